This design comes from an exercise in tuning for small area, a short achievable clock period and few clock cycles on the open sky130 flow, not from production work. Only simulation tests tie the RTL to the original design; equivalence was not proved. Order is by start time. A run may have started before the one above it ended, and the first run may already hold edits. The series may have gaps, and a smaller design here may also do less where the tests do not look. Power figures rest on the tool's default switching activity, not on a simulated workload.

===== flow/config.mk =====
export PLATFORM = sky130hd
export DESIGN_NAME = ex_stage
export DESIGN_NICKNAME = ex_stage
export VERILOG_FILES = /design/flow/design.v
export SDC_FILE = /design/flow/constraint.sdc
export NUM_CORES = 4
export LEC_CHECK = 0
export CAP_MARGIN = 20
export CORE_MARGIN = 2
export CORE_UTILIZATION = 40
export SLEW_MARGIN = 20

===== flow/constraint.sdc =====
create_clock -name core_clock -period 11.0 [get_ports {clk}]
set_input_delay 2.2000 -clock core_clock [delete_from_list [all_inputs] [get_ports {clk}]]
set_output_delay 2.2000 -clock core_clock [all_outputs]
set_load 0.01 [all_outputs]

===== flow/design.v =====
package ex_pkg;
    localparam int INST_W = 32;
    localparam logic [6:0] OPC_OP_IMM = 7'b0010011;
    localparam logic [6:0] OPC_OP     = 7'b0110011;
    localparam logic [6:0] OPC_LOAD   = 7'b0000011;
    localparam logic [6:0] OPC_STORE  = 7'b0100011;
    localparam logic [6:0] OPC_BRANCH = 7'b1100011;
    localparam logic [6:0] OPC_JAL    = 7'b1101111;
    localparam logic [6:0] OPC_JALR   = 7'b1100111;
    localparam logic [6:0] OPC_LUI    = 7'b0110111;
    localparam logic [6:0] OPC_AUIPC  = 7'b0010111;
    localparam logic [2:0] F3_ADD_SUB = 3'b000;
    localparam logic [2:0] F3_SLL     = 3'b001;
    localparam logic [2:0] F3_SLT     = 3'b010;
    localparam logic [2:0] F3_SLTU    = 3'b011;
    localparam logic [2:0] F3_XOR     = 3'b100;
    localparam logic [2:0] F3_SR      = 3'b101;
    localparam logic [2:0] F3_OR      = 3'b110;
    localparam logic [2:0] F3_AND     = 3'b111;
    localparam logic [2:0] F3_BEQ  = 3'b000;
    localparam logic [2:0] F3_BNE  = 3'b001;
    localparam logic [2:0] F3_BLT  = 3'b100;
    localparam logic [2:0] F3_BGE  = 3'b101;
    localparam logic [2:0] F3_BLTU = 3'b110;
    localparam logic [2:0] F3_BGEU = 3'b111;
    localparam logic [2:0] F3_DIV  = 3'b100;
    localparam logic [2:0] F3_DIVU = 3'b101;
    localparam logic [6:0] F7_MULDIV = 7'b0000001;
    typedef enum logic [3:0] {
        ALU_ADD,
        ALU_SUB,
        ALU_SLL,
        ALU_SLT,
        ALU_SLTU,
        ALU_XOR,
        ALU_SRL,
        ALU_SRA,
        ALU_OR,
        ALU_AND
    } alu_op_e;
endpackage
`timescale 1ns/1ps
module ex_decode #(
    parameter int XLEN = 32
) (
    input  logic [ex_pkg::INST_W-1:0] inst_i,
    input  logic [XLEN-1:0]           inst_addr_i,
    input  logic [XLEN-1:0]           rs1_data_i,
    input  logic [XLEN-1:0]           rs2_data_i,
    output logic [XLEN-1:0]           op1_o,
    output logic [XLEN-1:0]           op2_o,
    output ex_pkg::alu_op_e           alu_op_o,
    output logic [XLEN-1:0]           jump_base_o,
    output logic [XLEN-1:0]           jump_offset_o,
    output logic                      is_branch_o,
    output logic                      is_jump_o,
    output logic                      mem_r_ena_o,
    output logic                      mem_w_ena_o,
    output logic                      reg_w_ena_o,
    output logic                      div_req_o,
    output logic                      div_signed_o
);
    logic [6:0]      opcode;
    logic [2:0]      funct3;
    logic [6:0]      funct7;
    logic [XLEN-1:0] imm_i;
    logic [XLEN-1:0] imm_s;
    logic [XLEN-1:0] imm_b;
    logic [XLEN-1:0] imm_u;
    logic [XLEN-1:0] imm_j;
    logic            is_muldiv;
    ex_pkg::alu_op_e alu_op_fn;                         
    assign opcode = inst_i[6:0];
    assign funct3 = inst_i[14:12];
    assign funct7 = inst_i[31:25];
    assign imm_i = XLEN'($signed(inst_i[31:20]));
    assign imm_s = XLEN'($signed({inst_i[31:25], inst_i[11:7]}));
    assign imm_b = XLEN'($signed({inst_i[31], inst_i[7], inst_i[30:25], inst_i[11:8], 1'b0}));
    assign imm_u = XLEN'($signed({inst_i[31:12], 12'b0}));
    assign imm_j = XLEN'($signed({inst_i[31], inst_i[19:12], inst_i[20], inst_i[30:21], 1'b0}));
    assign is_muldiv    = (funct7 == ex_pkg::F7_MULDIV);
    assign div_req_o    = (opcode == ex_pkg::OPC_OP) && is_muldiv &&
                          ((funct3 == ex_pkg::F3_DIV) || (funct3 == ex_pkg::F3_DIVU));
    assign div_signed_o = div_req_o && (funct3 == ex_pkg::F3_DIV);
    always_comb begin
        case (funct3)
            ex_pkg::F3_ADD_SUB: begin
                if ((opcode == ex_pkg::OPC_OP) && inst_i[30]) begin
                    alu_op_fn = ex_pkg::ALU_SUB;        
                end else begin
                    alu_op_fn = ex_pkg::ALU_ADD;
                end
            end
            ex_pkg::F3_SLL:  alu_op_fn = ex_pkg::ALU_SLL;
            ex_pkg::F3_SLT:  alu_op_fn = ex_pkg::ALU_SLT;
            ex_pkg::F3_SLTU: alu_op_fn = ex_pkg::ALU_SLTU;
            ex_pkg::F3_XOR:  alu_op_fn = ex_pkg::ALU_XOR;
            ex_pkg::F3_SR: begin
                if (inst_i[30]) begin
                    alu_op_fn = ex_pkg::ALU_SRA;
                end else begin
                    alu_op_fn = ex_pkg::ALU_SRL;
                end
            end
            ex_pkg::F3_OR:   alu_op_fn = ex_pkg::ALU_OR;
            default:         alu_op_fn = ex_pkg::ALU_AND;
        endcase
    end
    always_comb begin
        op1_o         = '0;
        op2_o         = '0;
        alu_op_o      = ex_pkg::ALU_ADD;
        jump_base_o   = '0;
        jump_offset_o = '0;
        is_branch_o   = 1'b0;
        is_jump_o     = 1'b0;
        mem_r_ena_o   = 1'b0;
        mem_w_ena_o   = 1'b0;
        reg_w_ena_o   = 1'b0;
        case (opcode)
            ex_pkg::OPC_OP_IMM: begin
                op1_o       = rs1_data_i;
                op2_o       = imm_i;                    
                alu_op_o    = alu_op_fn;
                reg_w_ena_o = 1'b1;
            end
            ex_pkg::OPC_OP: begin
                if (!is_muldiv) begin
                    op1_o       = rs1_data_i;
                    op2_o       = rs2_data_i;
                    alu_op_o    = alu_op_fn;
                    reg_w_ena_o = 1'b1;
                end else begin
                    reg_w_ena_o = div_req_o;            
                end
            end
            ex_pkg::OPC_LOAD: begin
                op1_o       = rs1_data_i;
                op2_o       = imm_i;
                mem_r_ena_o = 1'b1;
                reg_w_ena_o = 1'b1;
            end
            ex_pkg::OPC_STORE: begin
                op1_o       = rs1_data_i;
                op2_o       = imm_s;
                mem_w_ena_o = 1'b1;
            end
            ex_pkg::OPC_BRANCH: begin
                jump_base_o   = inst_addr_i;
                jump_offset_o = imm_b;
                is_branch_o   = 1'b1;
            end
            ex_pkg::OPC_JAL: begin
                op1_o         = inst_addr_i;            
                op2_o         = XLEN'(4);
                jump_base_o   = inst_addr_i;
                jump_offset_o = imm_j;
                is_jump_o     = 1'b1;
                reg_w_ena_o   = 1'b1;
            end
            ex_pkg::OPC_JALR: begin
                op1_o         = inst_addr_i;
                op2_o         = XLEN'(4);
                jump_base_o   = rs1_data_i;
                jump_offset_o = imm_i;
                is_jump_o     = 1'b1;
                reg_w_ena_o   = 1'b1;
            end
            ex_pkg::OPC_LUI: begin
                op1_o       = imm_u;
                reg_w_ena_o = 1'b1;
            end
            ex_pkg::OPC_AUIPC: begin
                op1_o       = inst_addr_i;
                op2_o       = imm_u;
                reg_w_ena_o = 1'b1;
            end
            default: begin
            end
        endcase
    end
endmodule
`timescale 1ns/1ps
module ex_alu #(
    parameter int XLEN = 32
) (
    input  logic [XLEN-1:0] op1_i,
    input  logic [XLEN-1:0] op2_i,
    input  ex_pkg::alu_op_e alu_op_i,
    output logic [XLEN-1:0] result_o
);
    localparam int SHW = $clog2(XLEN);
    logic [SHW-1:0]  shamt;
    logic [XLEN-1:0] sum;
    logic [XLEN-1:0] diff;
    logic            lt_s;
    logic            lt_u;
    logic [XLEN-1:0] sra_res;
    assign shamt   = op2_i[SHW-1:0];
    assign sum     = op1_i + op2_i;
    assign diff    = op1_i - op2_i;
    assign lt_s    = $signed(op1_i) < $signed(op2_i);
    assign lt_u    = op1_i < op2_i;
    assign sra_res = $unsigned($signed(op1_i) >>> shamt);   
    always_comb begin
        case (alu_op_i)
            ex_pkg::ALU_ADD: begin
                result_o = sum;
            end
            ex_pkg::ALU_SUB: begin
                result_o = diff;
            end
            ex_pkg::ALU_SLL: begin
                result_o = op1_i << shamt;
            end
            ex_pkg::ALU_SLT: begin
                result_o = XLEN'(lt_s);                 
            end
            ex_pkg::ALU_SLTU: begin
                result_o = XLEN'(lt_u);
            end
            ex_pkg::ALU_XOR: begin
                result_o = op1_i ^ op2_i;
            end
            ex_pkg::ALU_SRL: begin
                result_o = op1_i >> shamt;
            end
            ex_pkg::ALU_SRA: begin
                result_o = sra_res;
            end
            ex_pkg::ALU_OR: begin
                result_o = op1_i | op2_i;
            end
            ex_pkg::ALU_AND: begin
                result_o = op1_i & op2_i;
            end
            default: begin
                result_o = '0;
            end
        endcase
    end
endmodule
`timescale 1ns/1ps
module ex_branch #(
    parameter int XLEN = 32
) (
    input  logic [2:0]      funct3_i,
    input  logic [XLEN-1:0] rs1_i,
    input  logic [XLEN-1:0] rs2_i,
    input  logic [XLEN-1:0] jump_base_i,
    input  logic [XLEN-1:0] jump_offset_i,
    input  logic            is_branch_i,
    input  logic            is_jump_i,
    output logic            jump_flag_o,
    output logic [XLEN-1:0] jump_addr_o
);
    logic [XLEN-1:0] target;
    logic            lt_s;
    logic            lt_u;
    logic            cond;
    assign target = jump_base_i + jump_offset_i;        
    assign lt_s   = $signed(rs1_i) < $signed(rs2_i);
    assign lt_u   = rs1_i < rs2_i;
    always_comb begin
        case (funct3_i)
            ex_pkg::F3_BEQ:  cond = (rs1_i == rs2_i);
            ex_pkg::F3_BNE:  cond = (rs1_i != rs2_i);
            ex_pkg::F3_BLT:  cond = lt_s;
            ex_pkg::F3_BGE:  cond = !lt_s;
            ex_pkg::F3_BLTU: cond = lt_u;
            ex_pkg::F3_BGEU: cond = !lt_u;
            default:         cond = 1'b0;               
        endcase
    end
    assign jump_flag_o = is_jump_i || (is_branch_i && cond);
    assign jump_addr_o = jump_flag_o ? target : '0;
endmodule
`timescale 1ns/1ps
module ex_div #(
    parameter int XLEN = 32
) (
    input  logic            clk,
    input  logic            rst_n_i,
    input  logic            req_i,
    input  logic            signed_i,
    input  logic [XLEN-1:0] dividend_i,
    input  logic [XLEN-1:0] divisor_i,
    output logic            busy_o,
    output logic            done_o,
    output logic [XLEN-1:0] quotient_o
);
    localparam int CW = $clog2(XLEN);
    typedef enum logic [1:0] {
        S_IDLE,
        S_RUN,
        S_DONE
    } state_e;
    state_e          state;
    logic [CW-1:0]   cnt;
    logic [XLEN-1:0] quo;                               
    logic [XLEN-1:0] rem;
    logic [XLEN-1:0] dsr;
    logic            neg;
    logic            div_zero;
    logic [XLEN-1:0] a_mag;
    logic [XLEN-1:0] b_mag;
    logic [XLEN:0]   shifted;
    logic [XLEN:0]   trial;
    assign a_mag = (signed_i && dividend_i[XLEN-1]) ? -dividend_i : dividend_i;
    assign b_mag = (signed_i && divisor_i[XLEN-1]) ? -divisor_i : divisor_i;
    assign shifted = {rem, quo[XLEN-1]};
    assign trial   = shifted - {1'b0, dsr};
    always_ff @(posedge clk or negedge rst_n_i) begin
        if (!rst_n_i) begin
            state <= S_IDLE;
            cnt   <= '0;
        end else begin
            case (state)
                S_IDLE: begin
                    if (req_i) begin
                        state <= S_RUN;
                        cnt   <= CW'(XLEN - 1);
                    end
                end
                S_RUN: begin
                    if (cnt == '0) begin
                        state <= S_DONE;
                    end else begin
                        cnt <= cnt - 1'b1;
                    end
                end
                default: begin
                    state <= S_IDLE;                    
                end
            endcase
        end
    end
    always_ff @(posedge clk) begin
        if (state == S_IDLE && req_i) begin
            quo      <= a_mag;
            rem      <= '0;
            dsr      <= b_mag;
            neg      <= signed_i && (dividend_i[XLEN-1] ^ divisor_i[XLEN-1]);
            div_zero <= (divisor_i == '0);
        end else if (state == S_RUN) begin
            if (!trial[XLEN]) begin
                rem <= trial[XLEN-1:0];
                quo <= {quo[XLEN-2:0], 1'b1};
            end else begin
                rem <= shifted[XLEN-1:0];
                quo <= {quo[XLEN-2:0], 1'b0};
            end
        end
    end
    assign busy_o     = (state == S_RUN);
    assign done_o     = (state == S_DONE);
    assign quotient_o = div_zero ? '1 : (neg ? -quo : quo);
endmodule
`timescale 1ns/1ps
module ex_stage #(
    parameter int XLEN = 32
) (
    input  logic                      clk,
    input  logic                      rst_n_i,
    input  logic [ex_pkg::INST_W-1:0] inst_i,
    input  logic [XLEN-1:0]           inst_addr_i,
    input  logic [XLEN-1:0]           rs1_data_i,
    input  logic [XLEN-1:0]           rs2_data_i,
    output logic                      reg_w_ena_o,
    output logic [4:0]                reg_w_addr_o,
    output logic [XLEN-1:0]           reg_w_data_o,
    output logic                      mem_r_ena_o,
    output logic [XLEN-1:0]           mem_r_addr_o,
    output logic                      mem_w_ena_o,
    output logic [XLEN-1:0]           mem_w_addr_o,
    output logic [XLEN-1:0]           mem_w_data_o,
    output logic                      jump_flag_o,
    output logic [XLEN-1:0]           jump_addr_o,
    output logic                      div_hold_o
);
    logic [XLEN-1:0] op1;
    logic [XLEN-1:0] op2;
    ex_pkg::alu_op_e alu_op;
    logic [XLEN-1:0] alu_result;
    logic [XLEN-1:0] jump_base;
    logic [XLEN-1:0] jump_offset;
    logic            is_branch;
    logic            is_jump;
    logic            dec_reg_w_ena;
    logic            div_req;
    logic            div_signed;
    logic            div_busy;
    logic            div_done;
    logic [XLEN-1:0] div_quotient;
    ex_decode #(.XLEN(XLEN)) u_decode (
        .inst_i        (inst_i),
        .inst_addr_i   (inst_addr_i),
        .rs1_data_i    (rs1_data_i),
        .rs2_data_i    (rs2_data_i),
        .op1_o         (op1),
        .op2_o         (op2),
        .alu_op_o      (alu_op),
        .jump_base_o   (jump_base),
        .jump_offset_o (jump_offset),
        .is_branch_o   (is_branch),
        .is_jump_o     (is_jump),
        .mem_r_ena_o   (mem_r_ena_o),
        .mem_w_ena_o   (mem_w_ena_o),
        .reg_w_ena_o   (dec_reg_w_ena),
        .div_req_o     (div_req),
        .div_signed_o  (div_signed)
    );
    ex_alu #(.XLEN(XLEN)) u_alu (
        .op1_i    (op1),
        .op2_i    (op2),
        .alu_op_i (alu_op),
        .result_o (alu_result)
    );
    ex_branch #(.XLEN(XLEN)) u_branch (
        .funct3_i      (inst_i[14:12]),
        .rs1_i         (rs1_data_i),
        .rs2_i         (rs2_data_i),
        .jump_base_i   (jump_base),
        .jump_offset_i (jump_offset),
        .is_branch_i   (is_branch),
        .is_jump_i     (is_jump),
        .jump_flag_o   (jump_flag_o),
        .jump_addr_o   (jump_addr_o)
    );
    ex_div #(.XLEN(XLEN)) u_div (
        .clk        (clk),
        .rst_n_i    (rst_n_i),
        .req_i      (div_req),
        .signed_i   (div_signed),
        .dividend_i (rs1_data_i),
        .divisor_i  (rs2_data_i),
        .busy_o     (div_busy),
        .done_o     (div_done),
        .quotient_o (div_quotient)
    );
    assign div_hold_o   = div_req && !div_done;         
    assign reg_w_ena_o  = dec_reg_w_ena && !div_hold_o;
    assign reg_w_addr_o = inst_i[11:7];
    always_comb begin
        if (div_req) begin
            reg_w_data_o = div_quotient;
        end else if (dec_reg_w_ena && !mem_r_ena_o) begin
            reg_w_data_o = alu_result;
        end else begin
            reg_w_data_o = '0;                          
        end
    end
    assign mem_r_addr_o = mem_r_ena_o ? alu_result : '0;
    assign mem_w_addr_o = mem_w_ena_o ? alu_result : '0;
    assign mem_w_data_o = mem_w_ena_o ? rs2_data_i : '0;
endmodule

===== flow/run.sh =====
#!/bin/bash
# synth_recipe.tcl (not shown) runs the flow's synth.tcl, then flattens the netlist and writes it again
# the make line also repeats each setting of config.mk as NAME=value (left out here)
make -C /OpenROAD-flow-scripts/flow DESIGN_CONFIG=/design/flow/config.mk WORK_HOME=/design/flow/orfs CLKGATE_MAP_FILE= SYNTH_SCRIPT=/design/flow/synth_recipe.tcl finish

==> run summary, run 1 <==
Top FF cell, synth=edfxtp_1; CTS Buffer Depth=2; via count=~27000; fmax=between 90 and 100 MHz; VDD IR-drop max=95.59 uV; CP endpoint kind=output pin; endpoints failing setup=0; Clock Sinks=between 100 and 150; syn_nets=between 3000 and 4000; Fill cells=~5400; Arrival @ worst endpoint=8.51 ns; CTS tree=done; Die X=approximately 240 um; drt drc=0; CP Class=in2out; crit path launch=inst_i[2]; met2 GRT Util=slightly above 60%; dpl cells=4050; Setup Fix Bufs, Post-CTS=0; Post-synth EDFFs=66; worst-case reg-to-reg path depth=15; post-synth top area share=11.44%; final worst slack=slightly below 0.3 ns; core area=between 50000 and 60000 um2; placed wire-length estimate=roughly 99000 um; Setup crit start kind=primary input; leakage=roughly 11 nW; register area=roughly 2800 um2; Num CTS Buffers=9; initial core utilization=40.44%; Ys Warns=5; initial antenna violation count=6; hold slack=0.4895 ns; area of the multi-input gates=17480 um2; CP Cell Sequence=clkdlybuf4s50_1, nand4bb_4, or3_1, a21oi_2, buf_4, a221oi_1, ha_1, nor3_1, o31ai_1, a31oi_1, nor3_1, o211ai_1, a311oi_2, o41ai_2, a21boi_1, or3_1, a31oi_1, a41o_1, clkdlybuf4s50_1; GR Layer Usage met1=53.40%; FF-to-FF Start=u_div.quo[31]; vias in the first global route=25256; first-pass GRT wire length=roughly 170000 um; GRT Util Overall=between 40% and 50%; Max-slew headroom=roughly 18%; GRT Max-Usage Layer=met2; actual slew at the worst max-slew pin=~1.2 ns; Iter 0 DRT Violations=around 3500; num ports=300; skew final=0.01623 ns; area grow syn2layout=19.89%; remaining antenna violation count=0; Wirelength per Cell=30.18 um; outcome=no timing/DRC/antenna violations; Root Driver=clkbuf_16; post-synthesis sequential area ratio=about an eighth; Resize count post-CTS=0; reg2reg setup slack=between 6 and 7 ns; DR pass1 iterations=9; hold path startpoint=u_div.rem[27]; fin crit share=a little over nine tenths; slowest cell on the critical path=or3_1; CTS Hold Bufs=0; FP Rows=85; ys async rst share=approximately 6.7%; final WL=between 100000 and 150000 um; Final Hold Viols=0; RSZ-0062 raised after global routing=no; nets=3700; Power Dens Cells=roughly 80 nW/um2; ratio of cells with drive above 1 in the final layout=under 10%; met3 global-route usage=12.01%; die area=56290 um2; min cycle time layout=between 10 and 15 ns; clock latency on the worst-skew pair=0.38 ns; largest net degree at the start of global routing=94; H-tree level count=3; fin. max-slew vios=0; post-place setup slack=0.2060 ns; CP Max Fanout=19; area leader, netlist=ha_1; total power=roughly 2.0 mW; number of port buffers=around 300; Hold Crit Class=reg2reg; synth top area cells=ha_1 11%, edfxtp_1 9.1%, o21ai_0 6.6%, a21oi_1 6.3%, nor2_1 6.2%; Vias/cell=6.749; GRT overflow=0; Crit path largest cell delay=0.57 ns; Synth Instances=approximately 3100; setup tns final=0 ns; Synth cell types=102; Netlist Area Pre-Place=between 20000 and 25000 um2; syn_area_per_cell=between 6 and 7 um2; MaxCap Viol Count=0; #FFs+latches synth=105; CP required=about 9 ns; clock slew at reported path FFs=around 0.09 ns; Hold Crit Depth=2; Die Span Y=237.3 um; routability cong.=between 1 and 1.5; post-route insts no fill=between 4000 and 5000
==> cells by family (layout without fill, tap and decap cells) <==
family	Yosys count	after routing	synth area share (%)
xor gates and xnor gates	152	152	6.117
DFF	105	105	12.85
AOI/OAI and AO/OA	1169	1170	36.02
adders and majority gates	203	203	11.81
buffers and inverters	399	629	7.606
and+or+nand+nor	1038	1038	22.07
other	0	3	0
muxes	75	75	3.530
==> cells in the final DEF (no fill, tap or decap), types with 33 or more instances in the layout <==
cell type          n
a211oi_1          56
a221oi_1          36
o31ai_1           33
a21o_1            56
ha_1             199
clkdlybuf4s50_1  299
a21oi_1          271
xor2_1            45
edfxtp_1          66
xnor2_1          107
nand2_1          280
nor2_1           356
o211ai_1          53
buf_4            125
nor3_1            57
a22o_1            40
o21ai_0          289
inv_1            177
nand3_1          102
nand2b_1          52
mux2i_1           61
==> metrics by stage <==
stage / cell area (um2) / utilization, %
2_1_floorplan: 21760 / -
3_3_place_gp: 25730 / 47.81
3_5_place_dp: 25730 / 47.81
4_1_cts: 26020 / 48.34
5_1_grt: 26080 / 48.47
6_report: 26090 / 48.48
==> worst max-delay path: cells and delay by family <==
family | cells | cell delay (ns)
fa+ha+maj | 1 | 0.35
buf+inv | 3 | 1.33
simple gates | 5 | 1.87
compound gates | 10 | 2.73
==> layout make-up <==
| class | count | area share (%) |
|---|---|---|
| inverter | 188 | 2.709 |
| timing repair buffer | 425 | 15.11 |
| sequential | 105 | 10.72 |
| clock inverter | 6 | 0.2206 |
| multi-input combinational | 2638 | 66.99 |
| antenna | 3 | 0.02877 |
| tap | 696 | 3.338 |
| clock buffer | 10 | 0.8776 |
==> cells in the mapped netlist (all sizes together) (25+ instances only) <==
master / number
nor2: 361
o21ai: 302
nand2: 287
a21oi: 279
ha: 199
inv: 185
clkbuf: 131
xnor2: 107
nand3: 103
buf: 80
edfxtp: 66
nor3: 62
mux2i: 61
a211oi: 60
a21o: 56
o211ai: 53
nand2b: 52
xor2: 45
a22o: 40
a221oi: 36
o31ai: 33
a31oi: 32
dfxtp: 32
o21a: 30
or3: 27
a32oi: 25
nor2b: 25
==> worst paths after layout <==
path / end
worst min-delay path: u_div.rem[27]
worst min register to register: u_div.rem[27]
min in group asynchronous: u_div.state[1]
worst max register to register: u_div.rem[27]
max in group asynchronous: u_div.cnt[1]
worst max-delay path: reg_w_data_o[31]
==> registers in the layout, indices dropped and copies added, names as in the netlist <==
signal and cells:
u_div.quo 32, u_div.neg 1, u_div.state 2, u_div.div_zero 1
u_div.dsr 32, u_div.rem 32, u_div.cnt 5
==> metal layers <==
| layer | up-vias | routed length, um |
|---|---|---|
| met3 | 455 | 15480 |
| met4 | 6 | 8611 |
| met2 | 2009 | 50460 |
| li1 | 12033 | - |
| met1 | 12974 | 48260 |
| met5 | - | 36 |
==> power by group <==
group          switching (mW)  leakage [nW]  total, mW  internal, mW
sequential             0.0503         0.956      0.529         0.479
combinational           0.716          9.60       1.17         0.458
clock                   0.172         0.143      0.331         0.159
total                   0.938          10.7       2.03          1.10
Testbench counts, summed over its fixed seeds: cycles 19,444.
==> inputs of run 2 (changes only) <==
==> flow/design.v (replaced) <==
package ex_pkg;
    localparam int INST_W = 32;
    localparam logic [6:0] OPC_OP_IMM = 7'b0010011;
    localparam logic [6:0] OPC_OP     = 7'b0110011;
    localparam logic [6:0] OPC_LOAD   = 7'b0000011;
    localparam logic [6:0] OPC_STORE  = 7'b0100011;
    localparam logic [6:0] OPC_BRANCH = 7'b1100011;
    localparam logic [6:0] OPC_JAL    = 7'b1101111;
    localparam logic [6:0] OPC_JALR   = 7'b1100111;
    localparam logic [6:0] OPC_LUI    = 7'b0110111;
    localparam logic [6:0] OPC_AUIPC  = 7'b0010111;
    localparam logic [2:0] F3_ADD_SUB = 3'b000;
    localparam logic [2:0] F3_SLL     = 3'b001;
    localparam logic [2:0] F3_SLT     = 3'b010;
    localparam logic [2:0] F3_SLTU    = 3'b011;
    localparam logic [2:0] F3_XOR     = 3'b100;
    localparam logic [2:0] F3_SR      = 3'b101;
    localparam logic [2:0] F3_OR      = 3'b110;
    localparam logic [2:0] F3_AND     = 3'b111;
    localparam logic [2:0] F3_BEQ  = 3'b000;
    localparam logic [2:0] F3_BNE  = 3'b001;
    localparam logic [2:0] F3_BLT  = 3'b100;
    localparam logic [2:0] F3_BGE  = 3'b101;
    localparam logic [2:0] F3_BLTU = 3'b110;
    localparam logic [2:0] F3_BGEU = 3'b111;
    localparam logic [2:0] F3_DIV  = 3'b100;
    localparam logic [2:0] F3_DIVU = 3'b101;
    localparam logic [6:0] F7_MULDIV = 7'b0000001;
    typedef enum logic [3:0] {
        ALU_ADD,
        ALU_SUB,
        ALU_SLL,
        ALU_SLT,
        ALU_SLTU,
        ALU_XOR,
        ALU_SRL,
        ALU_SRA,
        ALU_OR,
        ALU_AND
    } alu_op_e;
endpackage
`timescale 1ns/1ps
module ex_shift (
    input  logic [31:0] a_i,
    input  logic [4:0]  shamt_i,
    input  logic        left_i,
    input  logic        arith_i,
    output logic [31:0] res_o
);
    logic [31:0] x;
    logic [31:0] y;
    logic        fill;
    logic signed [32:0] t;
    always_comb begin
        for (int i = 0; i < 32; i++) begin
            x[i] = left_i ? a_i[31-i] : a_i[i];
        end
    end
    assign fill = arith_i && !left_i && a_i[31];
    assign t    = $signed({fill, x}) >>> shamt_i;
    assign y    = t[31:0];
    always_comb begin
        for (int i = 0; i < 32; i++) begin
            res_o[i] = left_i ? y[31-i] : y[i];
        end
    end
endmodule
`timescale 1ns/1ps
module ex_div (
    input  logic        clk,
    input  logic        rst_n_i,
    input  logic        req_i,         
    input  logic        early_i,       
    input  logic        b_zero_i,
    input  logic        signed_i,
    input  logic [31:0] a_i,
    input  logic [31:0] b_i,
    output logic        hold_o,
    output logic [31:0] quotient_o
);
    logic        busy;
    logic [31:0] rem;
    logic [31:0] dsr;
    logic [31:0] quo;
    logic [4:0]  cnt;
    logic        neg;
    logic [31:0] a_mag;
    logic [31:0] b_mag;
    logic [4:0]  lz_a;
    logic [4:0]  lz_b;
    logic [4:0]  sh;
    logic [32:0] trial;
    logic        qbit;
    logic        last;
    logic [30:0] quo_neg;
    function automatic logic [4:0] clz(input logic [31:0] v);
        logic [4:0] n;
        n = 5'd31;
        for (int i = 0; i < 32; i++) begin
            if (v[i]) n = 31 - i;
        end
        clz = n;
    endfunction
    assign a_mag = (signed_i && a_i[31]) ? -a_i : a_i;
    assign b_mag = (signed_i && b_i[31]) ? -b_i : b_i;
    assign lz_a  = clz(a_mag);
    assign lz_b  = clz(b_mag);
    assign sh    = lz_b - lz_a;
    assign trial = {1'b0, rem} - {1'b0, dsr};
    assign qbit  = !trial[32];
    assign last  = (cnt == 5'd0);
    always_ff @(posedge clk or negedge rst_n_i) begin
        if (!rst_n_i) begin
            busy <= 1'b0;
        end else if (!busy) begin
            busy <= req_i && !early_i;
        end else if (last) begin
            busy <= 1'b0;
        end
    end
    always_ff @(posedge clk) begin
        if (!busy) begin
            rem <= a_mag;
            dsr <= b_mag << sh;
            quo <= '0;
            cnt <= sh;
            neg <= signed_i && (a_i[31] ^ b_i[31]);
        end else begin
            if (qbit) rem <= trial[31:0];
            dsr <= dsr >> 1;
            quo <= {quo[30:0], qbit};
            cnt <= cnt - 5'd1;
        end
    end
    assign quo_neg = -quo[30:0];
    always_comb begin
        if (!busy) begin
            quotient_o = {32{b_zero_i}};
        end else if (!neg) begin
            quotient_o = {quo[30:0], qbit};
        end else if (qbit) begin
            quotient_o = {~quo[30:0], 1'b1};
        end else begin
            quotient_o = {quo_neg, 1'b0};
        end
    end
    assign hold_o = req_i && (busy ? !last : !early_i);
endmodule
`timescale 1ns/1ps
module ex_stage #(
    parameter int XLEN = 32
) (
    input  logic                      clk,
    input  logic                      rst_n_i,
    input  logic [ex_pkg::INST_W-1:0] inst_i,
    input  logic [XLEN-1:0]           inst_addr_i,
    input  logic [XLEN-1:0]           rs1_data_i,
    input  logic [XLEN-1:0]           rs2_data_i,
    output logic                      reg_w_ena_o,
    output logic [4:0]                reg_w_addr_o,
    output logic [XLEN-1:0]           reg_w_data_o,
    output logic                      mem_r_ena_o,
    output logic [XLEN-1:0]           mem_r_addr_o,
    output logic                      mem_w_ena_o,
    output logic [XLEN-1:0]           mem_w_addr_o,
    output logic [XLEN-1:0]           mem_w_data_o,
    output logic                      jump_flag_o,
    output logic [XLEN-1:0]           jump_addr_o,
    output logic                      div_hold_o
);
    logic [31:0] inst;
    logic [31:0] pc;
    logic [31:0] a;
    logic [31:0] b;
    logic [6:0]  opcode;
    logic [2:0]  f3;
    assign inst   = inst_i;
    assign pc     = inst_addr_i;
    assign a      = rs1_data_i;
    assign b      = rs2_data_i;
    assign opcode = inst[6:0];
    assign f3     = inst[14:12];
    logic is_op_imm, is_op, is_load, is_store, is_branch, is_jal, is_jalr, is_lui, is_auipc;
    logic is_muldiv, is_alu_r, is_div, div_signed;
    assign is_op_imm  = (opcode == ex_pkg::OPC_OP_IMM);
    assign is_op      = (opcode == ex_pkg::OPC_OP);
    assign is_load    = (opcode == ex_pkg::OPC_LOAD);
    assign is_store   = (opcode == ex_pkg::OPC_STORE);
    assign is_branch  = (opcode == ex_pkg::OPC_BRANCH);
    assign is_jal     = (opcode == ex_pkg::OPC_JAL);
    assign is_jalr    = (opcode == ex_pkg::OPC_JALR);
    assign is_lui     = (opcode == ex_pkg::OPC_LUI);
    assign is_auipc   = (opcode == ex_pkg::OPC_AUIPC);
    assign is_muldiv  = (inst[31:25] == ex_pkg::F7_MULDIV);
    assign is_alu_r   = is_op && !is_muldiv;
    assign is_div     = is_op && is_muldiv && (f3[2:1] == 2'b10);
    assign div_signed = !f3[0];
    logic [31:0] imm_i, imm_s, imm_b, imm_u, imm_j;
    assign imm_i = {{20{inst[31]}}, inst[31:20]};
    assign imm_s = {{20{inst[31]}}, inst[31:25], inst[11:7]};
    assign imm_b = {{19{inst[31]}}, inst[31], inst[7], inst[30:25], inst[11:8], 1'b0};
    assign imm_u = {inst[31:12], 12'b0};
    assign imm_j = {{11{inst[31]}}, inst[31], inst[19:12], inst[20], inst[30:21], 1'b0};
    logic [31:0] op1, op2;
    logic        sub;
    logic        signs_differ;
    logic [32:0] sum;
    logic        lt_u, lt_s, eq;
    assign signs_differ = a[31] ^ b[31];
    always_comb begin
        if (is_lui) begin
            op1 = '0;
        end else if (is_jal || is_jalr || is_auipc) begin
            op1 = pc;
        end else begin
            op1 = a;
        end
        if (is_op || is_branch) begin
            op2 = b;
        end else if (is_store) begin
            op2 = imm_s;
        end else if (is_lui || is_auipc) begin
            op2 = imm_u;
        end else if (is_jal || is_jalr) begin
            op2 = 32'd4;
        end else begin
            op2 = imm_i;
        end
    end
    assign sub = is_branch
              || ((is_op || is_op_imm) && (f3[2:1] == 2'b01))
              || (is_alu_r && (f3 == 3'b000) && inst[30])
              || (is_div && !(div_signed && signs_differ));
    assign sum  = {1'b0, op1} + {1'b0, op2 ^ {32{sub}}} + {32'b0, sub};
    assign lt_u = !sum[32];
    assign lt_s = lt_u ^ op1[31] ^ op2[31];
    assign eq   = (a == b);
    logic [31:0] shres;
    logic [31:0] alu_res;
    ex_shift u_shift (
        .a_i     (a),
        .shamt_i (op2[4:0]),
        .left_i  (!f3[2]),
        .arith_i (inst[30]),
        .res_o   (shres)
    );
    always_comb begin
        case (f3)
            3'b000:  alu_res = sum[31:0];
            3'b001:  alu_res = shres;
            3'b010:  alu_res = {31'b0, lt_s};
            3'b011:  alu_res = {31'b0, lt_u};
            3'b100:  alu_res = a ^ op2;
            3'b101:  alu_res = shres;
            3'b110:  alu_res = a | op2;
            default: alu_res = a & op2;
        endcase
    end
    logic zero_sum;
    logic a_lt_b;
    logic b_zero;
    logic div_early;
    logic div_hold;
    logic [31:0] div_q;
    assign zero_sum = ((a ^ b) == {a[30:0] | b[30:0], 1'b0});
    assign b_zero   = (b == '0);
    always_comb begin
        if (!(div_signed && (a[31] || b[31]))) begin
            a_lt_b = lt_u;
        end else if (!signs_differ) begin
            a_lt_b = !lt_u && !eq;
        end else if (a[31]) begin
            a_lt_b = !sum[31] && !zero_sum;
        end else begin
            a_lt_b = sum[31];
        end
    end
    assign div_early = b_zero || a_lt_b;
    ex_div u_div (
        .clk        (clk),
        .rst_n_i    (rst_n_i),
        .req_i      (is_div),
        .early_i    (div_early),
        .b_zero_i   (b_zero),
        .signed_i   (div_signed),
        .a_i        (a),
        .b_i        (b),
        .hold_o     (div_hold),
        .quotient_o (div_q)
    );
    logic cond;
    always_comb begin
        case (f3)
            3'b000:  cond = eq;
            3'b001:  cond = !eq;
            3'b100:  cond = lt_s;
            3'b101:  cond = !lt_s;
            3'b110:  cond = lt_u;
            3'b111:  cond = !lt_u;
            default: cond = 1'b0;
        endcase
    end
    logic [31:0] jbase, joff;
    assign jbase = is_jalr ? a : pc;
    always_comb begin
        if (is_branch) begin
            joff = imm_b;
        end else if (is_jal) begin
            joff = imm_j;
        end else begin
            joff = imm_i;
        end
    end
    assign div_hold_o   = div_hold;
    assign reg_w_ena_o  = (is_op_imm || is_alu_r || is_load || is_jal || is_jalr ||
                           is_lui || is_auipc || is_div) && !div_hold;
    assign reg_w_addr_o = inst[11:7];
    assign reg_w_data_o = is_div ? div_q : ((is_op_imm || is_op) ? alu_res : sum[31:0]);
    assign mem_r_ena_o  = is_load;
    assign mem_r_addr_o = sum[31:0];
    assign mem_w_ena_o  = is_store;
    assign mem_w_addr_o = sum[31:0];
    assign mem_w_data_o = b;
    assign jump_flag_o  = is_jal || is_jalr || (is_branch && cond);
    assign jump_addr_o  = jbase + joff;
endmodule
==> run summary, run 2 <==
initial core utilization=between 40% and 50%; RSZ-0062 raised after global routing=no; Switching Power=around 2.2 mW; H-tree level count=3; syn_nets=approximately 3400; ratio of cells with drive above 1 in the final layout=under 10%; die area=roughly 57000 um2; CP Max Fanout=10; fmax=94.46 MHz; vias in the first global route=roughly 24000; actual slew at the worst max-slew pin=1.107 ns; nets=roughly 3600; Core Util, Final=approximately half; core area=between 50000 and 60000 um2; Ys Warns=3; Wirelength per Cell=just under 30 um; CP Cell Sequence=clkdlybuf4s50_1, or3b_1, a21oi_2, nor2_1, a22oi_1, buf_4, xnor2_1, ha_1, a21oi_1, a21oi_1, o2111ai_1, a41oi_1, a31oi_1, a21oi_1, a211oi_4, nor2_1, a2111oi_2, buf_4, o21bai_1, clkdlybuf4s50_1; leakage=between 10 and 15 nW; Sw Ratio=between 50% and 60%; total power=between 4 and 5 mW; Levels on crit path=20; Synth Instances=approximately 3000; placed wire-length estimate=roughly 95000 um; most frequent cells in the layout=297 x clkdlybuf4s50_1, 249 x a21oi_1, 240 x nand2_1, 221 x nor2_1, 207 x o21ai_0; Logic pwr share=between 70% and 80%; routability cong.=1.131; MaxCap Viol Count=0; final WL=around 120000 um; number of port buffers=approximately 300; Power Internal=2.028 mW; #FFs+latches synth=~100; commonest non-fill, non-tap cell in the layout=clkdlybuf4s50_1; GRT overflow=0; most used cell, CP=a21oi_1; post-synthesis sequential area ratio=10.85%; skew final=between 0.01 and 0.015 ns; Final Hold Viols=0; most common cell in the netlist=a21oi_1; endpoints failing setup=0; Power Dens Cells=~160 nW/um2; FP Rows=85; CP endpoint kind=output pin; synth top area cells=ha_1 11%, xnor2_1 8.0%, dfxtp_1 6.2%, a21oi_1 5.7%, o21ai_0 4.8%; sequential group share of total power=~15%; Iter 0 DRT Violations=about 2900; ys async rst share=less than 1%; reg2reg setup slack=7.20 ns; CTS tree=done; Setup crit start kind=primary input; remaining antenna violation count=0; CTS Buffer Depth=2; Die X=roughly 240 um; num ports=300; Num CTS Buffers=9; first-pass GRT wire length=~170000 um; fin. max-slew vios=0; min cycle time layout=10.59 ns; outcome=no timing/DRC/antenna violations; syn_area_per_cell=7.241 um2; Arrival @ worst endpoint=between 8 and 9 ns; Vias/cell=approximately 6.5; Netlist Area Pre-Place=between 20000 and 25000 um2; fin crit share=approximately 96%; final worst slack=0.4138 ns; Die Span Y=approximately 240 um; Setup Fix Bufs, Post-CTS=0; clock slew at reported path FFs=0.08 ns; initial antenna violation count=4; Post-synth EDFFs=33; Hold Crit Class=reg2reg; CP top delay family=compound AO/OA/AOI/OAI gates; clock latency on the worst-skew pair=~0.36 ns; CP required=8.80 ns; area leader, netlist=ha_1; worst-case reg-to-reg path depth=12; Clock Sinks=between 100 and 150; Clock power frac=~7.6%; largest registers=u_div.dsr: 32 flops, u_div.rem: 32 flops, u_div.quo: 31 flops; VDD IR-drop max=roughly 140 uV; Synth cell types=104; Root Driver=clkbuf_16; via count=25518; CP Class=in2out; largest net degree at the start of global routing=82; setup tns final=0 ns; drt drc=0; hold slack=between 0.4 and 0.5 ns; top cells by count, synth=251 x a21oi_1, 240 x nand2_1, 221 x nor2_1, 208 x o21ai_0, 200 x ha_1; Buf+Inv Stages, Crit Path=4; Top FF cell, synth=dfxtp_1; area grow syn2layout=18.46%; Hold Crit Depth=2; post-place setup slack=just under 0.08 ns; DR pass1 iterations=8; slowest cell on the critical path=clkdlybuf4s50_1; Crit path largest cell delay=0.57 ns; GRT Util Overall=39.70%; Max-slew headroom=between 20% and 30%; post-synth top area share=11.42%
## run 2: changes by cell type after synthesis, sizes merged, moves of 34 or more
cell,delta
buf,+34
dfxtp,+36
mux2,+38
mux2i,+35
nand2,-47
nor2,-138
o21ai,-82
xnor2,+94
## run 2: final cells by class
type | instances | area, um2
repair buffers | 435 | 4004
clock inverters | 6 | 51.30
flip-flops and latches | 102 | 2381
fillers | 5493 | 28070
inverters | 179 | 671.9
multi-input cells | 2499 | 17730
clock buffers | 10 | 239.0
diodes | 5 | 12.51
well taps | 696 | 870.8
## run 2: power by group through the flow
stage	combinational, mW	clock, mW	sequential [mW]
after floorplan	2.15	0	0.604
after global placement	3.16	0	0.649
after detailed placement	3.19	0	0.652
after CTS	3.21	0.330	0.644
after global routing	3.52	0.340	0.655
final	3.27	0.322	0.644
## run 2: kinds of logic (layout without fill, tap and decap cells)
group                    count (synthesis)  count (layout)  share of synthesized area [%]
AO/OA/AOI/OAI                         1010            1010                          30.21
AND/OR/NAND/NOR                        884             884                          20.29
buffers and inverters                  425             630                          8.742
XOR/XNOR                               240             240                          9.713
adder cells (fa/ha/maj)                204             204                          11.79
multiplexers                           161             161                          8.411
flip-flops                             102             102                          10.85
other                                    0               5                              0
## run 2: final timing paths
check,from,end
worst min-delay path,u_div.dsr[10],u_div.dsr[9]
min in group asynchronous,rst_n_i,u_div.busy
worst min register to register,u_div.dsr[10],u_div.dsr[9]
max in group asynchronous,rst_n_i,u_div.busy
worst max-delay path,inst_i[6],div_hold_o
worst max register to register,u_div.rem[0],u_div.rem[3]
## run 2: worst reg2reg max path: stages, from the launching register on
cell and delay (ns):
edfxtp_1 0.33, inv_1 0.04, ha_1 0.21, fa_1 0.44
nand2b_1 0.21, a211oi_1 0.25, nor3b_1 0.15, a211oi_1 0.38
nor3_1 0.18, o31a_1 0.36, or2_2 0.38, nand2_1 0.10
buf_4 0.41
## run 2: per-layer routing
layer | vias up | part of all wire (%) | GRT usage (%)
li1 | 11506 | - | -
met1 | 12123 | 39 | 49.12
met2 | 1514 | 43 | 62.03
met3 | 373 | 9.2 | 6.941
met4 | 2 | 8.6 | 29.09
met5 | - | 0.0077 | 0
## run 2: stage by stage
step,area [um2],cells
5_1_grt,25940,3927
3_5_place_dp,25620,3911
4_1_cts,25910,3927
6_report,25960,3932
3_3_place_gp,25620,3911
2_1_floorplan,21910,3026
## run 2: what timing repair did
action | CTS | global route
gates resized for setup | 0 | 4
endpoints found under the setup margin | 0 | 3
hold buffers | 0 | 0
Testbench counts for the RTL of run 2, summed over its fixed seeds: cycles 6,131.
==> inputs of run 3 (changes only) <==
--- a/flow/design.v
+++ b/flow/design.v
@@ -75,10 +75,20 @@
     input  logic        signed_i,
     input  logic [31:0] a_i,
     input  logic [31:0] b_i,
+    input  logic [31:0] dsr_sh_i,      
+    input  logic        ge_i,          
+    input  logic [31:0] diff_i,        
+    output logic        busy_o,
+    output logic        first_o,
+    output logic [31:0] rem_o,
+    output logic [31:0] dsr_o,
+    output logic [31:0] dsr_cur_o,
+    output logic [4:0]  cnt_o,
     output logic        hold_o,
     output logic [31:0] quotient_o
 );
     logic        busy;
+    logic        first;
     logic [31:0] rem;
     logic [31:0] dsr;
     logic [31:0] quo;
@@ -88,9 +98,7 @@
     logic [31:0] b_mag;
     logic [4:0]  lz_a;
     logic [4:0]  lz_b;
-    logic [4:0]  sh;
-    logic [32:0] trial;
-    logic        qbit;
+    logic [31:0] dsr_cur;
     logic        last;
     logic [30:0] quo_neg;
     function automatic logic [4:0] clz(input logic [31:0] v);
@@ -105,30 +113,35 @@
     assign b_mag = (signed_i && b_i[31]) ? -b_i : b_i;
     assign lz_a  = clz(a_mag);
     assign lz_b  = clz(b_mag);
-    assign sh    = lz_b - lz_a;
-    assign trial = {1'b0, rem} - {1'b0, dsr};
-    assign qbit  = !trial[32];
-    assign last  = (cnt == 5'd0);
+    assign dsr_cur = first ? dsr_sh_i : dsr;
+    assign last    = (cnt == 5'd0);
     always_ff @(posedge clk or negedge rst_n_i) begin
         if (!rst_n_i) begin
-            busy <= 1'b0;
-        end else if (!busy) begin
-            busy <= req_i && !early_i;
-        end else if (last) begin
-            busy <= 1'b0;
+            busy  <= 1'b0;
+            first <= 1'b0;
+        end else begin
+            if (!busy) begin
+                busy  <= req_i && !early_i;
+                first <= req_i && !early_i;
+            end else begin
+                first <= 1'b0;
+                if (last) begin
+                    busy <= 1'b0;
+                end
+            end
         end
     end
     always_ff @(posedge clk) begin
         if (!busy) begin
             rem <= a_mag;
-            dsr <= b_mag << sh;
+            dsr <= b_mag;
             quo <= '0;
-            cnt <= sh;
+            cnt <= lz_b - lz_a;
             neg <= signed_i && (a_i[31] ^ b_i[31]);
         end else begin
-            if (qbit) rem <= trial[31:0];
-            dsr <= dsr >> 1;
-            quo <= {quo[30:0], qbit};
+            if (ge_i) rem <= diff_i;
+            dsr <= dsr_cur >> 1;
+            quo <= {quo[30:0], ge_i};
             cnt <= cnt - 5'd1;
         end
     end
@@ -137,14 +150,20 @@
         if (!busy) begin
             quotient_o = {32{b_zero_i}};
         end else if (!neg) begin
-            quotient_o = {quo[30:0], qbit};
-        end else if (qbit) begin
+            quotient_o = {quo[30:0], ge_i};
+        end else if (ge_i) begin
             quotient_o = {~quo[30:0], 1'b1};
         end else begin
             quotient_o = {quo_neg, 1'b0};
         end
     end
-    assign hold_o = req_i && (busy ? !last : !early_i);
+    assign hold_o    = req_i && (busy ? !last : !early_i);
+    assign busy_o    = busy;
+    assign first_o   = first;
+    assign rem_o     = rem;
+    assign dsr_o     = dsr;
+    assign dsr_cur_o = dsr_cur;
+    assign cnt_o     = cnt;
 endmodule
 `timescale 1ns/1ps
 module ex_stage #(
@@ -207,24 +226,16 @@
     logic [32:0] sum;
     logic        lt_u, lt_s, eq;
     assign signs_differ = a[31] ^ b[31];
+    assign op1 = opcode[2] ? pc : a;
     always_comb begin
-        if (is_lui) begin
-            op1 = '0;
-        end else if (is_jal || is_jalr || is_auipc) begin
-            op1 = pc;
-        end else begin
-            op1 = a;
-        end
-        if (is_op || is_branch) begin
-            op2 = b;
-        end else if (is_store) begin
-            op2 = imm_s;
-        end else if (is_lui || is_auipc) begin
-            op2 = imm_u;
-        end else if (is_jal || is_jalr) begin
-            op2 = 32'd4;
+        if (opcode[2]) begin
+            op2 = opcode[6] ? 32'd4 : imm_u;              
+        end else if (opcode[5] && (opcode[4] || opcode[6])) begin
+            op2 = b;                                      
+        end else if (opcode[5]) begin
+            op2 = imm_s;                                  
         end else begin
-            op2 = imm_i;
+            op2 = imm_i;                                  
         end
     end
     assign sub = is_branch
@@ -235,12 +246,17 @@
     assign lt_u = !sum[32];
     assign lt_s = lt_u ^ op1[31] ^ op2[31];
     assign eq   = (a == b);
+    logic        div_busy;
+    logic [31:0] div_rem;
+    logic [31:0] div_dsr;
+    logic [31:0] div_dsr_cur;
+    logic [4:0]  div_cnt;
     logic [31:0] shres;
     logic [31:0] alu_res;
     ex_shift u_shift (
-        .a_i     (a),
-        .shamt_i (op2[4:0]),
-        .left_i  (!f3[2]),
+        .a_i     (div_busy ? div_dsr : a),
+        .shamt_i (div_busy ? div_cnt : (opcode[5] ? b[4:0] : inst[24:20])),
+        .left_i  (div_busy || !f3[2]),
         .arith_i (inst[30]),
         .res_o   (shres)
     );
@@ -285,6 +301,15 @@
         .signed_i   (div_signed),
         .a_i        (a),
         .b_i        (b),
+        .dsr_sh_i   (shres),
+        .ge_i       (jsum[32]),
+        .diff_i     (jsum[31:0]),
+        .busy_o     (div_busy),
+        .first_o    (),
+        .rem_o      (div_rem),
+        .dsr_o      (div_dsr),
+        .dsr_cur_o  (div_dsr_cur),
+        .cnt_o      (div_cnt),
         .hold_o     (div_hold),
         .quotient_o (div_q)
     );
@@ -301,26 +326,36 @@
         endcase
     end
     logic [31:0] jbase, joff;
-    assign jbase = is_jalr ? a : pc;
+    logic [32:0] jsum;
     always_comb begin
-        if (is_branch) begin
-            joff = imm_b;
-        end else if (is_jal) begin
-            joff = imm_j;
+        if (div_busy) begin
+            jbase = div_rem;
+            joff  = ~div_dsr_cur;
         end else begin
-            joff = imm_i;
+            jbase = (opcode[3:2] == 2'b01) ? a : pc;     
+            if (opcode[3]) begin
+                joff = imm_j;
+            end else if (opcode[2]) begin
+                joff = imm_i;
+            end else begin
+                joff = imm_b;
+            end
         end
     end
+    assign jsum = {1'b0, jbase} + {1'b0, joff} + {32'b0, div_busy};
     assign div_hold_o   = div_hold;
     assign reg_w_ena_o  = (is_op_imm || is_alu_r || is_load || is_jal || is_jalr ||
                            is_lui || is_auipc || is_div) && !div_hold;
     assign reg_w_addr_o = inst[11:7];
-    assign reg_w_data_o = is_div ? div_q : ((is_op_imm || is_op) ? alu_res : sum[31:0]);
+    assign reg_w_data_o = is_div ? div_q :
+                          !opcode[2] ? alu_res :                      
+                          (opcode[5] && !opcode[6]) ? imm_u :         
+                          sum[31:0];                                  
     assign mem_r_ena_o  = is_load;
     assign mem_r_addr_o = sum[31:0];
     assign mem_w_ena_o  = is_store;
     assign mem_w_addr_o = sum[31:0];
     assign mem_w_data_o = b;
     assign jump_flag_o  = is_jal || is_jalr || (is_branch && cond);
-    assign jump_addr_o  = jbase + joff;
+    assign jump_addr_o  = jsum[31:0];
 endmodule
--- a/flow/config.mk
+++ b/flow/config.mk
@@ -5,6 +5,7 @@
 export SDC_FILE = /design/flow/constraint.sdc
 export NUM_CORES = 4
 export LEC_CHECK = 0
+export ABC_AREA = 1
 export CAP_MARGIN = 20
 export CORE_MARGIN = 2
 export CORE_UTILIZATION = 40
==> run summary, run 3 <==
area leader, netlist=nand2_1; Vias/cell=about 6; clock slew at reported path FFs=approximately 0.090 ns; Arrival @ worst endpoint=8.50 ns; DR WL met2=48300 um; fin. max-slew vios=0; synth top area cells=nand2_1 16%, ha_1 11%, o21ai_0 9.7%, dfxtp_1 7.1%, inv_1 7.1%; Synth Instances=between 3000 and 4000; most frequent cells in the layout=830 x nand2_1, 370 x buf_4, 357 x inv_1, 293 x o21ai_0, 287 x nor2_1; Power Dens Cells=approximately 230 nW/um2; Sw Ratio=approximately 52%; #FFs+latches synth=a little over 100; drt drc=0; CP Max Fanout=20; dpl cells=4324; core area=between 40000 and 50000 um2; Die X=between 200 and 250 um; first-pass GRT wire length=165300 um; Post-synth EDFFs=33; largest net degree at the start of global routing=94; routability cong.=between 1 and 1.5; placed wire-length estimate=~97000 um; via count=about 26000; most common cell in the netlist=nand2_1; Setup crit start kind=primary input; post-route insts no fill=around 4400; Logic pwr share=between 80% and 90%; Post-DP Area=~25000 um2; post-place setup slack=-0.7708 ns; GRT Util Overall=45.65%; remaining antenna violation count=0; CP required=8.80 ns; initial antenna violation count=6; Synth cell types=64; endpoints failing setup=0; Ys Warns=3; CTS tree=done; hold slack=0.4762 ns; CTS Buffer Depth=2; outcome=no timing/DRC/antenna violations; Final Hold Viols=0; ratio of cells with drive above 1 in the final layout=13.21%; FP Rows=80; Power Internal=2.758 mW; actual slew at the worst max-slew pin=approximately 1.3 ns; total power=between 5 and 6 mW; Switching Power=between 3 and 4 mW; H-tree level count=3; VDD IR-drop max=approximately 360 uV; met3 routed WL=14270 um; MaxCap Viol Count=0; clock latency on the worst-skew pair=0.42 ns; min cycle time layout=between 10 and 15 ns; setup tns final=0 ns; post-synth top area share=approximately 16%; Max-slew headroom=roughly 15%; CP Class=in2out; ys async rst share=1.942%; Num CTS Buffers=9; syn_area_per_cell=roughly 5.9 um2; vias in the first global route=24425; number of port buffers=~300; fmax=around 93 MHz; sequential group share of total power=approximately 11%; syn_nets=about 3600; commonest non-fill, non-tap cell in the layout=nand2_1; GRT overflow=0; met1 WL=between 40000 and 50000 um; final WL=116000 um; DR pass1 iterations=5; post-synthesis sequential area ratio=between 10% and 20%; fin crit share=a little over nine tenths; post-route cell area=approximately 25000 um2; leakage=roughly 12 nW; Hold Crit Class=reg2reg; area grow syn2layout=32.25%; Netlist Area Pre-Place=~19000 um2; Wirelength per Cell=around 27 um; Root Driver=clkbuf_16; Top FF cell, synth=dfxtp_1; num ports=300; Clock Sinks=between 100 and 150; skew final=0.02606 ns; die area=approximately 50000 um2; max layer used=met5; Die Span Y=222.6 um; top cells by count, synth=833 x nand2_1, 371 x o21ai_0, 360 x inv_1, 291 x nor2_1, 220 x a21oi_1; Iter 0 DRT Violations=~3600; Core Util, Final=~53%; largest registers=u_div.dsr: 32 flops, u_div.rem: 32 flops, u_div.quo: 31 flops; nets=between 4000 and 5000; initial core utilization=approximately two fifths; CTS Hold Bufs=0; Clock power frac=approximately 6.5%; final worst slack=between 0.3 and 0.4 ns; CP endpoint kind=output pin
[run 3: cell types whose count changed in the layout (fill, tap and decap cells not counted), moves of 39 or more]
| cell | previous run | this run |
|---|---|---|
| a211oi_1 | 53 | 14 |
| a21o_1 | 50 | 0 |
| and2_1 | 46 | 3 |
| buf_4 | 136 | 370 |
| inv_1 | 171 | 357 |
| mux2_2 | 52 | 0 |
| mux2i_1 | 94 | 8 |
| nand2_1 | 240 | 830 |
| nor2_1 | 221 | 287 |
| o21ai_0 | 207 | 293 |
| o21ai_1 | 7 | 71 |
| xnor2_1 | 199 | 29 |
| xor2_1 | 36 | 116 |
[run 3: logic make-up after synthesis]
group,synth area share (%)
simple gates,29.35
compound gates,25.88
fa+ha+maj,11.42
flops,12.57
buf+inv,13.25
mux,0.5763
xor+xnor,6.948
[run 3: per-layer routing]
metal,GRT usage [%],up-vias
met5,0,-
met4,23.14,6
met3,11.94,347
met2,68.72,1839
met1,59.96,12116
li1,-,11778
[run 3: repair_timing]
| action | in CTS | in global routing |
|---|---|---|
| endpoints found under the setup margin | 44 | 46 |
| gates resized for setup | 31 | 117 |
| gates cloned | 0 | 0 |
| pin swaps | 2 | 6 |
| setup buffers | 1 | 6 |
[run 3: power groups by stage]
stage	Combinational, mW	Clock [mW]	Sequential [mW]
after floorplan	2.14	0	0.583
after global placement	4.44	0	0.620
after detailed placement	4.50	0	0.622
after CTS	4.56	0.373	0.614
after global routing	5.06	0.383	0.628
final	4.78	0.377	0.622
[run 3: critical path, cell delays in order]
cell and delay [ns]:
clkdlybuf4s50_1 0.62, nor2_2 0.25, nor2_2 0.05, buf_4 0.18, inv_2 0.17, buf_4 0.30
a21oi_1 0.12, inv_1 0.55, o22ai_1 0.31, inv_1 0.18, xor2_1 0.21, ha_1 0.33
a21oi_1 0.24, inv_1 0.06, a31oi_1 0.21, o221ai_1 0.19, a221oi_1 0.37, nand2_1 0.29
xnor2_1 0.32, nand2_1 0.08, o311a_1 0.16, o21ai_0 0.45, clkdlybuf4s50_1 0.64
[run 3: final cells by class]
type	count	area [um2]
flip-flops and latches	103	2407
multi-input cells	2559	14420
inverters	377	1419
repair buffers	677	5937
clock buffers	9	225.2
clock inverters	7	80.08
well taps	615	769.5
fillers	4855	22180
diodes	4	10.01
[run 3: worst paths after layout]
check / start / end / slack (ns) / cells after the start
worst min-delay path: u_div.quo[9] / u_div.quo[10] / 0.48 / 2
worst max-delay path: inst_i[6] / jump_flag_o / 0.30 / 23
worst max register to register: u_div.busy / u_div.rem[29] / 3.90 / 41
min in group asynchronous: rst_n_i / u_div.busy / 1.96 / 1
max in group asynchronous: rst_n_i / u_div.busy / 8.90 / 1
worst min register to register: u_div.quo[9] / u_div.quo[10] / 0.48 / 2
Testbench counts for the RTL of run 3, summed over its fixed seeds: cycles 6,131.
==> inputs of run 4 (changes only) <==
--- a/flow/design.v
+++ b/flow/design.v
@@ -79,16 +79,15 @@
     input  logic        ge_i,          
     input  logic [31:0] diff_i,        
     output logic        busy_o,
-    output logic        first_o,
     output logic [31:0] rem_o,
     output logic [31:0] dsr_o,
-    output logic [31:0] dsr_cur_o,
     output logic [4:0]  cnt_o,
     output logic        hold_o,
     output logic [31:0] quotient_o
 );
     logic        busy;
-    logic        first;
+    logic        align;
+    logic        fin;
     logic [31:0] rem;
     logic [31:0] dsr;
     logic [31:0] quo;
@@ -98,9 +97,14 @@
     logic [31:0] b_mag;
     logic [4:0]  lz_a;
     logic [4:0]  lz_b;
-    logic [31:0] dsr_cur;
+    logic [4:0]  sh;
+    logic [31:0] rem1;
+    logic [32:0] trial2;
+    logic        q2;
     logic        last;
-    logic [30:0] quo_neg;
+    logic [30:0] hi;
+    logic        lo;
+    logic [30:0] hi_neg;
     function automatic logic [4:0] clz(input logic [31:0] v);
         logic [4:0] n;
         n = 5'd31;
@@ -113,21 +117,28 @@
     assign b_mag = (signed_i && b_i[31]) ? -b_i : b_i;
     assign lz_a  = clz(a_mag);
     assign lz_b  = clz(b_mag);
-    assign dsr_cur = first ? dsr_sh_i : dsr;
-    assign last    = (cnt == 5'd0);
+    assign sh    = lz_b - lz_a;
+    assign rem1   = ge_i ? diff_i : rem;
+    assign trial2 = {1'b0, rem1} - {2'b0, dsr[31:1]};
+    assign q2     = !trial2[32];
+    assign last = fin || (!align && cnt == 5'd0);
     always_ff @(posedge clk or negedge rst_n_i) begin
         if (!rst_n_i) begin
             busy  <= 1'b0;
-            first <= 1'b0;
+            align <= 1'b0;
+            fin   <= 1'b0;
         end else begin
             if (!busy) begin
                 busy  <= req_i && !early_i;
-                first <= req_i && !early_i;
+                align <= req_i && !early_i && (sh != 5'd0);
+                fin   <= 1'b0;
+            end else if (align) begin
+                align <= 1'b0;
+            end else if (last) begin
+                busy  <= 1'b0;
+                fin   <= 1'b0;
             end else begin
-                first <= 1'b0;
-                if (last) begin
-                    busy <= 1'b0;
-                end
+                fin   <= (cnt == 5'd1);
             end
         end
     end
@@ -136,34 +147,36 @@
             rem <= a_mag;
             dsr <= b_mag;
             quo <= '0;
-            cnt <= lz_b - lz_a;
+            cnt <= sh;
             neg <= signed_i && (a_i[31] ^ b_i[31]);
+        end else if (align) begin
+            dsr <= dsr_sh_i;
         end else begin
-            if (ge_i) rem <= diff_i;
-            dsr <= dsr_cur >> 1;
-            quo <= {quo[30:0], ge_i};
-            cnt <= cnt - 5'd1;
+            rem <= q2 ? trial2[31:0] : rem1;
+            dsr <= {2'b0, dsr[31:2]};
+            quo <= {quo[29:0], ge_i, q2};
+            cnt <= cnt - 5'd2;
         end
     end
-    assign quo_neg = -quo[30:0];
+    assign hi     = fin ? quo[31:1] : quo[30:0];
+    assign lo     = fin ? quo[0] : ge_i;
+    assign hi_neg = -hi;
     always_comb begin
         if (!busy) begin
             quotient_o = {32{b_zero_i}};
         end else if (!neg) begin
-            quotient_o = {quo[30:0], ge_i};
-        end else if (ge_i) begin
-            quotient_o = {~quo[30:0], 1'b1};
+            quotient_o = {hi, lo};
+        end else if (lo) begin
+            quotient_o = {~hi, 1'b1};
         end else begin
-            quotient_o = {quo_neg, 1'b0};
+            quotient_o = {hi_neg, 1'b0};
         end
     end
-    assign hold_o    = req_i && (busy ? !last : !early_i);
-    assign busy_o    = busy;
-    assign first_o   = first;
-    assign rem_o     = rem;
-    assign dsr_o     = dsr;
-    assign dsr_cur_o = dsr_cur;
-    assign cnt_o     = cnt;
+    assign hold_o = req_i && (busy ? !last : !early_i);
+    assign busy_o = busy;
+    assign rem_o  = rem;
+    assign dsr_o  = dsr;
+    assign cnt_o  = cnt;
 endmodule
 `timescale 1ns/1ps
 module ex_stage #(
@@ -249,7 +262,6 @@
     logic        div_busy;
     logic [31:0] div_rem;
     logic [31:0] div_dsr;
-    logic [31:0] div_dsr_cur;
     logic [4:0]  div_cnt;
     logic [31:0] shres;
     logic [31:0] alu_res;
@@ -305,10 +317,8 @@
         .ge_i       (jsum[32]),
         .diff_i     (jsum[31:0]),
         .busy_o     (div_busy),
-        .first_o    (),
         .rem_o      (div_rem),
         .dsr_o      (div_dsr),
-        .dsr_cur_o  (div_dsr_cur),
         .cnt_o      (div_cnt),
         .hold_o     (div_hold),
         .quotient_o (div_q)
@@ -330,7 +340,7 @@
     always_comb begin
         if (div_busy) begin
             jbase = div_rem;
-            joff  = ~div_dsr_cur;
+            joff  = ~div_dsr;
         end else begin
             jbase = (opcode[3:2] == 2'b01) ? a : pc;     
             if (opcode[3]) begin
==> run summary, run 4 <==
CTS Hold Bufs=0; syn_nets=around 4000; Post-synth EDFFs=38; post-synth top area share=~14%; FF-to-FF Start=u_div.busy; largest net degree at the start of global routing=slightly above 70; total power=approximately 7.2 mW; die area=around 57000 um2; xor-xnor portion of the synthesized cell area=between 7 and 8%; worst-case reg-to-reg path depth=31; commonest non-fill, non-tap cell in the layout=nand2_1; GRT overflow=0; Num CTS Buffers=9; FP Rows=86; H-tree level count=3; Die Span Y=238.7 um; Top FF cell, synth=dfxtp_1; routability cong.=roughly 1.1; GRT Util Overall=43.27%; most frequent cells in the layout=833 x nand2_1, 462 x inv_1, 396 x o21ai_0, 298 x clkdlybuf4s50_1, 261 x nor2_1; Synth cell types=67; drt drc=0; fin crit share=94.89%; number of port buffers=299; ratio of cells with drive above 1 in the final layout=under 10%; core area=54770 um2; compound-gate portion of the synthesized area=between 20 and 30%; area grow syn2layout=16.00%; leakage=~12 nW; Final Hold Viols=0; Netlist Area Pre-Place=22040 um2; hold path startpoint=u_div.quo[31]; Arrival @ worst endpoint=between 8 and 9 ns; top cells by count, synth=836 x nand2_1, 464 x inv_1, 399 x o21ai_0, 264 x nor2_1, 258 x a21oi_1; Ys Warns=3; RSZ-0062 raised after global routing=no; hold slack=~0.5 ns; simple-gate portion of the synthesized area=between 20% and 30%; Root Driver=clkbuf_16; Wirelength per Cell=approximately 28 um; largest family of logic cells by synthesized area=compound AO/OA/AOI/OAI gates; post-route cell area=25570 um2; GR Layer Usage met1=between 50% and 60%; mux cell area share after synthesis=less than 1%; CP required=between 8 and 9 ns; Hold Crit Class=reg2reg; Critical R2R Capture=u_div.rem[0]; Hold Crit Depth=2; endpoints failing setup=0; syn_area_per_cell=about 6 um2; most common cell in the netlist=nand2_1; Post-DP Area=about 25000 um2; Setup Fix Bufs, Post-CTS=0; Setup crit start kind=primary input; met3 global-route usage=a little under an eighth; Worst Hold End=u_div.quo[31]; CP Class=in2out; initial antenna violation count=13; vias in the first global route=24796; CP Max Fanout=24; Resize count post-CTS=0; Fill cells=around 6000; remaining antenna violation count=0; #FFs+latches synth=about 110; placed wire-length estimate=104300 um; via count=27842; skew final=just over 0.02 ns; setup tns final=0 ns; CTS Buffer Depth=2; fin. max-slew vios=0; post-synthesis sequential area ratio=between 10% and 20%; Max-slew headroom=between 20% and 30%; CP endpoint kind=output pin; GRT Max-Usage Layer=met2; CTS tree=done; reg2reg setup slack=roughly 2.4 ns; Clock Sinks=around 110; area leader, netlist=nand2_1; Power Dens Cells=approximately 280 nW/um2; clock latency on the worst-skew pair=0.42 ns; synth top area cells=nand2_1 14%, ha_1 11%, o21ai_0 9.1%, inv_1 7.9%, a21oi_1 5.9%; actual slew at the worst max-slew pin=1.078 ns; Vias/cell=roughly 6.1; ys async rst share=approximately 2.9%; largest registers=u_div.dsr: 32 flops, u_div.quo: 32 flops, u_div.rem: 32 flops; nets=4160; fmax=approximately 96 MHz; Iter 0 DRT Violations=roughly 3700; clock slew at reported path FFs=roughly 0.080 ns; met2 GRT Util=62.44%; Adder-Cell Fraction of Synth Area=11.64%; Die X=238.7 um; first-pass GRT wire length=approximately 180000 um; Synth Instances=around 3700; final WL=around 130000 um; outcome=no timing/DRC/antenna violations; initial core utilization=about two fifths; DR pass1 iterations=8; num ports=300; MaxCap Viol Count=0; VDD IR-drop max=650.3 uV; min cycle time layout=10.44 ns
==> run 4: cell count changes after synthesis, moves of 20 or more <==
cell and change:
nor3_1 +33, o21ai_0 +28, o211ai_1 -41, a22oi_1 +36, a21oi_1 +38, xor2_1 +20
o22ai_1 +61, ha_1 +29, nor2_1 -27, o221ai_1 +31, o21ai_1 +33, inv_1 +104
==> run 4: through the flow <==
step / utilization [%] / cells / setup slack (ns)
after floorplan: - / 3682 / 2.361
after global placement: 46.13 / 4521 / 0.8737
after detailed placement: 46.13 / 4521 / 0.8594
after CTS: 46.64 / 4537 / 0.8506
after global routing: 46.64 / 4538 / 0.3031
final: 46.68 / 4546 / 0.5616
==> run 4: metal layers <==
| layer | wire length, um | vias to the layer above | share of wire (%) |
|---|---|---|---|
| met2 | 51890 | 1853 | 41 |
| met3 | 14660 | 376 | 12 |
| met1 | 51700 | 12941 | 41 |
| met4 | 8985 | 12 | 7.1 |
| li1 | - | 12660 | - |
| met5 | 80 | - | 0.063 |
==> run 4: critical path, cell delays in order <==
cell and delay (ns):
clkdlybuf4s50_1 0.60, nor2_1 0.42, nor2_1 0.10, inv_1 0.18, buf_4 0.33, nor2_1 0.10, nor3_1 0.62, inv_1 0.20
xor2_1 0.21, ha_1 0.42, nand2_1 0.07, o21ai_1 0.25, a21boi_2 0.11, o21ai_1 0.25, a21boi_2 0.14, o21ai_2 0.20
nand3_1 0.09, nand2_1 0.23, xnor2_1 0.15, nor3_1 0.14, a2111oi_0 0.08, o21ai_0 0.49, clkdlybuf4s50_1 0.64
==> run 4: worst max path at each step <==
stage                          start                to  slack (ns)  cells after the start
after floorplan           inst_i[14]  reg_w_data_o[30]        2.36                     26
after global placement     inst_i[6]  reg_w_data_o[30]        0.87                     25
after detailed placement   inst_i[6]  reg_w_data_o[30]        0.86                     25
after CTS                  inst_i[6]  reg_w_data_o[30]        0.85                     25
after global routing       inst_i[6]  reg_w_data_o[30]        0.30                     25
final                      inst_i[6]       jump_flag_o        0.56                     23
==> run 4: final cells by class <==
type	instances	area [um2]	area share, %
diodes	9	22.52	0.08809
clock buffers	9	225.2	0.8809
clock inverters	7	55.05	0.2153
inverters	480	1807	7.067
multi-input cells	2856	16510	64.56
flip-flops and latches	105	2501	9.783
well taps	704	880.8	3.445
repair buffers	376	3568	13.96
==> run 4: report_power, final <==
group | switching (mW) | internal, mW
Sequential | 0.124 | 0.551
Clock | 0.205 | 0.157
Combinational | 4.00 | 2.19
==> run 4: logic make-up after synthesis <==
group	after synthesis
AOI/OAI and AO/OA	1051
DFF	105
muxes	20
xor gates and xnor gates	190
adders and majority gates	202
buffers and inverters	721
and+or+nand+nor	1393
Testbench counts for the RTL of run 4, summed over its fixed seeds: cycles 5,373.
==> inputs of run 5 (changes only) <==
--- a/flow/design.v
+++ b/flow/design.v
@@ -255,10 +255,14 @@
               || ((is_op || is_op_imm) && (f3[2:1] == 2'b01))
               || (is_alu_r && (f3 == 3'b000) && inst[30])
               || (is_div && !(div_signed && signs_differ));
-    assign sum  = {1'b0, op1} + {1'b0, op2 ^ {32{sub}}} + {32'b0, sub};
+    logic [31:0] op2x, prop, gen;
+    assign op2x = op2 ^ {32{sub}};
+    assign prop = op1 ^ op2x;
+    assign gen  = op1 & op2x;
+    assign sum  = {1'b0, op1} + {1'b0, op2x} + {32'b0, sub};
     assign lt_u = !sum[32];
     assign lt_s = lt_u ^ op1[31] ^ op2[31];
-    assign eq   = (a == b);
+    assign eq   = &prop;
     logic        div_busy;
     logic [31:0] div_rem;
     logic [31:0] div_dsr;
@@ -278,10 +282,10 @@
             3'b001:  alu_res = shres;
             3'b010:  alu_res = {31'b0, lt_s};
             3'b011:  alu_res = {31'b0, lt_u};
-            3'b100:  alu_res = a ^ op2;
+            3'b100:  alu_res = prop;
             3'b101:  alu_res = shres;
-            3'b110:  alu_res = a | op2;
-            default: alu_res = a & op2;
+            3'b110:  alu_res = prop | gen;
+            default: alu_res = gen;
         endcase
     end
     logic zero_sum;
@@ -290,7 +294,7 @@
     logic div_early;
     logic div_hold;
     logic [31:0] div_q;
-    assign zero_sum = ((a ^ b) == {a[30:0] | b[30:0], 1'b0});
+    assign zero_sum = (prop == {prop[30:0] | gen[30:0], 1'b0});
     assign b_zero   = (b == '0);
     always_comb begin
         if (!(div_signed && (a[31] || b[31]))) begin
==> flow/flow/run.sh (new file) <==
#!/bin/bash
# The standard layout, with each port buffered by buf_2 instead of the
# default delay-cell buffer. The make run's full output goes to flow_make.log.
set -euo pipefail
export BUFFER_PORTS_ARGS="-buffer_cell sky130_fd_sc_hd__buf_2"
bash standard.sh "BUFFER_PORTS_ARGS=-buffer_cell sky130_fd_sc_hd__buf_2" finish > flow_make.log 2>&1
==> flow/standard.sh (new file) <==
#!/bin/bash
# synth_recipe.tcl (not shown) runs the flow's synth.tcl, then flattens the netlist and writes it again
# the make line also repeats each setting of config.mk as NAME=value (left out here)
make -C /OpenROAD-flow-scripts/flow DESIGN_CONFIG=/design/flow/config.mk WORK_HOME=/design/flow/orfs CLKGATE_MAP_FILE= SYNTH_SCRIPT=/design/flow/synth_recipe.tcl "${@:-finish}"
removed: flow/run.sh
==> run summary, run 5 <==
outcome=no timing/DRC/antenna violations; VDD IR-drop max=approximately 170 uV; syn_nets=a little under 4000; top cells by count, synth=829 x nand2_1, 485 x inv_1, 481 x o21ai_0, 285 x nor2_1, 264 x a21oi_1; Synth cell types=66; CTS tree=done; Post-synth EDFFs=38; CTS Buffer Depth=2; Die X=233.0 um; post-route cell area=22840 um2; clock slew at reported path FFs=around 0.080 ns; post-route insts no fill=4425; CP required=between 8 and 9 ns; Num CTS Buffers=9; post-place setup slack=between 1 and 1.5 ns; initial core utilization=40.63%; most frequent cells in the layout=826 x nand2_1, 485 x inv_1, 478 x o21ai_0, 298 x buf_2, 282 x nor2_1; post-synth top area share=14.84%; fin crit share=slightly above 90%; fmax=99.37 MHz; CP Max Fanout=14; leakage=around 11 nW; Ys Warns=3; Setup Fix Bufs, Post-CTS=0; drt drc=0; clock latency on the worst-skew pair=slightly above 0.4 ns; DR pass1 iterations=6; H-tree level count=3; synth top area cells=nand2_1 15%, o21ai_0 11%, inv_1 8.7%, ha_1 8.1%, a21oi_1 6.3%; Clock Sinks=between 100 and 150; Arrival @ worst endpoint=7.86 ns; endpoints failing setup=0; syn_area_per_cell=5.783 um2; Root Driver=clkbuf_16; CTS Hold Bufs=0; Post-DP Area=roughly 23000 um2; hold slack=0.4959 ns; Iter 0 DRT Violations=around 3500; area leader, netlist=nand2_1; Wirelength per Cell=approximately 24 um; routability cong.=roughly 1.0; placed wire-length estimate=89010 um; first-pass GRT wire length=roughly 150000 um; num ports=300; ys async rst share=under 10%; Vias/cell=slightly below 6; skew final=about 0.010 ns; RSZ-0062 raised after global routing=no; #FFs+latches synth=between 100 and 150; GRT Util Overall=about two fifths; Setup crit start kind=primary input; Max-slew headroom=roughly 18%; largest registers=u_div.dsr: 32 flops, u_div.quo: 32 flops, u_div.rem: 32 flops; fin. max-slew vios=0; post-synthesis sequential area ratio=11.91%; setup tns final=0 ns; largest net degree at the start of global routing=66; total power=around 6.6 mW; CP Class=in2out; initial antenna violation count=3; Hold Crit Class=reg2reg; die area=54270 um2; remaining antenna violation count=0; area grow syn2layout=8.914%; GRT overflow=0; Power Dens Cells=287.6 nW/um2; commonest non-fill, non-tap cell in the layout=nand2_1; min cycle time layout=roughly 10 ns; Synth Instances=between 3000 and 4000; Die Span Y=around 230 um; Core Util, Final=between 40% and 50%; most common cell in the netlist=nand2_1; vias in the first global route=roughly 23000; number of port buffers=299; CP endpoint kind=output pin; via count=around 26000; final WL=roughly 110000 um; Netlist Area Pre-Place=around 21000 um2; dpl cells=about 4400; actual slew at the worst max-slew pin=about 1.2 ns; Top FF cell, synth=dfxtp_1; ratio of cells with drive above 1 in the final layout=11.26%; FP Rows=83; nets=4005; final worst slack=around 0.94 ns; Resize count post-CTS=0; MaxCap Viol Count=0; Final Hold Viols=0; core area=roughly 52000 um2
## run 5: cell count changes after synthesis, sizes merged, moves of 18 or more
cell	before	now
buf	139	106
clkbuf	102	140
ha	197	135
inv	476	494
nor3	83	32
o21ai	460	499
o22ai	104	85
## run 5: final cells by class
type | instances | area [um2]
inverter | 502 | 1889
clock inverter | 7 | 78.83
fill | 5799 | 28770
timing repair buffer | 344 | 1849
tap | 680 | 850.8
sequential | 105 | 2502
antenna | 5 | 12.51
multi-input combinational | 2773 | 15430
clock buffer | 9 | 225.2
## run 5: kinds of logic after synthesis
logic type,Yosys count,share of synthesized area (%)
DFF,105,11.91
muxes,20,0.9546
adders and majority gates,140,8.532
buffers and inverters,748,14.76
xor gates and xnor gates,185,7.727
and+or+nand+nor,1330,25.85
AOI/OAI and AO/OA,1098,30.27
## run 5: metal layers
metal	track usage, %	wire (um)	up-vias
met1	52.34	45160	12058
met4	17.34	5484	0
met3	9.694	12240	220
met2	56.45	44840	1506
met5	0	0	-
li1	-	-	12324
## run 5: worst paths after layout
check	from	end	slack, ns	cells past startpoint
worst max-delay path	inst_i[6]	reg_w_data_o[30]	0.94	26
worst min-delay path	u_div.quo[31]	u_div.quo[31]	0.50	2
worst max register to register	u_div.busy	u_div.rem[30]	2.37	42
worst min register to register	u_div.quo[31]	u_div.quo[31]	0.50	2
max in group asynchronous	rst_n_i	u_div.busy	9.31	1
min in group asynchronous	rst_n_i	u_div.busy	1.57	1
## run 5: power breakdown
part	internal, mW	switching (mW)	total [mW]
Combinational	1.80	3.76	5.56
Clock	0.164	0.201	0.365
Sequential	0.548	0.0946	0.642
Total	2.51	4.06	6.57
## run 5: worst max-delay path, stage by stage
cell	delay [ns]
buf_2	0.14
clkinv_1	0.39
nand2_1	0.69
o21ai_0	0.25
xnor2_1	0.28
inv_1	0.07
ha_1	0.40
nand2_1	0.10
inv_1	0.05
nand2_1	0.05
nand2_1	0.07
a21boi_0	0.29
o21ai_1	0.21
a21oi_1	0.32
o21ai_1	0.18
a21boi_0	0.39
o21ai_1	0.15
nand2_1	0.09
nand2_1	0.09
a21oi_1	0.17
xor2_1	0.46
nand2_1	0.09
nand3_1	0.10
o211ai_1	0.12
a21oi_1	0.29
buf_2	0.19
Testbench counts for the RTL of run 5, summed over its fixed seeds: cycles 5,373.
==> inputs of run 6 (changes only) <==
--- a/flow/design.v
+++ b/flow/design.v
@@ -251,10 +251,10 @@
             op2 = imm_i;                                  
         end
     end
-    assign sub = is_branch
-              || ((is_op || is_op_imm) && (f3[2:1] == 2'b01))
-              || (is_alu_r && (f3 == 3'b000) && inst[30])
-              || (is_div && !(div_signed && signs_differ));
+    assign sub = !opcode[2] && (opcode[6] || (opcode[4] && (
+                     (!f3[2] && f3[1]) || (f3[0] && !f3[1]) ||
+                     (f3 == 3'b000 && opcode[5] && inst[30]) ||
+                     (f3 == 3'b100 && opcode[5] && is_muldiv && !signs_differ))));
     logic [31:0] op2x, prop, gen;
     assign op2x = op2 ^ {32{sub}};
     assign prop = op1 ^ op2x;
@@ -262,7 +262,7 @@
     assign sum  = {1'b0, op1} + {1'b0, op2x} + {32'b0, sub};
     assign lt_u = !sum[32];
     assign lt_s = lt_u ^ op1[31] ^ op2[31];
-    assign eq   = &prop;
+    assign eq   = (a == b);
     logic        div_busy;
     logic [31:0] div_rem;
     logic [31:0] div_dsr;
--- a/flow/config.mk
+++ b/flow/config.mk
@@ -9,4 +9,5 @@
 export CAP_MARGIN = 20
 export CORE_MARGIN = 2
 export CORE_UTILIZATION = 40
+export SETUP_SLACK_MARGIN = 1.5
 export SLEW_MARGIN = 20
==> run summary, run 6 <==
outcome=no timing/DRC/antenna violations; via count=~27000; largest net degree at the start of global routing=around 120; Buf+Inv Stages, Crit Path=5; Wirelength per Cell=25.31 um; CP top delay family=simple AND/OR/NAND/NOR gates; vias in the first global route=between 20000 and 25000; endpoints failing setup=0; drt drc=0; CP required=between 8 and 9 ns; Vias/cell=5.954; Synth cell types=68; final WL=between 100000 and 150000 um; Netlist Area Pre-Place=between 20000 and 25000 um2; CP endpoint kind=output pin; fin. max-slew vios=0; remaining antenna violation count=0; Post-synth EDFFs=38; n_diodes=0; final worst slack=1.627 ns; skew final=~0.010 ns; Clock Sinks=between 100 and 150; Power Dens Cells=around 320 nW/um2; post-synth top area share=between 10% and 20%; largest registers=u_div.dsr: 32 flops, u_div.quo: 32 flops, u_div.rem: 32 flops; ys async rst share=2.857%; Synth Instances=between 3000 and 4000; syn_nets=~4000; most frequent cells in the layout=867 x nand2_1, 473 x inv_1, 470 x o21ai_0, 295 x buf_2, 274 x nor2_1; GRT Util Overall=between 30% and 40%; first-pass GRT wire length=between 150000 and 200000 um; #FFs+latches synth=roughly 110; commonest non-fill, non-tap cell in the layout=nand2_1; FP Rows=84; mux cell area share after synthesis=less than 1%; Num CTS Buffers=9; nets=between 4000 and 5000; leakage=around 11 nW; Adder-Cell Fraction of Synth Area=under 10%; CTS Hold Bufs=0; core area=approximately 53000 um2; clock latency on the worst-skew pair=between 0.4 and 0.5 ns; VDD IR-drop max=263.6 uV; Ys Warns=3; initial antenna violation count=4; fmax=roughly 110 MHz; Die Span Y=234.3 um; syn_area_per_cell=between 5 and 6 um2; actual slew at the worst max-slew pin=1.125 ns; num ports=300; clock slew at reported path FFs=0.09 ns; area grow syn2layout=9.612%; Root Driver=clkbuf_16; CP Max Fanout=8; Max-slew headroom=about 24%; MaxCap Viol Count=0; CTS Buffer Depth=2; Crit path largest cell delay=approximately 0.49 ns; compound-gate portion of the synthesized area=between 20 and 30%; CP Class=in2out; Arrival @ worst endpoint=between 7 and 8 ns; die area=roughly 55000 um2; area leader, netlist=nand2_1; simple-gate portion of the synthesized area=between 20 and 30%; CTS tree=done; fin crit share=a little under nine tenths; top cells by count, synth=870 x nand2_1, 479 x inv_1, 472 x o21ai_0, 278 x nor2_1, 237 x a21oi_1; initial core utilization=about two fifths; placed wire-length estimate=just over 90000 um; xor-xnor portion of the synthesized cell area=~7.5%; synth top area cells=nand2_1 15%, o21ai_0 11%, inv_1 8.5%, ha_1 8.0%, dfxtp_1 6.0%; post-place setup slack=1.076 ns; Top FF cell, synth=dfxtp_1; min cycle time layout=between 9 and 10 ns; Hold Crit Class=reg2reg; most common cell in the netlist=nand2_1; RSZ-0062 raised after global routing=no; total power=between 7 and 8 mW; Iter 0 DRT Violations=approximately 3300; Final Hold Viols=0; Setup crit start kind=primary input; ratio of cells with drive above 1 in the final layout=12.63%; number of port buffers=between 200 and 300; DR pass1 iterations=6; Die X=~230 um; GRT overflow=0; setup tns final=0 ns; H-tree level count=3; largest family of logic cells by synthesized area=compound AO/OA/AOI/OAI gates; slowest cell on the critical path=fa_1; post-synthesis sequential area ratio=11.77%; routability cong.=1.065
[run 6: worst paths after layout]
path,startpoint,end,slack [ns],cells past startpoint
setup / recovery,rs1_data_i[31],jump_flag_o,1.63,30
hold / removal,u_div.quo[31],u_div.quo[31],0.49,2
setup reg to reg,u_div.busy,u_div.rem[30],3.17,42
hold reg to reg,u_div.quo[31],u_div.quo[31],0.49,2
max in group asynchronous,rst_n_i,u_div.busy,9.30,1
min in group asynchronous,rst_n_i,u_div.align,1.57,1
[run 6: cell type report]
class,instances,area (um2)
Clock buffer,9,225.2
Multi-Input combinational cell,2822,15710
Tap cell,688,860.8
Inverter,497,1898
Sequential cell,105,2502
Clock inverter,7,93.84
Timing Repair Buffer,354,1972
Fill cell,5964,29290
[run 6: tightest hold or removal path: cells and delay by family, from the launching register on]
family / cells / cell delay, ns
DFF: 1 / 0.30
AOI/OAI and AO/OA: 1 / 0.08
buffers and inverters: 1 / 0.06
[run 6: cells by family after synthesis]
group	after synthesis
AOI/OAI and AO/OA	1072
DFF	105
buffers and inverters	757
muxes	15
xor gates and xnor gates	180
adders and majority gates	140
and+or+nand+nor	1415
[run 6: metal layers]
metal / vias to the layer above / wire length, um / GRT usage [%]
li1: 12464 / - / -
met1: 12310 / 46780 / 53.86
met2: 1621 / 47990 / 59.49
met3: 290 / 11870 / 8.244
met4: 2 / 6812 / 21.09
met5: - / 12 / 0
[run 6: stage by stage]
step	util, %	area [um2]	hold slack [ns]	cells
2_1_floorplan	-	21220	0.4444	3684
3_3_place_gp	43.17	22690	0.4688	4455
3_5_place_dp	43.18	22690	0.4777	4456
4_1_cts	43.94	23090	0.4896	4476
5_1_grt	44.26	23260	0.5135	4482
6_report	44.26	23260	0.4866	4482
[run 6: what timing repair did]
action / CTS / global route
pin swaps: 2 / 5
setup endpoints to repair: 13 / 63
setup buffers: 4 / 6
resized for setup: 14 / 30
[run 6: power breakdown]
| group | internal [mW] | total, mW | leakage (nW) | switching, mW |
|---|---|---|---|---|
| clock | 0.165 | 0.371 | 0.153 | 0.207 |
| combinational | 2.13 | 6.49 | 10.1 | 4.36 |
| sequential | 0.561 | 0.696 | 0.970 | 0.135 |
| total | 2.85 | 7.55 | 11.3 | 4.70 |
Testbench counts for the RTL of run 6, summed over its fixed seeds: cycles 5,373.
==> inputs of run 7 (changes only) <==
--- a/flow/design.v
+++ b/flow/design.v
@@ -79,7 +79,7 @@
     input  logic        ge_i,          
     input  logic [31:0] diff_i,        
     output logic        busy_o,
-    output logic [31:0] rem_o,
+    output logic [31:0] rem1_o,
     output logic [31:0] dsr_o,
     output logic [4:0]  cnt_o,
     output logic        hold_o,
@@ -98,9 +98,9 @@
     logic [4:0]  lz_a;
     logic [4:0]  lz_b;
     logic [4:0]  sh;
+    logic [32:0] trial1;
+    logic        q1;
     logic [31:0] rem1;
-    logic [32:0] trial2;
-    logic        q2;
     logic        last;
     logic [30:0] hi;
     logic        lo;
@@ -118,9 +118,9 @@
     assign lz_a  = clz(a_mag);
     assign lz_b  = clz(b_mag);
     assign sh    = lz_b - lz_a;
-    assign rem1   = ge_i ? diff_i : rem;
-    assign trial2 = {1'b0, rem1} - {2'b0, dsr[31:1]};
-    assign q2     = !trial2[32];
+    assign trial1 = {1'b0, rem} - {1'b0, dsr};
+    assign q1     = !trial1[32];
+    assign rem1   = q1 ? trial1[31:0] : rem;
     assign last = fin || (!align && cnt == 5'd0);
     always_ff @(posedge clk or negedge rst_n_i) begin
         if (!rst_n_i) begin
@@ -152,14 +152,14 @@
         end else if (align) begin
             dsr <= dsr_sh_i;
         end else begin
-            rem <= q2 ? trial2[31:0] : rem1;
+            rem <= ge_i ? diff_i : rem1;
             dsr <= {2'b0, dsr[31:2]};
-            quo <= {quo[29:0], ge_i, q2};
+            quo <= {quo[29:0], q1, ge_i};
             cnt <= cnt - 5'd2;
         end
     end
     assign hi     = fin ? quo[31:1] : quo[30:0];
-    assign lo     = fin ? quo[0] : ge_i;
+    assign lo     = fin ? quo[0] : q1;
     assign hi_neg = -hi;
     always_comb begin
         if (!busy) begin
@@ -174,7 +174,7 @@
     end
     assign hold_o = req_i && (busy ? !last : !early_i);
     assign busy_o = busy;
-    assign rem_o  = rem;
+    assign rem1_o = rem1;
     assign dsr_o  = dsr;
     assign cnt_o  = cnt;
 endmodule
@@ -254,7 +254,7 @@
     assign sub = !opcode[2] && (opcode[6] || (opcode[4] && (
                      (!f3[2] && f3[1]) || (f3[0] && !f3[1]) ||
                      (f3 == 3'b000 && opcode[5] && inst[30]) ||
-                     (f3 == 3'b100 && opcode[5] && is_muldiv && !signs_differ))));
+                     (f3 == 3'b100 && !signs_differ))));
     logic [31:0] op2x, prop, gen;
     assign op2x = op2 ^ {32{sub}};
     assign prop = op1 ^ op2x;
@@ -264,7 +264,7 @@
     assign lt_s = lt_u ^ op1[31] ^ op2[31];
     assign eq   = (a == b);
     logic        div_busy;
-    logic [31:0] div_rem;
+    logic [31:0] div_rem1;
     logic [31:0] div_dsr;
     logic [4:0]  div_cnt;
     logic [31:0] shres;
@@ -282,7 +282,7 @@
             3'b001:  alu_res = shres;
             3'b010:  alu_res = {31'b0, lt_s};
             3'b011:  alu_res = {31'b0, lt_u};
-            3'b100:  alu_res = prop;
+            3'b100:  alu_res = a ^ op2;
             3'b101:  alu_res = shres;
             3'b110:  alu_res = prop | gen;
             default: alu_res = gen;
@@ -321,7 +321,7 @@
         .ge_i       (jsum[32]),
         .diff_i     (jsum[31:0]),
         .busy_o     (div_busy),
-        .rem_o      (div_rem),
+        .rem1_o     (div_rem1),
         .dsr_o      (div_dsr),
         .cnt_o      (div_cnt),
         .hold_o     (div_hold),
@@ -343,8 +343,8 @@
     logic [32:0] jsum;
     always_comb begin
         if (div_busy) begin
-            jbase = div_rem;
-            joff  = ~div_dsr;
+            jbase = div_rem1;
+            joff  = ~{1'b0, div_dsr[31:1]};
         end else begin
             jbase = (opcode[3:2] == 2'b01) ? a : pc;     
             if (opcode[3]) begin
--- a/flow/config.mk
+++ b/flow/config.mk
@@ -8,6 +8,6 @@
 export ABC_AREA = 1
 export CAP_MARGIN = 20
 export CORE_MARGIN = 2
-export CORE_UTILIZATION = 40
-export SETUP_SLACK_MARGIN = 1.5
+export CORE_UTILIZATION = 45
+export SETUP_SLACK_MARGIN = 3.0
 export SLEW_MARGIN = 20
==> run summary, run 7 <==
endpoints failing setup=0; Final Hold Viols=0; GRT overflow=0; outcome=no timing/DRC/antenna violations; post-route cell area=26800 um2; GRT Util Overall=between 40 and 50%; actual slew at the worst max-slew pin=roughly 1.2 ns; CTS tree=done; num ports=300; CTS Buffer Depth=2; post-synth top area share=15.27%; Root Driver=clkbuf_16; Max-slew headroom=between 15 and 20%; MaxCap Viol Count=0; H-tree level count=3; dpl cells=between 4000 and 5000; die area=between 50000 and 60000 um2; most frequent cells in the layout=823 x nand2_1, 469 x inv_1, 406 x o21ai_0, 289 x nor2_1, 289 x buf_2; CP required=between 8 and 9 ns; min cycle time layout=about 8.3 ns; CP endpoint kind=output pin; final worst slack=about 2.7 ns; largest registers=u_div.dsr: 32 flops, u_div.quo: 32 flops, u_div.rem: 32 flops; FP Rows=80; nets=between 4000 and 5000; Vias/cell=6.348; ratio of cells with drive above 1 in the final layout=a little over a fifth; clock slew at reported path FFs=about 0.090 ns; Netlist Area Pre-Place=between 20000 and 25000 um2; Num CTS Buffers=9; leakage=12.68 nW; fin. max-slew vios=0; placed wire-length estimate=between 90000 and 100000 um; largest net degree at the start of global routing=95; Synth cell types=a little over 70; Hold Crit Class=reg2reg; most common cell in the netlist=nand2_1; skew final=roughly 0.023 ns; initial core utilization=a little under half; syn_nets=approximately 4000; reg2reg setup slack=3.49 ns; CP Class=in2out; Top FF cell, synth=dfxtp_1; Wirelength per Cell=around 27 um; Clock Sinks=about 110; number of port buffers=between 200 and 300; final WL=about 130000 um; Post-DP Area=approximately 23000 um2; setup tns final=0 ns; remaining antenna violation count=0; RSZ-0062 raised after global routing=yes; synth top area cells=nand2_1 15%, o21ai_0 11%, inv_1 8.5%, ha_1 7.8%, a21oi_1 6.6%; Die X=between 200 and 250 um; Setup crit start kind=primary input; CP Max Fanout=6; Iter 0 DRT Violations=between 4000 and 5000; vias in the first global route=25328; first-pass GRT wire length=roughly 170000 um; drt drc=0; area grow syn2layout=23.49%; Arrival @ worst endpoint=a little over 6 ns; routability cong.=1.108; Synth Instances=around 3800; post-place setup slack=about 1.5 ns; commonest non-fill, non-tap cell in the layout=nand2_1; core area=roughly 48000 um2; top cells by count, synth=883 x nand2_1, 490 x inv_1, 489 x o21ai_0, 303 x nor2_1, 286 x a21oi_1; fmax=roughly 120 MHz; post-route insts no fill=~4700; #FFs+latches synth=approximately 110; DR pass1 iterations=8; VDD IR-drop max=roughly 540 uV; Ys Warns=3; Die Span Y=between 200 and 250 um; syn_area_per_cell=about 5.7 um2; initial antenna violation count=9; post-synthesis sequential area ratio=between 10 and 15%; ys async rst share=under 10%; total power=around 7.3 mW; area leader, netlist=nand2_1; Power Dens Cells=between 200 and 300 nW/um2; via count=29675; clock latency on the worst-skew pair=0.43 ns; Post-synth EDFFs=38; fin crit share=75.57%
[run 7: cell count changes after synthesis, sizes merged, moves of 22 or more]
| cell | change |
|---|---|
| a21oi | +47 |
| a22oi | -28 |
| nand3 | -26 |
| nor2 | +25 |
| o22ai | -22 |
[run 7: cell families (layout without fill, tap and decap cells)]
| group | count (synthesis) | in the layout | share of synthesized area (%) |
|---|---|---|---|
| adders and majority gates | 141 | 141 | 8.301 |
| AOI/OAI and AO/OA | 1127 | 1127 | 29.88 |
| DFF | 105 | 105 | 11.51 |
| other | 0 | 4 | 0 |
| xor gates and xnor gates | 180 | 180 | 7.367 |
| buffers and inverters | 764 | 1044 | 14.65 |
| and+or+nand+nor | 1443 | 1443 | 27.56 |
| muxes | 16 | 16 | 0.7379 |
[run 7: what timing repair did]
| action | CTS | global route |
|---|---|---|
| setup buffers | 87 | 67 |
| pin swaps | 61 | 87 |
| cloned | 10 | 6 |
| gates resized for setup | 277 | 225 |
| hold buffers | 0 | 0 |
| endpoints found under the setup margin | 134 | 64 |
[run 7: routing by layer]
layer  part of all wire (%)  track usage [%]  up-vias  wire length, um
met5                  0.049                0        -               62
met4                    6.2            23.03       10             7792
met3                     15            16.08      476            19170
met2                     40            66.76     2334            50100
met1                     39            63.94    13692            49460
li1                       -                -    13163                -
[run 7: path summary, 6_finish.rpt]
kind,start,to,cells after the start
min in group asynchronous,rst_n_i,u_div.busy,1
hold reg to reg,u_div.quo[31],u_div.quo[31],2
setup / recovery,rs1_data_i[31],reg_w_data_o[24],28
setup reg to reg,u_div.rem[0],u_div.rem[29],50
hold / removal,u_div.quo[31],u_div.quo[31],2
max in group asynchronous,rst_n_i,u_div.busy,1
[run 7: cell type report]
cell class,count,area [um2]
Fill cell,4982,20840
Multi-Input combinational cell,2907,17570
Timing Repair Buffer,508,3542
Sequential cell,105,2502
Inverter,514,2049
Tap cell,615,769.5
Clock buffer,9,225.2
Clock inverter,7,93.84
Timing Repair inverter,6,45.04
Antenna cell,4,10.01
[run 7: power by group]
part           total (mW)  switching (mW)  internal [mW]
clock network       0.404           0.220          0.184
logic                6.24            4.02           2.21
registers           0.656           0.111          0.545
total                7.30            4.35           2.94
[run 7: worst max-delay path: stages]
cell        delay [ns]
buf_12            0.09
clkinv_8          0.04
ha_4              0.27
inv_4             0.04
nand2_2           0.08
nand4_1           0.14
nand2_4           0.18
clkinvlp_4        0.22
xor2_4            0.22
fa_2              0.40
nand4_1           0.10
nand3_2           0.09
nand2_2           0.12
o21bai_4          0.07
nand2_2           0.07
nand2_2           0.06
nand2_2           0.08
nand2_4           0.08
a21o_1            0.20
nand2_1           0.08
nand2_2           0.06
a21oi_1           0.28
xor2_2            0.25
nand2_1           0.07
o21ai_0           0.09
a21oi_1           0.11
a22oi_1           0.20
buf_2             0.18
[run 7: through the flow]
step                hold WS (ns)  util (%)
finish                    0.4897     56.26
global route              0.5169     56.23
CTS                       0.4901     52.96
floorplan                 0.4577         -
detailed placement        0.4755     48.54
global placement          0.4704     48.53
Testbench counts for the RTL of run 7, summed over its fixed seeds: cycles 5,373.
==> inputs of run 8 (changes only) <==
--- a/flow/config.mk
+++ b/flow/config.mk
@@ -8,6 +8,6 @@
 export ABC_AREA = 1
 export CAP_MARGIN = 20
 export CORE_MARGIN = 2
-export CORE_UTILIZATION = 45
-export SETUP_SLACK_MARGIN = 3.0
+export CORE_UTILIZATION = 40
+export SETUP_SLACK_MARGIN = 2.0
 export SLEW_MARGIN = 20
==> run summary, run 8 <==
Arrival @ worst endpoint=slightly below 7 ns; Hold Crit Class=reg2reg; Die Span Y=around 240 um; CP endpoint kind=output pin; nets=approximately 4200; Num CTS Buffers=9; hold path startpoint=u_div.quo[31]; Netlist Area Pre-Place=21700 um2; drt drc=0; fin. max-slew vios=0; area leader, netlist=nand2_1; Top FF cell, synth=dfxtp_1; Setup crit start kind=primary input; min cycle time layout=9.035 ns; CTS tree=done; actual slew at the worst max-slew pin=approximately 1.3 ns; GR Layer Usage met1=between 50% and 60%; total power=between 6 and 7 mW; CTS Buffer Depth=2; CP Max Fanout=21; largest net degree at the start of global routing=67; Iter 0 DRT Violations=a little over 4000; clock latency on the worst-skew pair=~0.44 ns; GRT Util Overall=41.08%; post-synthesis sequential area ratio=a little under an eighth; Fill cells=roughly 6000; die area=56140 um2; core area=about 54000 um2; met3 global-route usage=11.03%; clock slew at reported path FFs=roughly 0.10 ns; Vias/cell=roughly 6; worst-case reg-to-reg path depth=about 50; Synth Instances=~3800; final WL=~120000 um; largest registers=u_div.dsr: 32 flops, u_div.quo: 32 flops, u_div.rem: 32 flops; Wirelength per Cell=26.27 um; met2 GRT Util=58.62%; leakage=~12 nW; num ports=300; Worst Hold End=u_div.quo[31]; initial antenna violation count=3; first-pass GRT wire length=between 150000 and 200000 um; FF-to-FF Start=u_div.rem[0]; ratio of cells with drive above 1 in the final layout=13.47%; syn_area_per_cell=approximately 5.7 um2; fin crit share=82.14%; initial core utilization=about 40%; Ys Warns=3; vias in the first global route=about 25000; fmax=around 110 MHz; via count=about 28000; placed wire-length estimate=~99000 um; number of port buffers=299; post-synth top area share=roughly 15%; Final Hold Viols=0; synth top area cells=nand2_1 15%, o21ai_0 11%, inv_1 8.5%, ha_1 7.8%, a21oi_1 6.6%; area grow syn2layout=10.78%; H-tree level count=3; outcome=no timing/DRC/antenna violations; MaxCap Viol Count=0; skew final=roughly 0.021 ns; CP required=roughly 9 ns; top cells by count, synth=883 x nand2_1, 490 x inv_1, 489 x o21ai_0, 303 x nor2_1, 286 x a21oi_1; reg2reg setup slack=slightly above 3 ns; Hold Crit Depth=2; most common cell in the netlist=nand2_1; remaining antenna violation count=0; Clock Sinks=about 110; endpoints failing setup=0; CTS Hold Bufs=0; routability cong.=around 1.1; CP Class=in2out; Root Driver=clkbuf_16; most frequent cells in the layout=875 x nand2_1, 485 x inv_1, 483 x o21ai_0, 299 x nor2_1, 297 x buf_2; commonest non-fill, non-tap cell in the layout=nand2_1; FP Rows=85; Die X=~240 um; VDD IR-drop max=between 150 and 200 uV; Critical R2R Capture=u_div.rem[28]; syn_nets=4047; Power Dens Cells=approximately 260 nW/um2; setup tns final=0 ns; GRT overflow=0; ys async rst share=around 2.9%; #FFs+latches synth=105; Synth cell types=between 70 and 80; GRT Max-Usage Layer=met2; Max-slew headroom=between 10% and 20%; Core Util, Final=between 40 and 50%; Post-synth EDFFs=38; DR pass1 iterations=6; RSZ-0062 raised after global routing=yes
-- run 8: cell count changes in the layout (fill, tap and decap cells not counted), moves of 20 or more --
cell | previous run | this run
buf_4 | 173 | 65
o21ai_0 | 406 | 483
o21ai_1 | 75 | 22
nand2_1 | 823 | 875
nand2_2 | 51 | 18
a21oi_1 | 256 | 281
ha_1 | 107 | 130
a21oi_2 | 25 | 5
-- run 8: kinds of logic (layout without fill, tap and decap cells) --
family | after synthesis | in the layout | share of synthesized area, %
buffers and inverters | 764 | 901 | 14.65
flip-flops | 105 | 105 | 11.51
AND/OR/NAND/NOR | 1443 | 1443 | 27.56
multiplexers | 16 | 16 | 0.7379
AO/OA/AOI/OAI | 1127 | 1127 | 29.88
XOR/XNOR | 180 | 180 | 7.367
other | 0 | 1 | 0
adder cells (fa/ha/maj) | 141 | 141 | 8.301
-- run 8: timing repair --
item,CTS,global route
setup buffers,2,18
cloned,0,3
endpoints found under the setup margin,35,37
pin swaps,1,10
resized for setup,22,54
-- run 8: routing by layer --
metal / routed length [um] / vias to the layer above / part of all wire [%]
li1: - / 12869 / -
met1: 50230 / 13021 / 41
met2: 48930 / 1889 / 40
met3: 15160 / 325 / 13
met4: 6748 / 2 / 5.6
met5: 13 / - / 0.011
-- run 8: worst max path at each step --
stage	startpoint	end	slack (ns)	cells past startpoint
CTS	u_div.dsr[0]	jump_addr_o[30]	2.01	48
detailed placement	rs1_data_i[31]	jump_flag_o	1.36	28
global placement	rs1_data_i[31]	reg_w_data_o[0]	1.48	27
floorplan	rs1_data_i[31]	reg_w_data_o[28]	2.56	32
finish	inst_i[14]	reg_w_data_o[4]	1.96	17
global route	rs2_data_i[31]	reg_w_data_o[28]	1.92	31
-- run 8: area by class of cell --
cell class	instances	area, um2	area share [%]
diodes	1	2.502	0.01041
clock buffers	9	225.2	0.9367
clock inverters	7	90.09	0.3747
inverters	514	1978	8.227
multi-input cells	2907	16250	67.59
flip-flops and latches	105	2502	10.41
well taps	696	870.8	3.622
repair buffers	370	2115	8.794
repair inverters	1	8.758	0.03643
-- run 8: worst max-delay path: stages --
cell and delay [ns]:
buf_2 0.25, nand2_1 0.72, o221ai_1 0.58, mux2i_1 0.15
nand2_1 0.09, o21ai_0 0.14, or2_2 0.33, o211ai_1 0.10
o21ai_0 0.20, nand2_1 0.10, nand2_1 0.06, o21ai_0 0.84
nand2_1 0.25, o2111ai_1 0.16, o211ai_1 0.14, a32oi_1 0.32
buf_2 0.20
-- run 8: stage by stage --
stage / hold WS, ns / instances / cell area [um2] / worst slack [ns]
after global routing: 0.5254 / 4609 / 24040 / 1.925
final: 0.4987 / 4610 / 24040 / 1.965
after global placement: 0.4736 / 4570 / 23250 / 1.476
after floorplan: 0.4577 / 3776 / 21700 / 2.557
after detailed placement: 0.4852 / 4570 / 23250 / 1.361
after CTS: 0.4993 / 4588 / 23660 / 2.008
-- run 8: power by group --
group | switching (mW) | total, mW | leakage, nW | internal [mW]
Sequential | 0.110 | 0.655 | 0.976 | 0.545
Clock | 0.226 | 0.409 | 0.152 | 0.183
Combinational | 3.62 | 5.31 | 10.5 | 1.69
Total | 3.95 | 6.37 | 11.6 | 2.42
==> inputs of run 9 (changes only) <==
--- a/flow/config.mk
+++ b/flow/config.mk
@@ -9,5 +9,5 @@
 export CAP_MARGIN = 20
 export CORE_MARGIN = 2
 export CORE_UTILIZATION = 40
-export SETUP_SLACK_MARGIN = 2.0
+export SETUP_SLACK_MARGIN = 1.0
 export SLEW_MARGIN = 20
==> run summary, run 9 <==
outcome=no timing/DRC/antenna violations; GRT overflow=0; min cycle time layout=approximately 9.7 ns; Setup crit start kind=primary input; commonest non-fill, non-tap cell in the layout=nand2_1; syn_nets=4047; MaxCap Viol Count=0; Netlist Area Pre-Place=around 22000 um2; ys async rst share=under 10%; nets=around 4200; final WL=between 100000 and 150000 um; endpoints failing setup=0; fin. max-slew vios=0; Vias/cell=roughly 6.1; Final Hold Viols=0; Die Span Y=236.9 um; Arrival @ worst endpoint=between 7 and 8 ns; clock slew at reported path FFs=roughly 0.11 ns; Fill cells=roughly 6000; first-pass GRT wire length=168200 um; dpl cells=about 4600; reg2reg setup slack=2.39 ns; drt drc=0; Die X=approximately 240 um; n_diodes=0; synth top area cells=nand2_1 15%, o21ai_0 11%, inv_1 8.5%, ha_1 7.8%, a21oi_1 6.6%; most common cell in the netlist=nand2_1; FP Rows=85; Setup Fix Bufs, Post-CTS=0; routability cong.=~1.1; largest net degree at the start of global routing=67; skew final=0.01824 ns; Power Dens Cells=approximately 260 nW/um2; area leader, netlist=nand2_1; initial antenna violation count=3; GRT Util Overall=about two fifths; top cells by count, synth=883 x nand2_1, 490 x inv_1, 489 x o21ai_0, 303 x nor2_1, 286 x a21oi_1; post-synthesis sequential area ratio=roughly 12%; largest family of logic cells by synthesized area=compound AO/OA/AOI/OAI gates; Clock Sinks=105; post-synth top area share=about 15%; CTS tree=done; H-tree level count=3; VDD IR-drop max=154.6 uV; Hold Crit Class=reg2reg; via count=27796; CTS Buffer Depth=2; CP endpoint kind=output pin; compound-gate portion of the synthesized area=29.88%; largest registers=u_div.dsr: 32 flops, u_div.quo: 32 flops, u_div.rem: 32 flops; num ports=300; vias in the first global route=around 24000; number of port buffers=299; leakage=approximately 11 nW; setup tns final=0 ns; Wirelength per Cell=about 26 um; ratio of cells with drive above 1 in the final layout=11.90%; most frequent cells in the layout=881 x nand2_1, 489 x inv_1, 488 x o21ai_0, 300 x nor2_1, 298 x buf_2; Num CTS Buffers=9; DR pass1 iterations=6; core area=53710 um2; syn_area_per_cell=around 5.7 um2; Ys Warns=3; fmax=103.1 MHz; fin crit share=88.21%; Post-synth EDFFs=38; die area=between 50000 and 60000 um2; simple-gate portion of the synthesized area=between 20 and 30%; CP required=about 8.8 ns; CP Class=in2out; post-route insts no fill=approximately 4600; #FFs+latches synth=roughly 110; Iter 0 DRT Violations=4118; Adder-Cell Fraction of Synth Area=just over 8%; Top FF cell, synth=dfxtp_1; actual slew at the worst max-slew pin=between 1 and 1.5 ns; placed wire-length estimate=a little under 100000 um; remaining antenna violation count=0; Synth Instances=roughly 3800; Max-slew headroom=10.77%; mux cell area share after synthesis=0.7379%; Root Driver=clkbuf_16; area grow syn2layout=8.595%; Synth cell types=71; CP Max Fanout=27; xor-xnor portion of the synthesized cell area=under 10%; initial core utilization=40.41%; RSZ-0062 raised after global routing=no; clock latency on the worst-skew pair=0.43 ns
## run 9: cell counts after synthesis
No cell type changed its count.
## run 9: critical path, cell delays in order
cell and delay, ns:
buf_2 0.26, clkinvlp_4 0.35, ha_1 0.42, inv_1 0.12, nand2_1 0.09, nand4_1 0.11
nand2_2 0.20, buf_4 0.47, xnor2_1 0.17, ha_1 0.48, nand2_1 0.13, o21ai_0 0.18
o21bai_2 0.15, nand2_1 0.06, nand2_1 0.10, nand2_1 0.06, nand2_1 0.16, inv_1 0.11
o21ai_1 0.27, nand4_1 0.13, nand2_1 0.29, nand2_1 0.09, nand2_1 0.11, nor3_1 0.05
o31ai_1 0.44, a21oi_1 0.14, buf_2 0.17
## run 9: final cells by class
type	count	area, um2	share of cell area [%]
Multi-Input combinational cell	2907	16080	68.20
Sequential cell	105	2501	10.61
Inverter	514	1941	8.233
Timing Repair Buffer	348	1867	7.920
Tap cell	696	870.8	3.695
Clock buffer	9	225.2	0.9555
Clock inverter	7	90.09	0.3822
## run 9: worst paths after layout
path | from | to | cells past startpoint
worst max-delay path | rs1_data_i[31] | reg_w_data_o[0] | 27
worst min-delay path | u_div.quo[31] | u_div.quo[31] | 2
worst min register to register | u_div.quo[31] | u_div.quo[31] | 2
max in group asynchronous | rst_n_i | u_div.busy | 1
min in group asynchronous | rst_n_i | u_div.fin | 1
worst max register to register | u_div.dsr[0] | u_div.rem[28] | 47
## run 9: per-stage QoR
step                power, mW  setup slack (ns)  instance area (um2)  hold slack [ns]  utilization, %
floorplan               4.032             2.557                21700           0.4577               -
global placement        5.681             1.476                23250           0.4736           43.29
detailed placement      5.665             1.361                23250           0.4852           43.29
CTS                     6.091             1.347                23560           0.4993           43.87
global route            6.690             1.003                23570           0.5254           43.89
finish                  6.246             1.297                23570           0.5011           43.89
## run 9: per-layer routing
layer  part of all wire, %  global-route usage (%)
met1                    42                   56.90
met2                    40                   58.67
met3                    12                   10.27
met4                   5.6                   20.18
met5                 0.011                       0
## run 9: repair_timing
action	4_1_cts	5_1_grt
gates resized for setup	0	3
setup endpoints to repair	0	4
hold buffers	0	0
## run 9: cells by family after synthesis
group,count (synthesis)
multiplexers,16
AO/OA/AOI/OAI,1127
XOR/XNOR,180
buffers and inverters,764
adder cells (fa/ha/maj),141
AND/OR/NAND/NOR,1443
flip-flops,105
## run 9: power by group
| group | total [mW] | internal, mW | switching (mW) |
|---|---|---|---|
| clock | 0.408 | 0.183 | 0.225 |
| combinational | 5.18 | 1.62 | 3.56 |
| sequential | 0.655 | 0.544 | 0.110 |
==> inputs of run 10 (changes only) <==
==> flow/flow/run.sh (replaced) <==
#!/bin/bash
# The standard layout, with each port buffered by buf_1 instead of the
# default delay-cell buffer. The make run's full output goes to flow_make.log.
set -euo pipefail
export BUFFER_PORTS_ARGS="-buffer_cell sky130_fd_sc_hd__buf_1"
bash standard.sh "BUFFER_PORTS_ARGS=-buffer_cell sky130_fd_sc_hd__buf_1" finish > flow_make.log 2>&1
--- a/flow/config.mk
+++ b/flow/config.mk
@@ -9,5 +9,5 @@
 export CAP_MARGIN = 20
 export CORE_MARGIN = 2
 export CORE_UTILIZATION = 40
-export SETUP_SLACK_MARGIN = 1.0
+export SETUP_SLACK_MARGIN = 2.0
 export SLEW_MARGIN = 20
==> run summary, run 10 <==
ratio of cells with drive above 1 in the final layout=6.140%; Power Dens Cells=approximately 260 nW/um2; Max-slew headroom=~17%; syn_nets=between 4000 and 5000; DR pass1 iterations=6; H-tree level count=3; Hold Crit Depth=2; clock latency on the worst-skew pair=0.43 ns; Vias/cell=about 6; skew final=about 0.016 ns; slowest cell on the critical path=o21ai_0; remaining antenna violation count=0; Top FF cell, synth=dfxtp_1; vias in the first global route=around 25000; MaxCap Viol Count=0; final worst slack=between 2 and 2.5 ns; GRT overflow=0; nets=between 4000 and 5000; fin. max-slew vios=0; final WL=roughly 120000 um; synth top area cells=nand2_1 15%, o21ai_0 11%, inv_1 8.5%, ha_1 7.8%, a21oi_1 6.6%; Clock Sinks=around 110; Synth Instances=about 3800; GRT Util Overall=a little over two fifths; commonest non-fill, non-tap cell in the layout=nand2_1; most frequent cells in the layout=875 x nand2_1, 486 x inv_1, 478 x o21ai_0, 299 x nor2_1, 292 x buf_1; syn_area_per_cell=around 5.7 um2; register area=between 2000 and 3000 um2; top cells by count, synth=883 x nand2_1, 490 x inv_1, 489 x o21ai_0, 303 x nor2_1, 286 x a21oi_1; Root Driver=clkbuf_16; actual slew at the worst max-slew pin=1.227 ns; CTS Hold Bufs=0; CP Max Fanout=20; via count=roughly 28000; leakage=about 11 nW; largest net degree at the start of global routing=77; endpoints failing setup=0; clock slew at reported path FFs=0.09 ns; Ys Warns=3; VDD IR-drop max=roughly 230 uV; CP required=8.80 ns; Final Hold Viols=0; area of the multi-input gates=approximately 16000 um2; Setup crit start kind=primary input; FP Rows=85; CP Cell Sequence=buf_1, inv_1, nand2_1, nand3_1, nand2_1, clkinvlp_4, nand2_1, o21ai_0, nand2_1, o21ai_0, nand2_1, o21ai_0, o21ai_0, nor2_1, a31oi_1, o21ai_1, nand2_1, nand2_1, o31ai_2, a21oi_1, buf_1; CTS Buffer Depth=2; setup tns final=0 ns; initial core utilization=a little over 40%; Crit path largest cell delay=between 0.5 and 0.6 ns; ys async rst share=2.857%; Post-synth EDFFs=38; initial antenna violation count=2; post-place setup slack=roughly 1.4 ns; Arrival @ worst endpoint=6.79 ns; die area=56140 um2; Die X=roughly 240 um; fin crit share=around four fifths; min cycle time layout=8.995 ns; Core Util, Final=between 40% and 50%; largest registers=u_div.dsr: 32 flops, u_div.quo: 32 flops, u_div.rem: 32 flops; outcome=no timing/DRC/antenna violations; fmax=about 110 MHz; Synth cell types=71; number of port buffers=around 300; Wirelength per Cell=between 20 and 30 um; num ports=300; first-pass GRT wire length=roughly 170000 um; most used cell, CP=nand2_1; routability cong.=1.092; drt drc=0; post-synth top area share=roughly 15%; core area=53710 um2; post-synthesis sequential area ratio=between 10% and 20%; area leader, netlist=nand2_1; CP Class=in2out; placed wire-length estimate=99690 um; Hold Crit Class=reg2reg; Num CTS Buffers=9; CP endpoint kind=output pin; Netlist Area Pre-Place=~22000 um2; Fill cells=between 6000 and 7000; area grow syn2layout=9.437%; CTS tree=done; Iter 0 DRT Violations=a little over 4000; worst-case reg-to-reg path depth=48; Die Span Y=roughly 240 um; RSZ-0062 raised after global routing=yes; most common cell in the netlist=nand2_1; #FFs+latches synth=approximately 110
## run 10: final timing paths
kind                               startpoint         endpoint  slack [ns]
worst max-delay path            rs2_data_i[0]  reg_w_data_o[0]        2.01
worst min-delay path            u_div.quo[31]    u_div.quo[31]        0.49
worst max register to register   u_div.rem[0]    u_div.rem[30]        3.21
worst min register to register  u_div.quo[31]    u_div.quo[31]        0.49
max in group asynchronous             rst_n_i       u_div.busy        9.23
min in group asynchronous             rst_n_i        u_div.fin        1.58
## run 10: metal layers
layer  GRT usage [%]  part of all wire [%]  vias to the layer above
met1           57.44                    42                    12795
met4           19.18                   5.4                        2
li1                -                     -                    12876
met2           60.30                    40                     1881
met5               0                 0.011                        -
met3           10.97                    13                      301
## run 10: cells by family (layout without fill, tap and decap cells)
logic type	Yosys count	count (layout)	synth area share, %
buffers and inverters	764	913	14.65
DFF	105	105	11.51
xor gates and xnor gates	180	180	7.367
AOI/OAI and AO/OA	1127	1127	29.88
other	0	1	0
muxes	16	16	0.7379
and+or+nand+nor	1443	1443	27.56
adders and majority gates	141	141	8.301
## run 10: power breakdown
group          switching [mW]  internal (mW)  total, mW
sequential              0.111          0.544      0.655
combinational            3.65           1.58       5.23
clock                   0.224          0.163      0.387
total                    3.99           2.28       6.27
## run 10: critical path, delay by kind of cell
family          cells  cell delay, ns
compound gates      8            2.24
buf+inv             4            1.17
simple gates        9            1.16
## run 10: stage by stage
step | instances | instance area [um2] | hold WS [ns] | total power [mW]
after floorplan | 3776 | 21700 | 0.4577 | 4.032
after global placement | 4586 | 23020 | 0.4712 | 5.608
after detailed placement | 4586 | 23020 | 0.4786 | 5.590
after CTS | 4605 | 23410 | 0.4916 | 6.001
after global routing | 4621 | 23750 | 0.5379 | 6.722
final | 4622 | 23750 | 0.4905 | 6.273
## run 10: final cells by class
cell class | instances | area share (%)
multi-input cells | 2907 | 68.54
flip-flops and latches | 105 | 10.53
inverters | 514 | 8.244
repair buffers | 382 | 7.685
well taps | 696 | 3.666
clock buffers | 9 | 0.9482
clock inverters | 7 | 0.3582
repair inverters | 1 | 0.02107
diodes | 1 | 0.01054
## run 10: repair_timing
| item | CTS | global route |
|---|---|---|
| resized for setup | 17 | 58 |
| setup buffers | 3 | 14 |
| endpoints found under the setup margin | 27 | 43 |
| gates cloned | 0 | 2 |
| pin swaps | 2 | 14 |
==> inputs of run 11 (changes only) <==
--- a/flow/config.mk
+++ b/flow/config.mk
@@ -9,5 +9,5 @@
 export CAP_MARGIN = 20
 export CORE_MARGIN = 2
 export CORE_UTILIZATION = 40
-export SETUP_SLACK_MARGIN = 2.0
+export SETUP_SLACK_MARGIN = 2.5
 export SLEW_MARGIN = 20
==> run summary, run 11 <==
CTS Hold Bufs=0; clock slew at reported path FFs=0.09 ns; #FFs+latches synth=roughly 110; vias in the first global route=24843; post-synthesis sequential area ratio=11.51%; Die Span Y=between 200 and 250 um; xor-xnor portion of the synthesized cell area=7.367%; endpoints failing setup=0; Ys Warns=3; setup tns final=0 ns; outcome=no timing/DRC/antenna violations; drt drc=0; fin crit share=77.91%; first-pass GRT wire length=between 150000 and 200000 um; leakage=around 11 nW; mux cell area share after synthesis=less than 1%; core area=around 54000 um2; Power Dens Cells=roughly 260 nW/um2; die area=about 56000 um2; GRT Util Overall=between 40 and 50%; Clock Sinks=approximately 110; skew final=approximately 0.016 ns; area grow syn2layout=14.57%; dpl cells=about 4600; num ports=300; CP required=between 8 and 9 ns; post-route cell area=between 20000 and 25000 um2; Top FF cell, synth=dfxtp_1; largest family of logic cells by synthesized area=compound AO/OA/AOI/OAI gates; remaining antenna violation count=0; CTS Buffer Depth=2; initial antenna violation count=5; ys async rst share=2.857%; syn_nets=between 4000 and 5000; Post-synth EDFFs=38; compound-gate portion of the synthesized area=between 20 and 30%; Vias/cell=6.089; actual slew at the worst max-slew pin=between 1 and 1.5 ns; syn_area_per_cell=roughly 5.7 um2; top cells by count, synth=883 x nand2_1, 490 x inv_1, 489 x o21ai_0, 303 x nor2_1, 286 x a21oi_1; Setup crit start kind=primary input; number of port buffers=299; Max-slew headroom=a little under a fifth; CTS tree=done; Die X=236.9 um; fmax=approximately 120 MHz; largest registers=u_div.dsr: 32 flops, u_div.quo: 32 flops, u_div.rem: 32 flops; clock latency on the worst-skew pair=roughly 0.43 ns; CP Class=in2out; Hold Crit Class=reg2reg; CP endpoint kind=output pin; Synth Instances=about 3800; Netlist Area Pre-Place=approximately 22000 um2; min cycle time layout=8.570 ns; CP Max Fanout=38; RSZ-0062 raised after global routing=yes; simple-gate portion of the synthesized area=approximately 28%; post-synth top area share=between 10% and 20%; routability cong.=1.092; ratio of cells with drive above 1 in the final layout=10.28%; most frequent cells in the layout=851 x nand2_1, 479 x inv_1, 442 x o21ai_0, 297 x nor2_1, 282 x buf_1; Adder-Cell Fraction of Synth Area=8.301%; Worst setup endpoint=reg_w_data_o[30]; Post-DP Area=23020 um2; FF-to-FF Start=u_div.rem[0]; Critical R2R Capture=u_div.rem[30]; Root Driver=clkbuf_16; Final Hold Viols=0; Num CTS Buffers=9; placed wire-length estimate=between 90000 and 100000 um; H-tree level count=3; largest net degree at the start of global routing=slightly below 80; fin. max-slew vios=0; reg2reg setup slack=about 3.4 ns; GRT overflow=0; most common cell in the netlist=nand2_1; commonest non-fill, non-tap cell in the layout=nand2_1; initial core utilization=between 40 and 50%; worst-case reg-to-reg path depth=between 40 and 50; Iter 0 DRT Violations=just over 4000; VDD IR-drop max=between 200 and 250 uV; Synth cell types=71; post-route insts no fill=about 4700; nets=4245; final WL=approximately 130000 um; post-place setup slack=approximately 1.4 ns; crit path launch=rs2_data_i[0]; Wirelength per Cell=about 27 um; area leader, netlist=nand2_1; DR pass1 iterations=8; MaxCap Viol Count=0; final worst slack=2.430 ns; synth top area cells=nand2_1 15%, o21ai_0 11%, inv_1 8.5%, ha_1 7.8%, a21oi_1 6.6%; Arrival @ worst endpoint=6.37 ns; FP Rows=85; via count=28480
==> run 11: metal layers <==
| metal | track usage, % | up-vias | wire length (um) |
|---|---|---|---|
| met2 | 61.33 | 1959 | 51130 |
| met5 | 0 | - | 54 |
| met4 | 18.62 | 8 | 6352 |
| li1 | - | 13003 | - |
| met3 | 11.61 | 299 | 16380 |
| met1 | 58.04 | 13211 | 51540 |
==> run 11: final cells by class <==
type,instances,area [um2]
flip-flops and latches,105,2501
diodes,2,5.005
well taps,696,870.8
repair inverters,3,16.27
inverters,514,1994
fillers,5999,28840
clock inverters,7,85.08
clock buffers,9,225.2
multi-input cells,2907,16780
repair buffers,434,2384
==> run 11: kinds of logic after synthesis <==
family / Yosys count
simple gates: 1443
compound gates: 1127
buf+inv: 764
xor+xnor: 180
fa+ha+maj: 141
flops: 105
mux: 16
==> run 11: worst min path at each step <==
stage	start	to	slack (ns)	cells after the start
4_1_cts	u_div.quo[31]	u_div.quo[31]	0.49	2
2_1_floorplan	u_div.quo[31]	u_div.quo[31]	0.46	2
5_1_grt	u_div.quo[31]	u_div.quo[31]	0.54	2
3_5_place_dp	u_div.quo[31]	u_div.quo[31]	0.48	2
3_3_place_gp	u_div.quo[31]	u_div.quo[31]	0.47	2
6_report	u_div.quo[31]	u_div.quo[31]	0.49	2
==> run 11: stage by stage <==
stage / hold WS (ns) / util [%] / power, mW
after detailed placement: 0.4786 / 42.86 / 5.590
after CTS: 0.4916 / 44.38 / 6.101
after global routing: 0.5379 / 46.29 / 6.994
after global placement: 0.4712 / 42.86 / 5.608
final: 0.4907 / 46.30 / 6.568
after floorplan: 0.4577 / - / 4.032
==> run 11: what timing repair did <==
item | in CTS | in global routing
pin swaps | 17 | 47
cloned | 3 | 7
endpoints found under the setup margin | 74 | 51
setup buffers | 20 | 43
gates resized for setup | 89 | 184
==> run 11: power by group <==
part           internal [mW]  switching, mW  leakage (nW)  total [mW]
combinational           1.73           3.79          10.2        5.52
sequential             0.544          0.111         0.976       0.655
clock                  0.163          0.227         0.146       0.390
total                   2.44           4.13          11.3        6.57
==> run 11: worst max-delay path: stages <==
cell	delay (ns)
buf_1	0.31
inv_1	0.28
nand2_1	0.12
nand3_1	0.13
nand2_4	0.23
buf_8	0.28
o21ai_0	0.18
o21ai_0	0.47
o21ai_0	0.21
mux2i_1	0.43
nor2_1	0.08
a31oi_1	0.25
nand2_1	0.08
o21ai_0	0.30
o22ai_1	0.14
nor2_1	0.18
nand3_1	0.09
nand2_1	0.11
a22oi_1	0.12
buf_1	0.16
==> inputs of run 12 (changes only) <==
--- a/flow/config.mk
+++ b/flow/config.mk
@@ -8,6 +8,6 @@
 export ABC_AREA = 1
 export CAP_MARGIN = 20
 export CORE_MARGIN = 2
-export CORE_UTILIZATION = 40
-export SETUP_SLACK_MARGIN = 2.5
+export CORE_UTILIZATION = 45
+export SETUP_SLACK_MARGIN = 2.0
 export SLEW_MARGIN = 20
==> run summary, run 12 <==
Power Internal=about 2.3 mW; Fill cells=5272; Netlist Area Pre-Place=roughly 22000 um2; clock latency on the worst-skew pair=~0.44 ns; Clock power frac=6.4%; Die Span Y=roughly 220 um; core area=around 48000 um2; area leader, netlist=nand2_1; Sw Ratio=63.16%; remaining antenna violation count=0; syn_nets=around 4000; Root Driver=clkbuf_16; CP endpoint kind=output pin; actual slew at the worst max-slew pin=1.126 ns; post-synth top area share=around 15%; CTS Buffer Depth=2; Iter 0 DRT Violations=around 4600; GRT Util Overall=45.66%; dpl cells=about 4500; hold path startpoint=u_div.quo[31]; placed wire-length estimate=around 97000 um; met3 routed WL=15330 um; first-pass GRT wire length=166700 um; MaxCap Viol Count=0; setup tns final=0 ns; nets=about 4200; most frequent cells in the layout=874 x nand2_1, 485 x inv_1, 477 x o21ai_0, 297 x nor2_1, 289 x buf_1; initial antenna violation count=5; fmax=around 110 MHz; via count=28222; Final Hold Viols=0; H-tree level count=3; Ys Warns=3; synth top area cells=nand2_1 15%, o21ai_0 11%, inv_1 8.5%, ha_1 7.8%, a21oi_1 6.6%; DR pass1 iterations=8; Post-synth EDFFs=38; syn_area_per_cell=5.748 um2; max layer used=met4; fin crit share=81.35%; Wirelength per Cell=approximately 26 um; FF-to-FF Start=u_div.rem[0]; number of port buffers=~300; CP Max Fanout=40; outcome=no timing/DRC/antenna violations; ratio of cells with drive above 1 in the final layout=under 10%; Top FF cell, synth=dfxtp_1; post-route insts no fill=between 4000 and 5000; initial core utilization=45.55%; post-synthesis sequential area ratio=between 10% and 20%; vias in the first global route=about 25000; sequential group share of total power=approximately a tenth; CP required=about 8.8 ns; Power Dens Cells=between 200 and 300 nW/um2; top cells by count, synth=883 x nand2_1, 490 x inv_1, 489 x o21ai_0, 303 x nor2_1, 286 x a21oi_1; CTS Hold Bufs=0; Max-slew headroom=24.53%; routability cong.=~1.1; commonest non-fill, non-tap cell in the layout=nand2_1; Switching Power=~4.0 mW; VDD IR-drop max=between 300 and 400 uV; Worst Hold End=u_div.quo[31]; Setup crit start kind=primary input; drt drc=0; most common cell in the netlist=nand2_1; Synth cell types=between 70 and 80; reg2reg setup slack=3.20 ns; die area=50010 um2; Critical R2R Capture=u_div.rem[10]; fin. max-slew vios=0; Die X=223.6 um; worst-case reg-to-reg path depth=48; largest net degree at the start of global routing=just under 80; Arrival @ worst endpoint=a little under 7 ns; GRT overflow=0; Clock Sinks=105; DR WL met2=47860 um; endpoints failing setup=0; area grow syn2layout=8.866%; min cycle time layout=a little under 9 ns; largest registers=u_div.dsr: 32 flops, u_div.quo: 32 flops, u_div.rem: 32 flops; FP Rows=80; num ports=300; ys async rst share=2.857%; Vias/cell=about 6.2; CTS tree=done; Logic pwr share=between 80% and 90%; Synth Instances=~3800; Hold Crit Class=reg2reg; leakage=approximately 11 nW; CP Class=in2out; Num CTS Buffers=9; RSZ-0062 raised after global routing=yes; final WL=approximately 120000 um; clock slew at reported path FFs=about 0.08 ns; Hold Crit Depth=2; #FFs+latches synth=about 110; met1 WL=49370 um; skew final=about 0.023 ns
## run 12: cell type report
| class | instances | area (um2) | share of cell area, % |
|---|---|---|---|
| well taps | 615 | 769.5 | 3.257 |
| diodes | 6 | 15.01 | 0.06354 |
| flip-flops and latches | 105 | 2501 | 10.59 |
| repair inverters | 2 | 10.01 | 0.04236 |
| clock buffers | 9 | 225.2 | 0.9531 |
| multi-input cells | 2907 | 16280 | 68.91 |
| repair buffers | 372 | 1782 | 7.540 |
| inverters | 514 | 1949 | 8.250 |
| clock inverters | 7 | 95.09 | 0.4024 |
## run 12: cell families after synthesis
kind of cell | Yosys count | share of synthesized area (%)
compound gates | 1127 | 29.88
xor+xnor | 180 | 7.367
fa+ha+maj | 141 | 8.301
buf+inv | 764 | 14.65
flops | 105 | 11.51
mux | 16 | 0.7379
simple gates | 1443 | 27.56
## run 12: power groups by stage
| stage | combinational, mW | clock, mW | sequential (mW) |
|---|---|---|---|
| 5_1_grt | 5.63 | 0.412 | 0.676 |
| 4_1_cts | 4.92 | 0.401 | 0.660 |
| 3_5_place_dp | 4.89 | 0 | 0.669 |
| 3_3_place_gp | 4.89 | 0 | 0.667 |
| 2_1_floorplan | 3.43 | 0 | 0.600 |
| 6_report | 5.20 | 0.402 | 0.668 |
## run 12: repair_timing
| item | CTS | global route |
|---|---|---|
| cloned | 0 | 3 |
| setup endpoints to repair | 16 | 37 |
| setup buffers | 1 | 15 |
| pin swaps | 1 | 11 |
| resized for setup | 17 | 69 |
## run 12: per-layer routing
metal  GRT usage, %  vias to the layer above
met5              0                        -
met4          22.43                        0
met3          12.24                      333
met2          65.30                     1985
met1          62.90                    13033
li1               -                    12871
## run 12: critical path: stages
cell and delay (ns):
buf_1 0.26, inv_1 0.26, nand2_1 0.16, nand3_1 0.11, nand2_1 0.10, buf_4 0.41
clkinvlp_4 0.39, nand2_1 0.14, o21ai_1 0.08, o21ai_0 0.27, mux2i_1 0.14, o21ai_0 0.56
nor2_1 0.08, a31oi_1 0.30, o21ai_0 0.41, nand2_1 0.21, o2111ai_1 0.20, a21oi_1 0.20
a21oi_1 0.08, buf_1 0.16
## run 12: through the flow
step / utilization (%) / power [mW] / hold slack [ns] / worst slack, ns / instance area (um2)
detailed placement: 47.98 / 5.559 / 0.4761 / 1.609 / 22860
global placement: 47.93 / 5.559 / 0.4737 / 1.697 / 22840
global route: 49.57 / 6.714 / 0.5142 / 1.946 / 23620
floorplan: - / 4.032 / 0.4577 / 2.557 / 21700
CTS: 48.78 / 5.979 / 0.4892 / 2.030 / 23240
finish: 49.59 / 6.273 / 0.4862 / 2.052 / 23630
## run 12: worst max path at each step
stage	start	to	cells after the start
floorplan	rs1_data_i[31]	reg_w_data_o[28]	32
global placement	inst_i[14]	reg_w_data_o[0]	28
detailed placement	inst_i[14]	reg_w_data_o[0]	28
CTS	rs2_data_i[31]	reg_w_data_o[28]	34
global route	inst_i[14]	reg_w_data_o[28]	32
finish	inst_i[20]	reg_w_data_o[3]	20
==> inputs of run 13 (changes only) <==
--- a/flow/config.mk
+++ b/flow/config.mk
@@ -8,6 +8,7 @@
 export ABC_AREA = 1
 export CAP_MARGIN = 20
 export CORE_MARGIN = 2
-export CORE_UTILIZATION = 45
-export SETUP_SLACK_MARGIN = 2.0
+export CORE_UTILIZATION = 40
+export SETUP_SLACK_MARGIN = 2.5
 export SLEW_MARGIN = 20
+export TNS_END_PERCENT = 20
==> run summary, run 13 <==
Worst Hold End=u_div.quo[31]; Netlist Area Pre-Place=roughly 22000 um2; core area=53710 um2; drt drc=0; CTS tree=done; setup tns final=0 ns; nets=between 4000 and 5000; VDD IR-drop max=~230 uV; area leader, netlist=nand2_1; worst-case reg-to-reg path depth=47; number of port buffers=about 300; sequential group share of total power=roughly 10%; Power Internal=between 2 and 2.5 mW; first-pass GRT wire length=around 170000 um; Clock power frac=about 6.0%; #FFs+latches synth=between 100 and 150; routability cong.=approximately 1.1; CTS Hold Bufs=0; fin. max-slew vios=0; fin crit share=80.25%; GRT overflow=0; via count=approximately 28000; CP Class=in2out; Synth cell types=71; CTS Buffer Depth=2; Arrival @ worst endpoint=approximately 6.6 ns; remaining antenna violation count=0; DR pass1 iterations=6; skew final=between 0.01 and 0.015 ns; Switching Power=slightly above 4 mW; Vias/cell=slightly above 6; CP required=a little under 9 ns; Fill cells=roughly 6000; Post-synth EDFFs=38; ratio of cells with drive above 1 in the final layout=about a tenth; register area=2501 um2; Top FF cell, synth=dfxtp_1; post-route insts no fill=between 4000 and 5000; GRT Max-Usage Layer=met2; Final Hold Viols=0; Wirelength per Cell=26.76 um; Setup crit start kind=primary input; syn_area_per_cell=around 5.7 um2; final WL=between 100000 and 150000 um; post-synth top area share=~15%; clock slew at reported path FFs=approximately 0.09 ns; largest net degree at the start of global routing=between 70 and 80; endpoints failing setup=0; initial antenna violation count=5; GR Layer Usage met1=approximately three fifths; post-place setup slack=1.380 ns; FP Rows=85; Hold Crit Class=reg2reg; CP endpoint kind=output pin; Power Dens Cells=266.2 nW/um2; Num CTS Buffers=9; Die X=roughly 240 um; Core Util, Final=a little under half; Iter 0 DRT Violations=4337; total power=6.547 mW; FF-to-FF Start=u_div.rem[0]; area of the multi-input gates=around 17000 um2; met3 global-route usage=11.30%; Root Driver=clkbuf_16; Max-slew headroom=15.55%; Die Span Y=approximately 240 um; placed wire-length estimate=99690 um; most common cell in the netlist=nand2_1; min cycle time layout=8.827 ns; commonest non-fill, non-tap cell in the layout=nand2_1; fmax=113.3 MHz; MaxCap Viol Count=0; CP Max Fanout=24; leakage=11.15 nW; syn_nets=4047; most frequent cells in the layout=853 x nand2_1, 480 x inv_1, 460 x o21ai_0, 299 x nor2_1, 282 x buf_1; post-synthesis sequential area ratio=approximately 12%; H-tree level count=3; ys async rst share=under 10%; Synth Instances=~3800; num ports=300; final worst slack=between 2 and 2.5 ns; vias in the first global route=between 20000 and 25000; hold path startpoint=u_div.quo[31]; clock latency on the worst-skew pair=0.43 ns; largest registers=u_div.dsr: 32 flops, u_div.quo: 32 flops, u_div.rem: 32 flops; Hold Crit Depth=2; dpl cells=about 4600; die area=about 56000 um2; reg2reg setup slack=~3.5 ns; RSZ-0062 raised after global routing=yes; actual slew at the worst max-slew pin=1.257 ns; area grow syn2layout=13.30%; met2 GRT Util=between 60% and 70%; synth top area cells=nand2_1 15%, o21ai_0 11%, inv_1 8.5%, ha_1 7.8%, a21oi_1 6.6%; Logic pwr share=84.0%; initial core utilization=between 40% and 50%; Critical R2R Capture=u_div.rem[30]; Ys Warns=3; top cells by count, synth=883 x nand2_1, 490 x inv_1, 489 x o21ai_0, 303 x nor2_1, 286 x a21oi_1; Clock Sinks=roughly 110; Sw Ratio=approximately 63%; GRT Util Overall=a little over two fifths; outcome=no timing/DRC/antenna violations
==> run 13: cell type report <==
class | count | share of cell area (%)
repair buffers | 418 | 9.041
clock buffers | 9 | 0.9158
repair inverters | 3 | 0.05597
diodes | 4 | 0.04070
clock inverters | 7 | 0.3460
well taps | 696 | 3.541
flip-flops and latches | 105 | 10.17
multi-input cells | 2907 | 67.84
inverters | 514 | 8.049
==> run 13: power groups by stage <==
stage / Combinational, mW / Sequential [mW] / Clock (mW)
2_1_floorplan: 3.43 / 0.600 / 0
3_3_place_gp: 4.95 / 0.657 / 0
3_5_place_dp: 4.93 / 0.659 / 0
4_1_cts: 5.05 / 0.650 / 0.391
5_1_grt: 5.91 / 0.668 / 0.401
6_report: 5.50 / 0.655 / 0.391
==> run 13: cell families (layout without fill, tap and decap cells) <==
group           after synthesis  in the layout  synth area share [%]
xor+xnor                    180            180                 7.367
mux                          16             16                0.7379
other cells                   0              4                     0
flops                       105            105                 11.51
simple gates               1443           1443                 27.56
buf+inv                     764            951                 14.65
compound gates             1127           1127                 29.88
fa+ha+maj                   141            141                 8.301
==> run 13: timing repair <==
item / 4_1_cts / 5_1_grt
pin swaps: 17 / 41
resized for setup: 77 / 145
gates cloned: 3 / 5
setup buffers: 20 / 29
endpoints found under the setup margin: 74 / 56
==> run 13: metrics by stage <==
| step | hold slack, ns | area, um2 |
|---|---|---|
| 6_report | 0.4909 | 24590 |
| 5_1_grt | 0.5379 | 24580 |
| 4_1_cts | 0.4916 | 23810 |
| 3_5_place_dp | 0.4786 | 23020 |
| 3_3_place_gp | 0.4712 | 23020 |
| 2_1_floorplan | 0.4577 | 21700 |
==> run 13: layer usage <==
metal | wire length, um | vias up
met5 | 41 | -
met4 | 6324 | 6
met3 | 16270 | 302
met2 | 50760 | 1948
met1 | 51380 | 13138
li1 | - | 12963
==> run 13: worst max-delay path by stage <==
| stage | slack, ns | depth (start not counted) | from | endpoint |
|---|---|---|---|---|
| global placement | 1.44 | 28 | rs1_data_i[31] | reg_w_data_o[0] |
| CTS | 2.28 | 20 | inst_i[20] | reg_w_data_o[0] |
| global route | 2.30 | 21 | inst_i[5] | reg_w_data_o[30] |
| floorplan | 2.56 | 32 | rs1_data_i[31] | reg_w_data_o[28] |
| finish | 2.17 | 18 | inst_i[21] | reg_w_data_o[5] |
| detailed placement | 1.38 | 28 | rs1_data_i[31] | reg_w_data_o[0] |
==> run 13: worst max-delay path, stage by stage <==
cell,delay (ns)
buf_1,0.07
buf_4,0.22
nor2_1,0.12
o21bai_1,0.22
a21oi_2,0.33
clkinvlp_4,0.51
o21ai_0,0.59
mux2i_1,0.21
or2_2,0.31
o21ai_1,0.11
nand2_1,0.08
nand2_1,0.08
nand2_1,0.05
o21ai_1,0.41
nor2_1,0.11
o31ai_1,0.54
a32oi_1,0.25
buf_1,0.19

## separate check: timing with driven ports
The results above use ideal ports. As a check the final layouts listed here were re-extracted and re-timed, cells and wires unchanged.
Step 1 assumes that a clkbuf_16 drives the clock port and a buf_2 every other input.
Step 2 also shifts input and output timing later by t, the mid clock arrival at the registers, as if the neighbouring blocks saw the same clock.
Slacks: no drivers / after step 1 / after step 2; pairs: no drivers / after step 1.
run	t, ns	setup WS [ns]	worst register clock-pin slew, ns	worst data-port slew with drivers (ns)	cell pins on the clock port's net
run 1	0.421	0.293 / 0.254 / 0.254	0.09 / 0.09	0.08	1
run 2	0.399	0.414 / 0.385 / 0.385	0.08 / 0.08	0.06	1
run 3	0.472	0.301 / 0.256 / 0.256	0.10 / 0.10	0.06	1
run 4	0.478	0.562 / 0.478 / 0.478	0.10 / 0.10	0.12	1
run 5	0.466	0.936 / 0.869 / 0.833	0.09 / 0.09	0.08	1
run 6	0.469	1.627 / 1.588 / 1.588	0.09 / 0.09	0.12	1
run 7	0.482	2.688 / 2.577 / 2.577	0.11 / 0.11	0.18	1
run 8	0.487	1.965 / 1.944 / 1.944	0.11 / 0.11	0.07	1
run 9	0.491	1.297 / 1.275 / 1.275	0.11 / 0.11	0.04	1
run 10	0.482	2.005 / 1.984 / 1.984	0.10 / 0.10	0.08	1
run 11	0.485	2.430 / 2.372 / 2.372	0.11 / 0.11	0.28	1
run 12	0.492	2.052 / 2.028 / 2.028	0.11 / 0.11	0.10	1
run 13	0.485	2.173 / 2.151 / 2.151	0.10 / 0.10	0.29	1
After both steps every run listed still meets setup and hold. For run 7, which loses most, drivers alone change the setup slack by -0.111 ns; drivers and shift together by -0.111 ns.
